This design comes from an exercise in tuning for small area, a short achievable clock period and few clock cycles per item on the open sky130 flow, not from production work. Function was checked by simulation only, so behaviour that the tests miss may differ from the original. The runs stand in the order in which they began. Some may have run side by side, so a run need not build on the results above it, and the first need not be the original design. Some runs may be left out. An edit can pass the tests and still lose a function that they never use.

[design/flow/design.v]
module mmm_nlp_modexp #(
   parameter int DW = 256,
   parameter int EW = 256
) (
   input  logic          i_clk,
   input  logic          i_rst,
   input  logic          i_valid,
   output logic          o_ready,
   input  logic [DW-1:0] i_m,
   input  logic [EW-1:0] i_e,
   input  logic [DW-1:0] i_n,
   input  logic [DW-1:0] i_r2,
   output logic          o_valid,
   input  logic          i_ready,
   output logic [DW-1:0] o_res,
   output logic          o_err
);
   localparam int K  = 4;
   localparam int ND = 64;
   localparam int W  = 261;
   localparam int CW = 7;
   localparam logic [1:0] ST_IDLE = 2'd0, ST_SCAN = 2'd1, ST_PROD = 2'd2, ST_DONE = 2'd3;
   localparam logic [1:0] OP_CONV = 2'd0, OP_SQR = 2'd1, OP_MUL = 2'd2, OP_POST = 2'd3;
   logic [1:0]    r_state;
   logic [1:0]    r_op;
   logic          r_ready;
   logic          r_valid;
   logic          r_err;
   logic [DW-1:0] r_n;
   logic [K-1:0]  r_np;       
   logic [EW-1:0] r_e;
   logic [8:0]    r_bits;     
   logic [DW-1:0] r_a;        
   logic [DW-1:0] r_m;        
   logic          r_ym;       
   logic [DW:0]   r_s;        
   logic [DW:0]   r_c;
   logic          r_cin;
   logic [K-1:0]  r_xd;       
   logic [CW-1:0] r_cnt;      
   logic [CW-1:0] r_nxt;      
   logic [DW-1:0] w_y;
   logic [K-1:0]  w_u;
   logic [K-1:0]  w_q;
   logic [W-1:0]  rs_ext, rc_ext;
   logic [W-1:0]  xy0, qn0;
   logic [W-1:0]  xy1, qn1;
   logic [W-1:0]  xy2, qn2;
   logic [W-1:0]  xy3, qn3;
   logic [W-1:0]  t1;
   logic [W-1:0]  t2;
   logic [W-1:0]  t3;
   logic [W-1:0]  t4;
   logic [W-1:0]  t5;
   logic [W-1:0]  t6;
   logic [W-1:0]  t7;
   logic [W-1:0]  t8;
   logic [W-1:0]  t9;
   logic [W-1:0]  t10;
   logic [W-1:0]  t11;
   logic [W-1:0]  t12;
   logic [W-1:0]  t13;
   logic [W-1:0]  t14;
   logic [W-1:0]  t15;
   logic [W-1:0]  t16;
   assign w_y = r_ym ? r_m : r_a;
   assign w_u = r_s[K-1:0] + r_c[K-1:0] + K'(r_cin) + K'(r_xd * w_y[K-1:0]);
   assign w_q = K'(w_u * r_np);
   assign rs_ext = W'(r_s);
   assign rc_ext = W'(r_c);
   assign xy0 = W'(r_xd[0] ? w_y : '0) << 0;
   assign xy1 = (W'(r_xd[1] ? w_y : '0) << 1) | W'(r_cin);
   assign xy2 = W'(r_xd[2] ? w_y : '0) << 2;
   assign xy3 = W'(r_xd[3] ? w_y : '0) << 3;
   assign qn0 = W'(w_q[0] ? r_n : '0) << 0;
   assign qn1 = W'(w_q[1] ? r_n : '0) << 1;
   assign qn2 = W'(w_q[2] ? r_n : '0) << 2;
   assign qn3 = W'(w_q[3] ? r_n : '0) << 3;
   assign t1 = rs_ext ^ rc_ext ^ xy0;
   assign t2 = {(((rs_ext & rc_ext) | (rs_ext & xy0) | (rc_ext & xy0)) ), 1'b0} ;
   assign t3 = xy1 ^ xy2 ^ xy3;
   assign t4 = {(((xy1 & xy2) | (xy1 & xy3) | (xy2 & xy3)) ), 1'b0} ;
   assign t5 = t1 ^ t2 ^ t3;
   assign t6 = {(((t1 & t2) | (t1 & t3) | (t2 & t3)) ), 1'b0} ;
   assign t7 = t5 ^ t6 ^ t4;
   assign t8 = {(((t5 & t6) | (t5 & t4) | (t6 & t4)) ), 1'b0} ;
   assign t9 = t7 ^ t8 ^ qn0;
   assign t10 = {(((t7 & t8) | (t7 & qn0) | (t8 & qn0)) ), 1'b0} ;
   assign t11 = qn1 ^ qn2 ^ qn3;
   assign t12 = {(((qn1 & qn2) | (qn1 & qn3) | (qn2 & qn3)) ), 1'b0} ;
   assign t13 = t9 ^ t10 ^ t11;
   assign t14 = {(((t9 & t10) | (t9 & t11) | (t10 & t11)) ), 1'b0} ;
   assign t15 = t13 ^ t14 ^ t12;
   assign t16 = {(((t13 & t14) | (t13 & t12) | (t14 & t12)) ), 1'b0} ;
   logic [DW:0] w_ns, w_nc;
   logic        w_ncin;
   assign w_ns   = t15[W-1:K];
   assign w_nc   = t16[W-1:K];
   assign w_ncin = |{t15[K-1:0], t16[K-1:0]};
   logic          w_cpa2;
   logic [DW+2:0] w_sum;
   logic [DW-1:0] w_res;
   assign w_cpa2 = (r_cnt == CW'(ND + 1));
   assign w_sum  = {2'b00, r_s} + {1'b0, w_cpa2, r_c} + {{(DW+2){1'b0}}, r_cin};
   assign w_res  = w_sum[DW+2] ? w_sum[DW-1:0] : r_s[DW-1:0];
   function automatic logic [K-1:0] neg_inv(input logic [K-1:0] n);
      logic [K-1:0] x;
      logic [K-1:0] t;
      x = n;
      for (int i = 0; i < 4; i++) begin
         t = n * x;
         t = 2 - t;
         x = x * t;
      end
      neg_inv = 0 - x;
   endfunction
   logic [K-1:0] w_adig [ND];
   for (genvar g = 0; g < ND; g++) begin : g_dig
      assign w_adig[g] = r_a[g*K +: K];
   end
   always_ff @(posedge i_clk) begin
      r_np <= neg_inv(r_n[K-1:0]);
      if (i_rst) begin
         r_state <= ST_IDLE;
         r_ready <= 1'b1;
         r_valid <= 1'b0;
         r_err   <= 1'b0;
      end else begin
         case (r_state)
            ST_IDLE: begin
               if (i_valid) begin
                  r_ready <= 1'b0;
                  r_n     <= i_n;
                  r_e     <= i_e;
                  r_bits  <= 9'd256;
                  r_m     <= i_r2;
                  r_ym    <= 1'b1;
                  r_op    <= OP_CONV;
                  if (!i_n[0]) begin
                     r_a     <= '0;
                     r_err   <= 1'b1;
                     r_valid <= 1'b1;
                     r_state <= ST_DONE;
                  end else begin
                     r_a     <= i_m;
                     r_err   <= 1'b0;
                     r_state <= ST_SCAN;
                  end
               end
            end
            ST_SCAN: begin
               r_s   <= '0;
               r_c   <= '0;
               r_cin <= 1'b0;
               r_cnt <= '0;
               r_nxt <= CW'(1);
               if (r_bits == 9'd0) begin
                  r_a     <= DW'(1);
                  r_xd    <= K'(1);
                  r_state <= ST_PROD;
               end else begin
                  r_e    <= r_e << 1;
                  r_bits <= r_bits - 9'd1;
                  r_xd   <= w_adig[0];
                  if (r_e[EW-1]) r_state <= ST_PROD;
               end
            end
            ST_PROD: begin
               r_cnt <= r_nxt;
               r_nxt <= r_nxt + CW'(1);
               if (r_cnt < CW'(ND)) begin
                  r_s   <= w_ns;
                  r_c   <= w_nc;
                  r_cin <= w_ncin;
                  r_xd  <= w_adig[r_nxt[CW-1:0] < CW'(ND) ? r_nxt : '0];
               end else if (!w_cpa2) begin
                  r_s   <= w_sum[DW:0];
                  r_c   <= ~{1'b0, r_n};
                  r_cin <= 1'b1;
               end else begin
                  r_s   <= '0;
                  r_c   <= '0;
                  r_cin <= 1'b0;
                  r_cnt <= '0;
                  r_nxt <= CW'(1);
                  r_xd  <= w_res[K-1:0];
                  r_a   <= w_res;
                  case (r_op)
                     OP_CONV: begin
                        r_m <= w_res;
                        if (r_bits == 9'd0) begin
                           r_m  <= DW'(1);
                           r_ym <= 1'b1;
                           r_op <= OP_POST;
                        end else begin
                           r_ym <= 1'b0;
                           r_op <= OP_SQR;
                        end
                     end
                     OP_SQR: begin
                        r_e    <= r_e << 1;
                        r_bits <= r_bits - 9'd1;
                        if (r_e[EW-1]) begin
                           r_ym <= 1'b1;
                           r_op <= OP_MUL;
                        end else if (r_bits == 9'd1) begin
                           r_m  <= DW'(1);
                           r_ym <= 1'b1;
                           r_op <= OP_POST;
                        end else begin
                           r_ym <= 1'b0;
                           r_op <= OP_SQR;
                        end
                     end
                     OP_MUL: begin
                        if (r_bits == 9'd0) begin
                           r_m  <= DW'(1);
                           r_ym <= 1'b1;
                           r_op <= OP_POST;
                        end else begin
                           r_ym <= 1'b0;
                           r_op <= OP_SQR;
                        end
                     end
                     default: begin
                        r_valid <= 1'b1;
                        r_state <= ST_DONE;
                     end
                  endcase
               end
            end
            default: begin
               if (i_ready) begin
                  r_valid <= 1'b0;
                  r_ready <= 1'b1;
                  r_state <= ST_IDLE;
               end
            end
         endcase
      end
   end
   assign o_ready = r_ready;
   assign o_valid = r_valid;
   assign o_res   = r_a;
   assign o_err   = r_err;
endmodule
[design/flow/config.mk]
export PLATFORM = sky130hd
export DESIGN_NAME = mmm_nlp_modexp
export DESIGN_NICKNAME = mmm_nlp_modexp
export VERILOG_FILES = /design/flow/design.v
export SDC_FILE = /design/flow/constraint.sdc
export NUM_CORES = 4
export LEC_CHECK = 0
export CAP_MARGIN = 30
export CORE_MARGIN = 2
export CORE_UTILIZATION = 30
export PLACE_DENSITY = 0.45
export SLEW_MARGIN = 20
[design/flow/constraint.sdc]
create_clock -name core_clock -period 11.0 [get_ports {i_clk}]
set_input_delay 2.2000 -clock core_clock [delete_from_list [all_inputs] [get_ports {i_clk}]]
set_output_delay 2.2000 -clock core_clock [all_outputs]
set_load 0.01 [all_outputs]
[design/flow/run.sh]
#!/bin/bash
# synth_recipe.tcl (not shown) runs the flow's synth.tcl, then flattens the netlist and writes it again
# the make line also repeats each setting of config.mk as NAME=value (left out here)
make -C /OpenROAD-flow-scripts/flow DESIGN_CONFIG=/design/flow/config.mk WORK_HOME=/design/flow/orfs CLKGATE_MAP_FILE= SYNTH_SCRIPT=/design/flow/synth_recipe.tcl finish
==> impl_results.md, run 1 <==
- Crit end category: flip-flop
- Yosys top cell area share: 31.98%
- Multi-input gate area: approximately 90000 µm²
- Post-route ant nets: 0
- Critical R2R Launch: r_ym$_SDFFCE_PN1P_
- H-tree depth: 4
- Register area share after synthesis: 32.10%
- WL final: between 600000 and 700000 µm
- Synth area leader: edfxtp_1
- Core area: 489400 µm²
- Final period util: 73.34%
- Post-synth cell types: between 90 and 100
- Hold Crit Endpoint: r_state[1]$_SDFFE_PP0P_
- Ys async rst share: 0%
- RSZ-0062 raised after global routing: no
- Worst Setup Start Kind: flip-flop
- EDFF count, synth: 1569
- Largest net degree at the start of global routing: 165
- Root buffer cell: clkbuf_16
- FF-to-FF End: r_s[136]$_SDFFCE_PN0P_
- Total grt overflow: 0
- Initial antenna violation count: 144
- Post-cts sizing count: 0
- Vias in the first global route: 116200
- Outcome: complete, no violations
- WL/cell: 32.49 µm
- Max Freq: roughly 120 MHz
- Avg Inst Size Synth: 10.78 µm²
- Kind of critical path: flip-flop to flip-flop
- Clock buffer depth: 4
- Max-Cap Viols: 0
- Minimum clock period: 8.068 ns
- Hold Crit Depth: 2
- Final nets: approximately 18000
- Post-Syn Area: 147300 µm²
- Port bufs: 1286
- CTS Hold Buffers Added: 0
- Synth area leaders: edfxtp_1, fa_1, inv_1, mux2i_1, nor2b_1
- Remaining DRCs: 0
- Setup bufs post-CTS: 0
- WP data required: 11.68 ns
- R2r setup slk: a little under 3 ns
- Pre-CTS WS: 2.976 ns
- Starting Density: 30.10%
- Synth Register Bits: between 1500 and 2000
- Die area: 496700 µm²
- Worst-Skew Late Latency: 0.98 ns
- Final Core Density: 35.78%
- DP HPWL: roughly 560000 µm
- 1st-pass router iterations: 5
- Area Growth Syn to Fin: 18.85%
- Die X: between 700 and 800 µm
- Hold crit path type: flip-flop to flip-flop
- Arr. time, crit path: 8.75 ns
- Measured slew at the worst slew-check pin: approximately 1.3 ns
- First-pass GRT wire length: ~960000 µm
- Clock Skew: 0.06082 ns
- Setup ws final: 2.932 ns
- Vias post-DR: ~110k
- Hold Fails Final Rpt: 0
- Cell Count Post-Placement: 20910
- Commonest non-fill, non-tap cell in the layout: fa_1
- Register Area: 47300 µm²
- Final Non-Filler Cells: between 20000 and 25000
- I/O pins: 1287
- Via/cell ratio: about 5.2
- Worst hold path startpoint: r_state[1]$_SDFFE_PP0P_
- RePlAce Congestion: 0.9636
- Fraction of layout cells with a size suffix above 1: 5.694%
- Max-slew violation count: 0
- Post-Synthesis Cells: 13670
- Gr usage total: 27.53%
- Reg2reg path depth: 26
- Most frequent cells in the layout: fa_1, inv_1, edfxtp_1
- Crit-path max FO: 124
- First DRT Iteration DRCs: 9568
- Fillers: roughly 49000
- Final setup fails: 0
- Relative slew slack: 14.15%
- CTS tree: built
- Clk pin slew, worst setup/hold paths: 0.06 ns
- Std-Cell Rows: 257
- Synth Warn #: 2
- Number of CTS-inserted buffers: 223
- Most used DFF post-synth: edfxtp_1
- Die Height: approximately 700 µm
- Clk sink count: roughly 1600
==> routing by layer <==
| layer | GRT usage (%) | vias up | share of wire (%) |
|---|---|---|---|
| met3 | 5.407 | 1026 | 6.7 |
| met5 | 0 | - | 0.074 |
| met4 | 15.94 | 80 | 7.2 |
| met1 | 34.75 | 58070 | 40 |
| li1 | - | 47480 | - |
| met2 | 44.00 | 3879 | 46 |
==> kinds of logic (layout without fill, tap and decap cells) <==
| kind of cell | after synthesis | after routing | synth area share, % |
|---|---|---|---|
| fa+ha+maj | 2346 | 2346 | 30.37 |
| other cells | 2 | 60 | 0.005098 |
| simple gates | 3831 | 3831 | 13.61 |
| compound gates | 2288 | 2288 | 10.15 |
| buf+inv | 2587 | 3774 | 6.707 |
| mux | 758 | 758 | 5.368 |
| flops | 1578 | 1578 | 32.10 |
| xor+xnor | 279 | 279 | 1.678 |
==> flip-flops by register name, indices dropped and copies added (netlist names) <==
signal   cells
r_a        256
r_bits       9
r_c        257
r_cin        1
r_cnt        7
r_e        256
r_err        1
r_m        256
r_n        256
r_np         4
r_nxt        7
r_op         2
r_ready      1
r_s        257
r_state      2
r_valid      1
r_xd         4
r_ym         1
==> worst max-delay path by stage <==
stage                       start                endpoint  cells past startpoint
3_3_place_gp   r_ym$_SDFFCE_PN1P_  r_s[147]$_SDFFCE_PN0P_                     24
5_1_grt        r_ym$_SDFFCE_PN1P_  r_s[144]$_SDFFCE_PN0P_                     24
6_report       r_ym$_SDFFCE_PN1P_  r_s[136]$_SDFFCE_PN0P_                     26
2_1_floorplan               i_rst        r_a[0]$_DFFE_PP_                      3
4_1_cts        r_ym$_SDFFCE_PN1P_  r_s[145]$_SDFFCE_PN0P_                     26
3_5_place_dp   r_ym$_SDFFCE_PN1P_  r_s[133]$_SDFFCE_PN0P_                     24
==> stage by stage <==
step | setup TNS, ns | cell area [µm²] | hold slack (ns)
after floorplan | -922.20 | 147400 | 0.3623
after global placement | 0 | 167100 | 0.5081
after detailed placement | 0 | 167400 | 0.5161
after CTS | 0 | 174700 | 0.5260
after global routing | 0 | 175000 | 0.5546
final | 0 | 175100 | 0.5221
==> final cells by class <==
cell class | count | share of cell area, %
diodes | 57 | 0.08147
repair buffers | 1454 | 8.399
inverters | 1913 | 4.105
flip-flops and latches | 1578 | 27.01
clock inverters | 145 | 0.8625
clock buffers | 262 | 3.307
well taps | 6475 | 4.627
multi-input cells | 9505 | 51.61
==> synth_stat cells, types with 257 or more instances <==
library cell and instances:
and2_1 797, nor2b_1 798, mux2i_1 501, nor2_1 372, fa_1 2050, mux2_2 257, a21oi_1 464, nand2b_1 272
a22o_1 283, edfxtp_1 1569, nand2_1 1161, clkbuf_1 563, ha_1 296, o21ai_0 745, inv_1 1911
==> critical path, stage by stage, from the launching register on <==
cell and delay [ns]:
edfxtp_1 0.33, buf_4 0.52, mux2i_1 0.44, nor2b_1 0.14
fa_1 0.46, ha_1 0.30, inv_1 0.05, fa_1 0.48
inv_1 0.05, ha_1 0.28, and2_1 0.16, ha_1 0.31
ha_4 0.17, xor2_1 0.16, xnor2_1 0.19, xnor2_1 0.09
xnor2_1 0.24, xnor2_2 0.18, buf_12 0.35, buf_4 0.66
and2_1 0.25, fa_1 0.40, inv_1 0.09, fa_1 0.40
inv_1 0.08, fa_1 0.41, a22o_1 0.21
Testbench counts, summed over its fixed seeds: cycles 607,932, items 24.
Power of run 1 is left out: the tool's default activity adds up to more than one toggle a clock period on the data nets, which glitch-free logic cannot reach.
==> run 2: changes to the inputs <==
==> design/flow/design.v (replaced) <==
module mmm_nlp_modexp #(
   parameter int DW = 256,
   parameter int EW = 256
) (
   input  logic          i_clk,
   input  logic          i_rst,
   input  logic          i_valid,
   output logic          o_ready,
   input  logic [DW-1:0] i_m,
   input  logic [EW-1:0] i_e,
   input  logic [DW-1:0] i_n,
   input  logic [DW-1:0] i_r2,
   output logic          o_valid,
   input  logic          i_ready,
   output logic [DW-1:0] o_res,
   output logic          o_err
);
   localparam int K     = 8;
   localparam int D     = 35;
   localparam int YW    = 273;
   localparam int SW    = 282;
   localparam int CW    = 9;
   localparam int JX    = 96;
   localparam int NPOST = 280;
   localparam int NIT   = 3;
   localparam logic [3:0] ST_IDLE = 4'd0, ST_INV = 4'd1, ST_NT = 4'd2, ST_NTC = 4'd3,
                          ST_SCAN = 4'd4, ST_PROD = 4'd5, ST_CPA = 4'd6, ST_POST = 4'd7,
                          ST_FIX1 = 4'd8, ST_FIX2 = 4'd9, ST_DONE = 4'd10;
   localparam logic [2:0] OP_CV1 = 3'd0, OP_CV2 = 3'd1, OP_CV3 = 3'd2, OP_SQR = 3'd3,
                          OP_MUL = 3'd4;
   logic [3:0]     r_state;
   logic [2:0]     r_op;
   logic           r_ready;
   logic           r_valid;
   logic           r_err;
   logic [DW-1:0]  r_n;
   logic [DW-1:0]  r_nh;       
   logic [2*K-1:0] r_np;       
   logic [2*K-1:0] r_t;
   logic [EW-1:0]  r_e;
   logic [8:0]     r_bits;     
   logic [YW-1:0]  r_a;        
   logic [YW-1:0]  r_m;        
   logic           r_ym;       
   logic [SW-1:0]  r_s;        
   logic [SW-1:0]  r_c;
   logic           r_cin;      
   logic [K-1:0]   r_ylo;      
   logic [K-1:0]   r_q;        
   logic [K-1:0]   r_xd;       
   logic [CW-1:0]  r_cnt;
   logic [CW-1:0]  r_nxt;      
   logic [YW-1:0]  w_y;
   assign w_y = r_ym ? r_m : r_a;
   logic [K:0]     w_lo;
   logic [SW-1:0]  w_us, w_uc;
   assign w_lo = {1'b0, r_s[K-1:0]} + {1'b0, r_c[K-1:0]};
   assign w_us = SW'(r_s[SW-1:K]);
   assign w_uc = SW'(r_c[SW-1:K]);
   logic [SW-1:0]  xy0, qn0;
   logic [SW-1:0]  xy1, qn1;
   logic [SW-1:0]  xy2, qn2;
   logic [SW-1:0]  xy3, qn3;
   logic [SW-1:0]  xy4, qn4;
   logic [SW-1:0]  xy5, qn5;
   logic [SW-1:0]  xy6, qn6;
   logic [SW-1:0]  xy7, qn7;
   logic [SW-1:0]  t1;
   logic [SW-1:0]  t2;
   logic [SW-1:0]  t3;
   logic [SW-1:0]  t4;
   logic [SW-1:0]  t5;
   logic [SW-1:0]  t6;
   logic [SW-1:0]  t7;
   logic [SW-1:0]  t8;
   logic [SW-1:0]  t9;
   logic [SW-1:0]  t10;
   logic [SW-1:0]  t11;
   logic [SW-1:0]  t12;
   logic [SW-1:0]  t13;
   logic [SW-1:0]  t14;
   logic [SW-1:0]  t15;
   logic [SW-1:0]  t16;
   logic [SW-1:0]  t17;
   logic [SW-1:0]  t18;
   logic [SW-1:0]  t19;
   logic [SW-1:0]  t20;
   logic [SW-1:0]  t21;
   logic [SW-1:0]  t22;
   logic [SW-1:0]  t23;
   logic [SW-1:0]  t24;
   logic [SW-1:0]  t25;
   logic [SW-1:0]  t26;
   logic [SW-1:0]  t27;
   logic [SW-1:0]  t28;
   logic [SW-1:0]  t29;
   logic [SW-1:0]  t30;
   logic [SW-1:0]  t31;
   logic [SW-1:0]  t32;
   assign xy0 = SW'(r_xd[0] ? w_y : '0) << 0;
   assign xy1 = SW'(r_xd[1] ? w_y : '0) << 1;
   assign xy2 = SW'(r_xd[2] ? w_y : '0) << 2;
   assign xy3 = SW'(r_xd[3] ? w_y : '0) << 3;
   assign xy4 = SW'(r_xd[4] ? w_y : '0) << 4;
   assign xy5 = SW'(r_xd[5] ? w_y : '0) << 5;
   assign xy6 = SW'(r_xd[6] ? w_y : '0) << 6;
   assign xy7 = SW'(r_xd[7] ? w_y : '0) << 7;
   assign qn0 = (SW'(r_q[0] ? r_nh : '0) << 8) | SW'(w_lo[K]);
   assign qn1 = SW'(r_q[1] ? r_nh : '0) << 9;
   assign qn2 = SW'(r_q[2] ? r_nh : '0) << 10;
   assign qn3 = SW'(r_q[3] ? r_nh : '0) << 11;
   assign qn4 = SW'(r_q[4] ? r_nh : '0) << 12;
   assign qn5 = SW'(r_q[5] ? r_nh : '0) << 13;
   assign qn6 = SW'(r_q[6] ? r_nh : '0) << 14;
   assign qn7 = SW'(r_q[7] ? r_nh : '0) << 15;
   assign t1 = w_us ^ w_uc ^ xy0;
   assign t2 = {((w_us & w_uc) | (w_us & xy0) | (w_uc & xy0)), 1'b0};
   assign t3 = xy1 ^ xy2 ^ xy3;
   assign t4 = {((xy1 & xy2) | (xy1 & xy3) | (xy2 & xy3)), 1'b0};
   assign t5 = xy4 ^ xy5 ^ xy6;
   assign t6 = {((xy4 & xy5) | (xy4 & xy6) | (xy5 & xy6)), 1'b0};
   assign t7 = xy7 ^ qn0 ^ qn1;
   assign t8 = {((xy7 & qn0) | (xy7 & qn1) | (qn0 & qn1)), 1'b0};
   assign t9 = qn2 ^ qn3 ^ qn4;
   assign t10 = {((qn2 & qn3) | (qn2 & qn4) | (qn3 & qn4)), 1'b0};
   assign t11 = qn5 ^ qn6 ^ qn7;
   assign t12 = {((qn5 & qn6) | (qn5 & qn7) | (qn6 & qn7)), 1'b0};
   assign t13 = t1 ^ t2 ^ t3;
   assign t14 = {((t1 & t2) | (t1 & t3) | (t2 & t3)), 1'b0};
   assign t15 = t4 ^ t5 ^ t6;
   assign t16 = {((t4 & t5) | (t4 & t6) | (t5 & t6)), 1'b0};
   assign t17 = t7 ^ t8 ^ t9;
   assign t18 = {((t7 & t8) | (t7 & t9) | (t8 & t9)), 1'b0};
   assign t19 = t10 ^ t11 ^ t12;
   assign t20 = {((t10 & t11) | (t10 & t12) | (t11 & t12)), 1'b0};
   assign t21 = t13 ^ t14 ^ t15;
   assign t22 = {((t13 & t14) | (t13 & t15) | (t14 & t15)), 1'b0};
   assign t23 = t16 ^ t17 ^ t18;
   assign t24 = {((t16 & t17) | (t16 & t18) | (t17 & t18)), 1'b0};
   assign t25 = t21 ^ t22 ^ t23;
   assign t26 = {((t21 & t22) | (t21 & t23) | (t22 & t23)), 1'b0};
   assign t27 = t24 ^ t19 ^ t20;
   assign t28 = {((t24 & t19) | (t24 & t20) | (t19 & t20)), 1'b0};
   assign t29 = t25 ^ t26 ^ t27;
   assign t30 = {((t25 & t26) | (t25 & t27) | (t26 & t27)), 1'b0};
   assign t31 = t29 ^ t30 ^ t28;
   assign t32 = {((t29 & t30) | (t29 & t28) | (t30 & t28)), 1'b0};
   logic [2*K-1:0] w_lo2;
   logic [K-1:0]   w_qn;
   assign w_lo2 = r_s[2*K-1:0] + r_c[2*K-1:0];
   assign w_qn  = w_lo2[2*K-1:K] + K'(r_xd * r_ylo);
   logic [YW:0]   w_sum;
   logic [YW-1:0] w_res;
   assign w_sum = {1'b0, r_s[YW-1:0]} + {1'b0, r_c[YW-1:0]} + {{YW{1'b0}}, r_cin};
   assign w_res = w_sum[YW-1:0];
   logic [K-1:0] w_adig [D];
   for (genvar g = 0; g < D; g++) begin : g_dig
      if ((g + 1) * K <= YW) begin : g_full
         assign w_adig[g] = r_a[g*K +: K];
      end else if (g * K < YW) begin : g_part
         assign w_adig[g] = K'(r_a[YW-1:g*K]);
      end else begin : g_zero
         assign w_adig[g] = '0;
      end
   end
   logic [K-1:0] w_xnext;
   always_comb begin
      if (r_op == OP_CV2)
         w_xnext = (r_nxt == CW'(JX / K)) ? K'(1 << (JX % K)) : '0;
      else
         w_xnext = (r_nxt < CW'(D)) ? w_adig[r_nxt] : '0;
   end
   always_ff @(posedge i_clk) begin
      r_s   <= t31;
      r_c   <= t32;
      r_q   <= w_qn;
      r_xd  <= w_xnext;
      r_cnt <= r_nxt;
      r_nxt <= r_nxt + CW'(1);
      if (i_rst) begin
         r_state <= ST_IDLE;
         r_ready <= 1'b1;
         r_valid <= 1'b0;
         r_err   <= 1'b0;
      end else begin
         case (r_state)
            ST_IDLE: begin
               r_cnt <= '0;
               r_nxt <= CW'(1);
               if (i_valid) begin
                  r_ready <= 1'b0;
                  r_n     <= i_n;
                  r_nh    <= i_n;
                  r_np    <= (2*K)'(0) - i_n[2*K-1:0];
                  r_e     <= i_e;
                  r_bits  <= 9'd256;
                  r_a     <= YW'(i_m);
                  r_m     <= YW'(i_r2);
                  if (!i_n[0]) begin
                     r_a     <= '0;
                     r_err   <= 1'b1;
                     r_valid <= 1'b1;
                     r_state <= ST_DONE;
                  end else begin
                     r_err   <= 1'b0;
                     r_state <= ST_INV;
                  end
               end
            end
            ST_INV: begin
               if (r_cnt[0] == 1'b0) r_t <= (2*K)'(r_n[2*K-1:0] * r_np) + (2*K)'(2);
               else                  r_np <= (2*K)'(r_np * r_t);
               r_s  <= '0;
               r_c  <= '0;
               r_xd <= '0;
               r_q  <= '0;
               if (r_cnt == CW'(2 * NIT - 1)) begin
                  r_q     <= K'(r_np * r_t);
                  r_state <= ST_NT;
               end
            end
            ST_NT: begin
               r_xd <= '0;
               r_q  <= r_np[2*K-1:K];
               if (r_cnt == CW'(2 * NIT + 1)) begin
                  r_cin   <= 1'b1;
                  r_state <= ST_NTC;
               end
            end
            ST_NTC: begin
               r_nh    <= w_sum[2*K +: DW];
               r_state <= ST_SCAN;
            end
            ST_SCAN: begin
               r_s   <= '0;
               r_c   <= '0;
               r_cin <= 1'b0;
               r_q   <= '0;
               r_ym  <= 1'b1;
               r_ylo <= r_m[K-1:0];
               r_op  <= OP_CV1;
               r_cnt <= '0;
               r_nxt <= CW'(1);
               if (r_bits == 9'd0) begin
                  r_a     <= YW'(1);
                  r_xd    <= K'(1);
                  r_state <= ST_PROD;
               end else begin
                  r_e    <= r_e << 1;
                  r_bits <= r_bits - 9'd1;
                  r_xd   <= w_adig[0];
                  if (r_e[EW-1]) r_state <= ST_PROD;
               end
            end
            ST_PROD: begin
               if (r_cnt == CW'(D)) r_state <= ST_CPA;
            end
            ST_CPA: begin
               r_s   <= '0;
               r_c   <= '0;
               r_q   <= '0;
               r_xd  <= w_res[K-1:0];
               r_cnt <= '0;
               r_nxt <= CW'(1);
               r_a   <= w_res;
               r_state <= ST_PROD;
               r_ylo <= w_res[K-1:0];
               if (r_op == OP_SQR) begin
                  r_e    <= r_e << 1;
                  r_bits <= r_bits - 9'd1;
               end
               if (r_op == OP_CV1) begin
                  r_ylo <= r_m[K-1:0];
                  r_xd  <= (JX / K == 0) ? K'(1 << (JX % K)) : '0;
                  r_op  <= OP_CV2;
               end else if (r_op == OP_CV2) begin
                  r_a  <= r_a;
                  r_m  <= w_res;
                  r_xd <= r_a[K-1:0];
                  r_op <= OP_CV3;
               end else if (r_op == OP_SQR && r_e[EW-1]) begin
                  r_ym  <= 1'b1;
                  r_ylo <= r_m[K-1:0];
                  r_op  <= OP_MUL;
               end else if (r_bits == ((r_op == OP_SQR) ? 9'd1 : 9'd0)) begin
                  r_s     <= SW'(w_res);
                  r_c     <= w_res[0] ? SW'(r_n) : '0;
                  r_state <= ST_POST;
               end else begin
                  if (r_op == OP_CV3) r_m <= w_res;
                  r_ym <= 1'b0;
                  r_op <= OP_SQR;
               end
            end
            ST_POST: begin
               r_s <= SW'(w_sum[YW:1]);
               r_c <= w_sum[1] ? SW'(r_n) : '0;
               if (r_cnt == CW'(NPOST - 1)) begin
                  r_c     <= '0;
                  r_state <= ST_FIX1;
               end
            end
            ST_FIX1: begin
               r_a     <= w_res;
               r_state <= ST_FIX2;
            end
            ST_FIX2: begin
               if (r_a[DW-1:0] == r_n) r_a <= '0;
               r_valid <= 1'b1;
               r_state <= ST_DONE;
            end
            default: begin
               if (i_ready) begin
                  r_valid <= 1'b0;
                  r_ready <= 1'b1;
                  r_state <= ST_IDLE;
               end
            end
         endcase
      end
   end
   assign o_ready = r_ready;
   assign o_valid = r_valid;
   assign o_res   = r_a[DW-1:0];
   assign o_err   = r_err;
endmodule
--- a/design/flow/config.mk
+++ b/design/flow/config.mk
@@ -5,8 +5,10 @@
 export SDC_FILE = /design/flow/constraint.sdc
 export NUM_CORES = 4
 export LEC_CHECK = 0
+export ABC_CLOCK_PERIOD_IN_PS = 4000
 export CAP_MARGIN = 30
 export CORE_MARGIN = 2
-export CORE_UTILIZATION = 30
-export PLACE_DENSITY = 0.45
+export CORE_UTILIZATION = 40
+export PLACE_DENSITY = 0.55
+export SETUP_SLACK_MARGIN = 5
 export SLEW_MARGIN = 20
==> run 2 against run 1 <==
Effect of this change:
- the layout now fails its checks (max-slew violations)
- synthesized cell count grew 84%
- cell count is 60% higher
- maximum frequency up 30%
- setup slack better by 1.9 ns
- flip-flop and latch count grew 394
- sequential share of layout area decreased by 7.5 points
- via count is 75% higher
==> impl_results.md, run 2 <==
- Starting Density: 40.08% (+10 points)
- Root buffer cell: clkbuf_16
- Crit path max-delay cell type: nand4_1
- Post-Synthesis Cells: 25220 (+84%)
- CTS tree: built
- Crit-path max FO: 103 (-17%)
- Reg2reg path depth: 10 (-62%)
- Die Height: 780.1 µm (+11%)
- Crit path top cell by count: buf_4
- H-tree depth: 5 (+1)
- Worst-Skew Late Latency: 1.05 ns (+0.07 ns)
- Die area: 608600 µm² (+23%)
- Clk pin slew, worst setup/hold paths: 0.07 ns (about the same)
- R2r setup slk: 4.79 ns (+1.86 ns)
- Count leader, synth: inv_1
- Grt met2 use: 57.64% (+14 points)
- Critical R2R Launch: r_a[19]$_DFFE_PP_
- WL/cell: 35.68 µm (+9.8%)
- Ys async rst share: 0% (unchanged)
- Remaining DRCs: 0 (unchanged)
- Total grt overflow: 0 (unchanged)
- Max-Cap Viols: 0 (unchanged)
- Worst Setup Start Kind: flip-flop
- Worst hold path startpoint: r_e[117]$_DFFE_PP_
- WP data required: 11.61 ns (-0.07 ns)
- I/O pins: 1287 (unchanged)
- Hold Crit Depth: 2 (unchanged)
- DP HPWL: 1003000 µm (+80%)
- Hold Fails Final Rpt: 0 (unchanged)
- Avg Inst Size Synth: 9.554 µm² (-11%)
- RSZ-0062 raised after global routing: yes
- Final Core Density: 45.34% (+9.6 points)
- Met1 GRT Util: 49.03% (+14 points)
- Arr. time, crit path: 6.81 ns (-1.94 ns)
- Most used routing layer: met2
- Hold Slack: 0.4883 ns (-0.03382 ns)
- CP cell instances: buf_4 > xnor2_1 > nand4_1 > nor4_2 > nand3_1 > nor3_1 > a2111oi_0 > nor4_4 > buf_4 > buf_12
- Post-route ant nets: 0 (unchanged)
- Vias in the first global route: 198500 (+71%)
- Die X: 780.1 µm (+11%)
- Post-Syn Area: 240900 µm² (+64%)
- Final instance area: 272600 µm² (+56%)
- Final nets: 31770 (+76%)
- Fraction of layout cells with a size suffix above 1: 5.737% (+0.042 points)
- First-pass GRT wire length: 1676000 µm (+74%)
- Minimum clock period: 6.205 ns (-1.862 ns)
- Largest regs: r_c: 282 flops, r_s: 281 flops
- Vias post-DR: 193400 (+75%)
- Outcome: complete, but fails checks
- Most used DFF post-synth: edfxtp_1
- Initial antenna violation count: 236 (+64%)
- Measured slew at the worst slew-check pin: 1.571 ns (+0.2832 ns)
- Synth Warn #: 2 (unchanged)
- Fillers: 58660 (+19%)
- Cell Count Post-Placement: 33570 (+61%)
- FF-to-FF End: r_a[197]$_DFFE_PP_
- Final setup fails: 0 (unchanged)
- Relative slew slack: -4.726% (-19 points)
- Clock Skew: 0.08090 ns (+0.02008 ns)
- Number of CTS-inserted buffers: 270 (+21%)
- Synth Register Bits: 1972 (+25%)
- Register area share after synthesis: 22.07% (-10 points)
- Crit-path max cell delay: 0.91 ns (+0.25 ns)
- Gr usage total: 39.86% (+12 points)
- Max-slew violation count: 48 (+48)
- Hold crit path type: flip-flop to flip-flop
- First DRT Iteration DRCs: 21530 (+130%)
- Kind of critical path: flip-flop to flip-flop
- Final Non-Filler Cells: 34290 (+60%)
- EDFF count, synth: 1368 (-13%)
- Multi-input gate area: 163300 µm² (+81%)
- Via/cell ratio: 5.641 (+9.2%)
- Layout check faults: max-slew violations
- Max Freq: 161.2 MHz (+30%)
- 1st-pass router iterations: 6 (+1)
- CTS Hold Buffers Added: 0 (unchanged)
- RePlAce Congestion: 1.092 (+13%)
- Commonest non-fill, non-tap cell in the layout: inv_1
- Routing usage on met3: 12.47% (+7.1 points)
- Synth area leaders: fa_1, edfxtp_1, and2_1, inv_1, nand2_1
- Area Growth Syn to Fin: 13.13%
- Crit end category: flip-flop
- Register Area: 53230 µm² (+13%)
- Final period util: 56.41% (-17 points)
- Core area: 601200 µm² (+23%)
- Most frequent cells in the layout: inv_1, fa_1, nand2_1
- WL final: 1223000 µm (+76%)
- Synth area leader: fa_1
- Port bufs: 1286 (unchanged)
- Hold Crit Endpoint: r_e[118]$_DFFE_PP_
- Clock buffer depth: 4 (unchanged)
- Largest net degree at the start of global routing: 169 (+2.4%)
- Yosys top cell area share: 36.58% (+4.6 points)
- Placed instance area: 262300 µm² (+57%)
- Std-Cell Rows: 285 (+11%)
- Post-synth top cells: inv_1, fa_1, nand2_1
- Clk sink count: 1972 (+25%)
- Max FFs per register: around 280
- Post-synth cell types: 100 (+5.3%)
- Most flops, register: r_c
-- run 2: worst max path at each step --
| stage | to | startpoint | cells past startpoint |
|---|---|---|---|
| final | r_a[197]$_DFFE_PP_ | r_a[19]$_DFFE_PP_ | 10 |
| after global routing | r_np[15]$_DFFE_PP_ | r_t[3]$_DFFE_PP_ | 23 |
| after floorplan | r_a[0]$_DFFE_PP_ | i_valid | 3 |
| after CTS | r_s[205]$_DFF_P_ | r_ym$_SDFFCE_PN1P_ | 12 |
| after detailed placement | r_nh[244]$_DFFE_PP_ | r_s[79]$_DFF_P_ | 16 |
| after global placement | r_s[266]$_DFF_P_ | r_s[123]$_DFF_P_ | 16 |
-- run 2: kinds of logic (layout without fill, tap and decap cells) --
group	Yosys count	after routing	synth area share (%)
AOI/OAI and AO/OA	2914	2914	7.827
xor gates and xnor gates	641	641	2.333
adders and majority gates	4865	4865	38.98
buffers and inverters	6486	7363	10.55
DFF	1972	1972	22.07
muxes	371	371	1.724
other	0	153	0
and+or+nand+nor	7970	7970	16.52
-- run 2: repair_timing --
action	CTS	global route
setup buffers	15	21
setup endpoints to repair	226	309
resized for setup	30	29
pin swaps	5	6
-- run 2: layout make-up --
| cell class | instances | area share (%) |
|---|---|---|
| inverter | 5059 | 6.967 |
| tap | 8036 | 3.689 |
| antenna | 153 | 0.1405 |
| clock inverter | 126 | 0.5151 |
| sequential | 1972 | 19.53 |
| multi-input combinational | 16760 | 59.91 |
| timing repair buffer | 1817 | 6.473 |
| clock buffer | 361 | 2.775 |
-- run 2: critical path: cells and delay by family, from the launching register on --
kind / cells / cell delay [ns]
and+or+nand+nor: 5 / 2.51
buffers and inverters: 3 / 1.34
AOI/OAI and AO/OA: 1 / 0.21
xor gates and xnor gates: 1 / 0.75
DFF: 1 / 0.40
-- run 2: routing by layer --
metal | routed length [µm] | up-vias
met5 | 702 | -
met4 | 123900 | 110
met3 | 130700 | 2676
met2 | 510500 | 10470
met1 | 457400 | 101600
li1 | - | 78590
-- run 2: stage by stage --
stage	setup TNS, ns	setup WS, ns
2_1_floorplan	-169.74	-0.6218
6_report	0	4.795
3_3_place_gp	0	3.897
3_5_place_dp	0	4.300
5_1_grt	0	4.736
4_1_cts	0	5.002
Testbench counts for the RTL of run 2, summed over its fixed seeds: cycles 348,714, items 24.
Power of run 2 is left out for the same reason.
==> run 3: changes to the inputs <==
==> design/flow/flow/run.sh (new file) <==
#!/bin/bash
# Layout flow: the standard layout (standard.sh), with two changes.
# 1. Synthesis: Yosys's `synth` runs with -noabc, so its generic ABC pass does not
# rewrite the design's carry-save adders before extract_fa maps them to full-adder
# cells (after that pass, most adders come out with inverted outputs and an
# inverter between them).  Everything else is the standard script, and the
# flip-flops are renamed to the names the standard synthesis gives them (matched by
# the net each drives), so the layout's registers pair with it by name.
# 2. The final DEF: see fix_def.py (written stubs where a via's pad only overlaps a
# wire of its net).
# Each tool's output goes to a log file of its own in this folder.
set -euo pipefail
W=$(pwd)
B=results/$FLOW_PLATFORM/mmm_nlp_modexp/base

# The standard synthesis, for the register names.
bash standard.sh WORK_HOME="$W/ref" synth > ref_synth.log 2>&1

sed 's/yosys synth -nofsm -noshare/yosys synth -nofsm -noshare -noabc/' \
   synth_recipe.tcl > noabc_synth.tcl
grep -q -- '-noabc' noabc_synth.tcl
bash standard.sh SYNTH_SCRIPT="$W/noabc_synth.tcl" synth > synth.log 2>&1

python3 flow/rename_ffs.py "ref/$B/1_2_yosys.v" "orfs/$B/1_2_yosys.v" > rename.log 2>&1
touch "orfs/$B/1_2_yosys.v"

bash standard.sh > layout.log 2>&1
test -s out/final.def

# Where a via's pad overlaps a wire of its net that does not pass through the via's
# point, join the two by a written stub inside the metal already there.
python3 flow/fix_def.py "$FLOW_HOME/platforms/$FLOW_PLATFORM/lef/sky130_fd_sc_hd.tlef" \
   out/final.def out/final_fixed.def > fix_def.log 2>&1
mv out/final_fixed.def out/final.def
==> design/flow/flow/fix_def.py (new file) <==
#!/usr/bin/env python3
"""Join vias to the wires their pads already overlap, by written points.

The detailed router sometimes leaves a via whose metal pad overlaps a wire of its net
on that layer while no wire passes through the via's point, so the two are joined by
metal alone.  For each such via this adds a straight stub on that layer from the via's
point to the centre line of the wire, when the via and the wire are not joined already
by written points.  The stub lies inside the via's pad and the wire, so the metal does
not change.
usage: fix_def.py TECH.lef IN.def OUT.def"""
import re
import sys

tech, src, dst = sys.argv[1:4]

# via pads per layer from the technology LEF
vias, widths, cur, lay = {}, {}, None, None
for line in open(tech):
    t = line.split()
    if not t:
        continue
    if t[0] == 'VIA' and len(t) >= 2:
        cur, lay = t[1], None
        vias[cur] = {}
    elif cur and t[0] == 'END' and len(t) > 1 and t[1] == cur:
        cur = None
    elif cur and t[0] == 'LAYER':
        lay = t[1]
    elif cur and lay and t[0] == 'RECT':
        x1, y1, x2, y2 = (round(float(v) * 1000) for v in t[1:5])
        vias[cur][lay] = (x1, y1, x2, y2)
    elif t[0] == 'LAYER' and len(t) == 2:
        lay = t[1]
    elif lay and not cur and t[0] == 'WIDTH' and lay not in widths:
        widths[lay] = round(float(t[1]) * 1000)
metal = set(widths)

POINT = re.compile(r'\(\s*(\S+)\s+(\S+)(?:\s+\S+)?\s*\)')


def parse(stmt):
    """(layer, [points], via or None) of one routing statement, or None."""
    t = stmt.split()
    if not t or t[0] not in metal:
        return None
    layer = t[0]
    body = stmt.split(None, 1)[1] if len(t) > 1 else ''
    if 'RECT' in t or 'VIRTUAL' in t:
        return None
    pts, px, py = [], None, None
    for m in POINT.finditer(body):
        x = px if m.group(1) == '*' else int(m.group(1))
        y = py if m.group(2) == '*' else int(m.group(2))
        pts.append((x, y))
        px, py = x, y
    rest = POINT.sub(' ', body).split()
    via = rest[-1] if rest and rest[-1] in vias else None
    return layer, pts, via


def on(run, p):
    (x1, y1), (x2, y2) = run[1], run[2]
    return (x1 == x2 == p[0] and min(y1, y2) <= p[1] <= max(y1, y2)) or \
           (y1 == y2 == p[1] and min(x1, x2) <= p[0] <= max(x1, x2))


def fix_net(lines):
    stmts = []
    for i, line in enumerate(lines):
        s = line.strip()
        if s.startswith('+ ROUTED '):
            stmts.append((i, s[len('+ ROUTED '):]))
        elif s.startswith('NEW '):
            stmts.append((i, s[4:]))
    runs, vs = [], []
    for _, s in stmts:
        p = parse(s.rstrip(';').strip())
        if not p:
            continue
        layer, pts, via = p
        for a, b in zip(pts, pts[1:]):
            if a != b:
                runs.append((layer, a, b))
        if via and pts:
            vs.append((via, pts[-1]))
    parent = {}

    def find(a):
        parent.setdefault(a, a)
        while parent[a] != a:
            parent[a] = parent[parent[a]]
            a = parent[a]
        return a

    def join(a, b):
        parent[find(a)] = find(b)
    for i, r in enumerate(runs):
        for j in range(i):
            q = runs[j]
            if q[0] == r[0] and (on(q, r[1]) or on(q, r[2]) or on(r, q[1]) or on(r, q[2])):
                join(('r', i), ('r', j))
    for k, (name, p) in enumerate(vs):
        for i, r in enumerate(runs):
            if r[0] in vias[name] and on(r, p):
                join(('v', k), ('r', i))
        for k2 in range(k):
            name2, p2 = vs[k2]
            if p2 == p and set(vias[name]) & set(vias[name2]) & metal:
                join(('v', k), ('v', k2))
    added = []
    for k, (name, p) in enumerate(vs):
        for layer, (a, b, c, d) in vias[name].items():
            if layer not in metal or any(r[0] == layer and on(r, p) for r in runs):
                continue
            pad = (p[0] + a, p[1] + b, p[0] + c, p[1] + d)
            h = widths[layer] // 2
            for i, r in enumerate(runs):
                if r[0] != layer or find(('r', i)) == find(('v', k)):
                    continue
                (x1, y1), (x2, y2) = r[1], r[2]
                box = (min(x1, x2) - h, min(y1, y2) - h, max(x1, x2) + h, max(y1, y2) + h)
                if min(pad[2], box[2]) <= max(pad[0], box[0]) or min(pad[3], box[3]) <= max(pad[1], box[1]):
                    continue
                if y1 == y2 and min(x1, x2) <= p[0] <= max(x1, x2) and c - a >= 2 * h:
                    stub = (p, (p[0], y1))
                elif x1 == x2 and min(y1, y2) <= p[1] <= max(y1, y2) and d - b >= 2 * h:
                    stub = (p, (x1, p[1]))
                else:
                    continue
                runs.append((layer, stub[0], stub[1]))
                join(('r', len(runs) - 1), ('r', i))
                join(('r', len(runs) - 1), ('v', k))
                added.append((layer, stub))
                break
    return added


text = open(src).read().split('\n')
out, i, total = [], 0, 0
in_nets = False
while i < len(text):
    line = text[i]
    if line.startswith('NETS '):
        in_nets = True
    elif line.startswith('END NETS'):
        in_nets = False
    if in_nets and line.lstrip().startswith('- '):
        j = i
        while not text[j].rstrip().endswith(';'):
            j += 1
        net = text[i:j + 1]
        added = fix_net(net)
        if added:
            last = max(k for k, l in enumerate(net) if l.strip().startswith(('NEW ', '+ ROUTED ')))
            ind = re.match(r'\s*', net[last]).group(0)
            new = ['%sNEW %s ( %d %d ) ( %s %s )' % (ind, layer, a[0], a[1], '*' if b[0] == a[0] else b[0],
                                                       '*' if b[1] == a[1] else b[1]) for layer, (a, b) in added]
            if net[last].rstrip().endswith(';'):
                body = net[last].rstrip()[:-1].rstrip()
                net = net[:last] + [body] + new[:-1] + [new[-1] + ' ;'] + net[last + 1:]
            else:
                net = net[:last + 1] + new + net[last + 1:]
            total += len(added)
            sys.stderr.write('%s: %s\n' % (net[0].split()[1], added))
        out.extend(net)
        i = j + 1
        continue
    out.append(line)
    i += 1
open(dst, 'w').write('\n'.join(out))
print('stubs added: %d' % total)
==> design/flow/flow/rename_ffs.py (new file) <==
#!/usr/bin/env python3
"""Rename the flip-flop instances of a netlist to the names another synthesis of the
same design gave them, matching each flip-flop by the net on its Q output.
usage: rename_ffs.py REFERENCE.v NETLIST.v   (NETLIST.v is rewritten in place)"""
import re
import sys

CELL = re.compile(r'^(\s*)(sky130_\w+)\s+(\\\S+|\S+)\s*\((.*?)\);', re.S | re.M)
PIN = re.compile(r'\.(\w+)\(\s*([^()]*?)\s*\)')


def flops(text):
    out = {}
    for m in CELL.finditer(text):
        pins = dict(PIN.findall(m.group(4)))
        if 'CLK' in pins:
            q = pins.get('Q') or pins.get('Q_N')
            assert q not in out, q
            out[q] = (m.group(3), m.group(2), m.start(3), m.end(3))
    return out


ref = flops(open(sys.argv[1]).read())
text = open(sys.argv[2]).read()
mine = flops(text)
assert set(ref) == set(mine), 'flip-flop outputs differ'
for q in ref:
    assert ref[q][1] == mine[q][1], ('cell type differs', q, ref[q][1], mine[q][1])
names = set(m.group(3) for m in CELL.finditer(text))
edits = []
for q, (name, _, a, b) in mine.items():
    want = ref[q][0]
    if name != want:
        assert want not in names, ('name taken', want)
        edits.append((a, b, want))
for a, b, want in sorted(edits, reverse=True):
    text = text[:a] + want + ' ' + text[b:]
open(sys.argv[2], 'w').write(text)
print('flip-flops: %d, renamed: %d' % (len(mine), len(edits)))
==> design/flow/standard.sh (new file) <==
#!/bin/bash
# synth_recipe.tcl (not shown) runs the flow's synth.tcl, then flattens the netlist and writes it again
# the make line also repeats each setting of config.mk as NAME=value (left out here)
make -C /OpenROAD-flow-scripts/flow DESIGN_CONFIG=/design/flow/config.mk WORK_HOME=/design/flow/orfs CLKGATE_MAP_FILE= SYNTH_SCRIPT=/design/flow/synth_recipe.tcl "${@:-finish}"
removed: design/flow/run.sh
==> run 3 against run 2 <==
Effect of this change:
- synthesized cell count shrank 19%
- the run now finishes clean
- first-iteration DRC count grew 7.1%
- area after synthesis shrank 6.0%
- critical endpoint is now r_nh[243]$_DFFE_PP_
- worst hold slack gained 0.0037 ns
- die area shrank 6.0%
- via count shrank 7.6%
- clock-buffer cell count shrank 12
- critical path depth grew 6
- global-route usage grew 1.9 points
- register-to-register slack lost 0.04 ns
- sequential share of layout area grew 0.96 points
==> impl_results.md, run 3 <==
- Hold Slack: 0.4920 ns (+0.003671 ns)
- Core area: 564600 µm² (-6.1%)
- Post-Synthesis Cells: 20500 (-19%)
- CTS tree: built
- Critical R2R Launch: r_s[74]$_DFF_P_
- Final Core Density: 46.01% (+0.67 points)
- Post-synth top cells: fa_1, and2_1, nor2b_1
- Register area share after synthesis: 23.48% (+1.4 points)
- Hold crit path type: flip-flop to flip-flop
- Die area: 572200 µm² (-6.0%)
- FF-to-FF End: r_nh[243]$_DFFE_PP_
- DP HPWL: 981300 µm (-2.2%)
- Compound-Gate Fraction of Synth Area: 8.527% (+0.70 points)
- H-tree depth: 5 (unchanged)
- Worst-Skew Late Latency: 1.02 ns (-0.03 ns)
- Most frequent cells in the layout: fa_1, and2_1, nor2b_1
- Area Growth Syn to Fin: 14.70%
- Register Area: 53230 µm² (unchanged)
- CTS Hold Buffers Added: 0 (unchanged)
- Fillers: 53100 (-9.5%)
- Max-Cap Viols: 0 (unchanged)
- Via/cell ratio: 6.124 (+8.5%)
- Largest family of logic cells by synthesized area: adder cells
- Std-Cell Rows: 276 (-3.2%)
- Final nets: 27270 (-14%)
- Max-slew violation count: 0 (-100%)
- Crit-path max FO: 7 (-93%)
- Count leader, synth: fa_1
- I/O pins: 1287 (unchanged)
- WL final: 1207000 µm (-1.4%)
- Remaining DRCs: 0 (unchanged)
- Post-synth cell types: 115 (+15%)
- Final period util: 56.79% (+0.38 points)
- Arr. time, crit path: 6.95 ns (+0.14 ns)
- 1st-pass router iterations: 7 (+1)
- Clock buffer depth: 4 (unchanged)
- Largest regs: r_c: 282 flops, r_s: 281 flops
- Clk pin slew, worst setup/hold paths: 0.05 ns (-0.02 ns)
- Avg Inst Size Synth: 11.05 µm² (+16%)
- Max FFs per register: 282 (unchanged)
- Synth Warn #: 2 (unchanged)
- Most flops, register: r_c
- Synth area leaders: fa_1, edfxtp_1, and2_1, nor2b_1, dfxtp_1
- Post-Syn Area: 226500 µm² (-6.0%)
- Synth Register Bits: 1972 (unchanged)
- Initial antenna violation count: 160 (-32%)
- Number of CTS-inserted buffers: 272 (+0.74%)
- Multi-input gate area: 168200 µm² (+3.0%)
- Clk sink count: 1972 (unchanged)
- Starting Density: 40.11% (about the same)
- R2r setup slk: 4.75 ns (-0.04 ns)
- Worst hold path startpoint: r_nxt[8]$_DFF_P_
- Vias post-DR: 178700 (-7.6%)
- Vias in the first global route: 183300 (-7.7%)
- Yosys top cell area share: 38.92% (+2.3 points)
- Kind of critical path: flip-flop to flip-flop
- First-pass GRT wire length: 1630000 µm (-2.7%)
- Hold Crit Depth: 1 (-1)
- Synth area leader: fa_1
- Largest net degree at the start of global routing: 186 (+10%)
- WP data required: 11.70 ns (+0.09 ns)
- Clock Skew: 0.06718 ns (-0.01371 ns)
- Measured slew at the worst slew-check pin: 1.384 ns (-0.1870 ns)
- Root buffer cell: clkbuf_16
- Worst Setup Start Kind: flip-flop
- Mux contribution to synthesized area: 1.652% (-0.072 points)
- Reg2reg path depth: 16 (+6)
- XOR/XNOR share of the synthesized area: 2.532% (+0.20 points)
- Commonest non-fill, non-tap cell in the layout: fa_1
- Simple-Gate Fraction of Synth Area: 19.30% (+2.8 points)
- Final setup fails: 0 (unchanged)
- Hold Fails Final Rpt: 0 (unchanged)
- Post-route ant nets: 0 (unchanged)
- Gr usage total: 41.78% (+1.9 points)
- Most used DFF post-synth: edfxtp_1
- Hold Crit Endpoint: r_cnt[8]$_DFF_P_
- Outcome: complete, no violations
- Crit end category: flip-flop
- EDFF count, synth: 1368 (unchanged)
- Ys async rst share: 0% (unchanged)
- Die X: 756.5 µm (-3.0%)
- Total grt overflow: 0 (unchanged)
- Die Height: 756.5 µm (-3.0%)
- Relative slew slack: 7.740% (+12 points)
- WL/cell: 41.34 µm (+16%)
- Max Freq: 160.1 MHz (-0.67%)
- Fraction of layout cells with a size suffix above 1: 7.417% (+1.7 points)
- Port bufs: 1286 (unchanged)
- First DRT Iteration DRCs: 23050 (+7.1%)
- Adder-cell share of the synthesized area: 41.48% (+2.5 points)
- RePlAce Congestion: 1.095 (+0.27%)
- Minimum clock period: 6.247 ns (+0.04184 ns)
- RSZ-0062 raised after global routing: yes
==> run 3: cell count changes in the layout (fill, tap and decap cells not counted), moves of 38 or more <==
cell | previous run | this run
inv_1 | 5059 | 102
nor2b_1 | 50 | 2215
nand2_1 | 3330 | 2162
and2_1 | 3310 | 2385
mux2_2 | 352 | 86
buf_4 | 424 | 590
mux2i_1 | 19 | 167
mux2i_2 | 0 | 89
diode_2 | 153 | 83
nor2_1 | 636 | 686
o21ai_0 | 890 | 935
xor2_1 | 285 | 242
a221oi_1 | 88 | 126
==> run 3: how the worst max path moves through the flow <==
stage | start | to | slack (ns)
after floorplan | i_rst | r_bits[0]$_SDFFCE_PP0P_ | -0.87
after global placement | r_ym$_SDFFCE_PN1P_ | r_s[126]$_DFF_P_ | 3.94
after detailed placement | r_cin$_DFFE_PP_ | r_s[156]$_DFF_P_ | 4.18
after CTS | r_ym$_SDFFCE_PN1P_ | r_s[168]$_DFF_P_ | 5.00
after global routing | r_n[7]$_DFFE_PP_ | r_t[15]$_DFFE_PP_ | 4.97
final | r_s[74]$_DFF_P_ | r_nh[243]$_DFFE_PP_ | 4.75
==> run 3: cell type report <==
class | instances | share of cell area (%)
Tap cell | 7506 | 3.616
Clock buffer | 349 | 2.865
Timing Repair Buffer | 2030 | 7.472
Multi-Input combinational cell | 17000 | 64.76
Clock inverter | 148 | 0.5694
Sequential cell | 1972 | 20.49
Antenna cell | 83 | 0.07996
Inverter | 104 | 0.1503
==> run 3: per-layer routing <==
layer  share of wire [%]  wire [µm]  track usage (%)
met3                  11     137400            14.03
met5               0.052        632                0
met1                  39     470300            54.40
met2                  41     494400            58.44
met4                 8.6     103900            29.13
==> run 3: through the flow <==
step           worst slack [ns]  instance area (µm²)  std cells  TNS, ns
2_1_floorplan           -0.8658               226500      20500  -229.44
3_3_place_gp              3.943               247400      28400        0
3_5_place_dp              4.177               249200      28530        0
4_1_cts                   5.003               258600      29040        0
5_1_grt                   4.971               259600      29120        0
6_report                  4.753               259800      29190        0
==> run 3: cells by family (layout without fill, tap and decap cells) <==
logic type                 Yosys count  after routing
xor gates and xnor gates           653            653
and+or+nand+nor                   8136           8136
AOI/OAI and AO/OA                 2978           2978
DFF                               1972           1972
adders and majority gates         4866           4866
buffers and inverters             1534           2631
muxes                              363            363
other                                0             83
==> run 3: worst max-delay path, cell delays in order (launching register included) <==
cell and delay [ns]:
dfxtp_1 0.33, ha_1 0.47, nand2_1 0.19, nor2_1 0.72
nand4_1 0.30, o221ai_1 0.77, o21ai_0 0.60, nand2_1 0.28
a31oi_1 0.11, buf_4 0.22, o41ai_2 0.22, buf_4 0.29
a311oi_1 0.22, o21ai_1 0.31, a21boi_1 0.13, xor2_1 0.56
o21ai_0 0.21
==> run 3: timing repair <==
action,CTS,global route
setup buffers,16,31
hold endpoints to repair,0,0
resized for setup,62,67
setup endpoints to repair,528,317
pin swaps,4,3
Power of run 3 is left out for the same reason.
==> run 4: changes to the inputs <==
==> design/flow/design.v (replaced) <==
module mmm_nlp_modexp #(
   parameter int DW = 256,
   parameter int EW = 256
) (
   input  logic          i_clk,
   input  logic          i_rst,
   input  logic          i_valid,
   output logic          o_ready,
   input  logic [DW-1:0] i_m,
   input  logic [EW-1:0] i_e,
   input  logic [DW-1:0] i_n,
   input  logic [DW-1:0] i_r2,
   output logic          o_valid,
   input  logic          i_ready,
   output logic [DW-1:0] o_res,
   output logic          o_err
);
   localparam int K     = 8;
   localparam int D     = 35;
   localparam int YW    = 273;
   localparam int SW    = 282;
   localparam int CW    = 6;
   localparam int JX    = 96;
   localparam logic [3:0] ST_IDLE = 4'd0, ST_INV = 4'd1, ST_NT = 4'd2, ST_NTC = 4'd3,
                          ST_SCAN = 4'd4, ST_PROD = 4'd5, ST_CPA = 4'd6, ST_NRA = 4'd7,
                          ST_NRB = 4'd8, ST_NRC = 4'd9, ST_NRD = 4'd10, ST_DONE = 4'd11,
                          ST_PREP = 4'd12;
   localparam logic [2:0] OP_CV1 = 3'd0, OP_CV2 = 3'd1, OP_CV3 = 3'd2, OP_PRE1 = 3'd3,
                          OP_PRE2 = 3'd4, OP_SQR = 3'd5, OP_MUL = 3'd6, OP_FIN = 3'd7;
   localparam logic [1:0] PD_NONE = 2'd0, PD_MUL1 = 2'd1, PD_SQR3 = 2'd2, PD_MUL3 = 2'd3;
   logic [3:0]     r_state;
   logic [2:0]     r_op;
   logic           r_ready;
   logic           r_valid;
   logic           r_err;
   logic [DW-1:0]  r_n;
   logic [DW-1:0]  r_nh;       
   logic [2*K-1:0] r_np;       
   logic [2*K-1:0] r_t;        
   logic [EW-1:0]  r_e;
   logic [8:0]     r_bits;     
   logic [YW-1:0]  r_a;        
   logic [YW-1:0]  r_m;        
   logic [YW-1:0]  r_m3;       
   logic           r_swp;      
   logic [1:0]     r_pend;
   logic [YW:0]    r_yn;       
   logic           r_t0;       
   logic           r_ym;       
   logic [SW-1:0]  r_s;        
   logic [SW-1:0]  r_c;
   logic           r_cin;      
   logic [K-1:0]   r_ylo;      
   logic [K-1:0]   r_q;        
   logic [K-1:0]   r_xd;       
   logic [K-1:0]   r_xdn;      
   logic [K-1:0]   r_xy;       
   logic [2*K-1:0] r_vlo;      
   logic           r_sign;     
   logic [CW-1:0]  r_cnt;
   logic [CW-1:0]  r_nxt;      
   logic [YW-1:0]  w_y;
   assign w_y = r_ym ? r_m : r_a;
   logic [K:0]     w_lo;
   logic [SW-1:0]  w_us, w_uc;
   logic [SW-1:0]  w_sg, w_cg;
   assign w_sg = r_t0 ? '0 : r_s;
   assign w_cg = r_t0 ? '0 : r_c;
   assign w_lo = {1'b0, w_sg[K-1:0]} + {1'b0, w_cg[K-1:0]};
   assign w_us = SW'(w_sg[SW-1:K]);
   assign w_uc = SW'(w_cg[SW-1:K]);
   logic [SW-1:0]  w_y0, w_yn0, w_nh0;
   assign w_y0  = SW'(w_y);
   assign w_yn0 = SW'(r_yn);
   assign w_nh0 = SW'({r_nh, {K{1'b0}}});
   logic [SW-1:0]  pp0;
   logic [SW-1:0]  pp1;
   logic [SW-1:0]  pp2;
   logic [SW-1:0]  pp3;
   logic [SW-1:0]  pp4;
   logic [SW-1:0]  pp5;
   logic [SW-1:0]  pp6;
   logic [SW-1:0]  pp7;
   logic [SW-1:0]  t1;
   logic [SW-1:0]  t2;
   logic [SW-1:0]  t3;
   logic [SW-1:0]  t4;
   logic [SW-1:0]  t5;
   logic [SW-1:0]  t6;
   logic [SW-1:0]  t7;
   logic [SW-1:0]  t8;
   logic [SW-1:0]  t9;
   logic [SW-1:0]  t10;
   logic [SW-1:0]  t11;
   logic [SW-1:0]  t12;
   logic [SW-1:0]  t13;
   logic [SW-1:0]  t14;
   logic [SW-1:0]  t15;
   logic [SW-1:0]  t16;
   assign pp0 = (r_xd[0] ? (r_q[0] ? w_yn0 : w_y0) : (r_q[0] ? w_nh0 : '0)) << 0;
   assign pp1 = ((r_xd[1] ? (r_q[1] ? w_yn0 : w_y0) : (r_q[1] ? w_nh0 : '0)) << 1) | SW'(w_lo[K]);
   assign pp2 = (r_xd[2] ? (r_q[2] ? w_yn0 : w_y0) : (r_q[2] ? w_nh0 : '0)) << 2;
   assign pp3 = (r_xd[3] ? (r_q[3] ? w_yn0 : w_y0) : (r_q[3] ? w_nh0 : '0)) << 3;
   assign pp4 = (r_xd[4] ? (r_q[4] ? w_yn0 : w_y0) : (r_q[4] ? w_nh0 : '0)) << 4;
   assign pp5 = (r_xd[5] ? (r_q[5] ? w_yn0 : w_y0) : (r_q[5] ? w_nh0 : '0)) << 5;
   assign pp6 = (r_xd[6] ? (r_q[6] ? w_yn0 : w_y0) : (r_q[6] ? w_nh0 : '0)) << 6;
   assign pp7 = (r_xd[7] ? (r_q[7] ? w_yn0 : w_y0) : (r_q[7] ? w_nh0 : '0)) << 7;
   assign t1 = w_us ^ w_uc ^ pp0;
   assign t2 = {((w_us & w_uc) | (w_us & pp0) | (w_uc & pp0)), 1'b0};
   assign t3 = pp1 ^ pp2 ^ pp3;
   assign t4 = {((pp1 & pp2) | (pp1 & pp3) | (pp2 & pp3)), 1'b0};
   assign t5 = pp4 ^ pp5 ^ pp6;
   assign t6 = {((pp4 & pp5) | (pp4 & pp6) | (pp5 & pp6)), 1'b0};
   assign t7 = t1 ^ t2 ^ t3;
   assign t8 = {((t1 & t2) | (t1 & t3) | (t2 & t3)), 1'b0};
   assign t9 = t4 ^ t5 ^ t6;
   assign t10 = {((t4 & t5) | (t4 & t6) | (t5 & t6)), 1'b0};
   assign t11 = t7 ^ t8 ^ t9;
   assign t12 = {((t7 & t8) | (t7 & t9) | (t8 & t9)), 1'b0};
   assign t13 = t11 ^ t12 ^ t10;
   assign t14 = {((t11 & t12) | (t11 & t10) | (t12 & t10)), 1'b0};
   assign t15 = t13 ^ t14 ^ pp7;
   assign t16 = {((t13 & t14) | (t13 & pp7) | (t14 & pp7)), 1'b0};
   logic [2*K-1:0] w_lo2;
   logic [K-1:0]   w_qn;
   assign w_lo2 = w_sg[2*K-1:0] + w_cg[2*K-1:0];
   assign w_qn  = w_lo2[2*K-1:K] + r_xy;
   logic [YW:0]   w_sum;
   logic [YW-1:0] w_res;
   assign w_sum = {1'b0, r_s[YW-1:0]} + {1'b0, r_c[YW-1:0]} + {{YW{1'b0}}, r_cin};
   assign w_res = w_sum[YW-1:0];
   logic [K-1:0] w_adig [D];
   for (genvar g = 0; g < D; g++) begin : g_dig
      if ((g + 1) * K <= YW) begin : g_full
         assign w_adig[g] = r_a[g*K +: K];
      end else if (g * K < YW) begin : g_part
         assign w_adig[g] = K'(r_a[YW-1:g*K]);
      end else begin : g_zero
         assign w_adig[g] = '0;
      end
   end
   logic [CW-1:0] w_nx2;
   logic [K-1:0]  w_xnext;
   assign w_nx2 = r_nxt + CW'(1);
   always_comb begin
      if (r_op == OP_CV2)
         w_xnext = (w_nx2 == CW'(JX / K)) ? K'(1 << (JX % K)) : '0;
      else
         w_xnext = (w_nx2 < CW'(D)) ? w_adig[w_nx2] : '0;
   end
   logic [K-1:0] w_ma, w_mb, w_mp;
   logic [K-1:0] mr0;
   assign mr0 = w_ma[0] ? (w_mb << 0) : '0;
   logic [K-1:0] mr1;
   assign mr1 = w_ma[1] ? (w_mb << 1) : '0;
   logic [K-1:0] mr2;
   assign mr2 = w_ma[2] ? (w_mb << 2) : '0;
   logic [K-1:0] mr3;
   assign mr3 = w_ma[3] ? (w_mb << 3) : '0;
   logic [K-1:0] mr4;
   assign mr4 = w_ma[4] ? (w_mb << 4) : '0;
   logic [K-1:0] mr5;
   assign mr5 = w_ma[5] ? (w_mb << 5) : '0;
   logic [K-1:0] mr6;
   assign mr6 = w_ma[6] ? (w_mb << 6) : '0;
   logic [K-1:0] mr7;
   assign mr7 = w_ma[7] ? (w_mb << 7) : '0;
   logic [K-1:0] ms1, mc1;
   assign ms1 = mr0 ^ mr1 ^ mr2;
   assign mc1 = {((mr0 & mr1) | (mr0 & mr2) | (mr1 & mr2)), 1'b0};
   logic [K-1:0] ms2, mc2;
   assign ms2 = mr3 ^ mr4 ^ mr5;
   assign mc2 = {((mr3 & mr4) | (mr3 & mr5) | (mr4 & mr5)), 1'b0};
   logic [K-1:0] ms3, mc3;
   assign ms3 = ms1 ^ mc1 ^ ms2;
   assign mc3 = {((ms1 & mc1) | (ms1 & ms2) | (mc1 & ms2)), 1'b0};
   logic [K-1:0] ms4, mc4;
   assign ms4 = mc2 ^ mr6 ^ mr7;
   assign mc4 = {((mc2 & mr6) | (mc2 & mr7) | (mr6 & mr7)), 1'b0};
   logic [K-1:0] ms5, mc5;
   assign ms5 = ms3 ^ mc3 ^ ms4;
   assign mc5 = {((ms3 & mc3) | (ms3 & ms4) | (mc3 & ms4)), 1'b0};
   logic [K-1:0] ms6, mc6;
   assign ms6 = ms5 ^ mc5 ^ mc4;
   assign mc6 = {((ms5 & mc5) | (ms5 & mc4) | (mc5 & mc4)), 1'b0};
   assign w_mp = ms6 + mc6;
   logic         r_fcpa;        
   logic         r_kmaq, r_kmbq;
   logic [K-1:0] r_kma, r_kmb;
   assign w_ma = !r_fcpa ? r_xdn : (r_kmaq ? r_q : r_kma);
   assign w_mb = !r_fcpa ? r_ylo : (r_kmbq ? r_q : r_kmb);
   logic           w_topw, w_keep, w_dpt;
   logic [YW-1:0]  w_anew;
   logic [K-1:0]   w_alo;
   logic [EW-1:0]  w_de;
   logic [8:0]     w_dbits;
   logic           w_dwin3;    
   logic           w_fin;
   always_comb begin
      w_topw  = (r_op == OP_PRE2) && r_bits != 9'd0 && r_e[EW-1];
      w_keep  = r_op == OP_CV2 || r_op == OP_PRE1 || (r_op == OP_PRE2 && !w_topw);
      w_anew  = w_keep ? r_a : w_res;
      w_alo   = w_keep ? r_a[K-1:0] : r_q;
      w_dpt   = r_op == OP_PRE2 || r_op == OP_MUL || (r_op == OP_SQR && r_pend == PD_NONE);
      w_fin   = r_op == OP_FIN;
      w_de    = w_topw ? r_e << 1 : r_e;
      w_dbits = w_topw ? r_bits - 9'd1 : r_bits;
      w_dwin3 = w_de[EW-1] && w_dbits >= 9'd2 && w_de[EW-2];
   end
   always_ff @(posedge i_clk) begin
      logic [K-1:0] v_xd, v_ylo;
      r_s   <= t15;
      r_c   <= t16;
      r_q   <= w_qn;
      r_xd  <= r_xdn;
      r_xdn <= w_xnext;
      r_cnt <= r_nxt;
      r_nxt <= r_nxt + CW'(1);
      r_kmaq  <= !(r_op == OP_CV1 || w_keep);
      r_kma   <= (r_op == OP_CV1) ? ((JX / K == 0) ? K'(1 << (JX % K)) : '0) : r_a[K-1:0];
      if (r_op == OP_CV1 || (r_op == OP_SQR && r_pend != PD_NONE && r_pend != PD_SQR3)) begin
         r_kmbq <= 1'b0;
         r_kmb  <= r_m[K-1:0];
      end else if (r_op == OP_CV2 || r_op == OP_PRE1) begin
         r_kmbq <= 1'b1;
         r_kmb  <= r_m[K-1:0];
      end else if (w_dpt && w_dbits == 9'd0) begin
         r_kmbq <= 1'b0;
         r_kmb  <= K'(1);
      end else begin
         r_kmbq <= !w_keep;
         r_kmb  <= r_a[K-1:0];
      end
      r_fcpa  <= 1'b0;
      if (i_rst) begin
         r_state <= ST_IDLE;
         r_ready <= 1'b1;
         r_valid <= 1'b0;
         r_err   <= 1'b0;
      end else begin
         case (r_state)
            ST_IDLE: begin
               r_t0  <= 1'b0;
               r_cnt <= '0;
               r_nxt <= CW'(1);
               if (i_valid) begin
                  r_ready <= 1'b0;
                  r_n     <= i_n;
                  r_nh    <= i_n;
                  r_t     <= (2*K)'(1);
                  r_e     <= i_e;
                  r_bits  <= 9'd256;
                  r_a     <= YW'(i_m);
                  r_m     <= YW'(i_r2);
                  if (!i_n[0]) begin
                     r_a     <= '0;
                     r_err   <= 1'b1;
                     r_valid <= 1'b1;
                     r_state <= ST_DONE;
                  end else begin
                     r_err   <= 1'b0;
                     r_state <= ST_INV;
                  end
               end
            end
            ST_INV: begin
               r_np <= {r_t[0], r_np[2*K-1:1]};
               r_t  <= (r_t + (r_t[0] ? r_n[2*K-1:0] : '0)) >> 1;
               r_s  <= '0;
               r_c  <= '0;
               r_xd <= '0;
               r_q  <= '0;
               if (r_cnt == CW'(2 * K - 1)) begin
                  r_q     <= r_np[K:1];
                  r_state <= ST_NT;
               end
            end
            ST_NT: begin
               r_xd <= '0;
               r_q  <= r_np[2*K-1:K];
               if (r_cnt == CW'(2 * K + 1)) begin
                  r_cin   <= 1'b1;
                  r_state <= ST_NTC;
               end
            end
            ST_NTC: begin
               r_nh    <= w_sum[2*K +: DW];
               r_state <= ST_SCAN;
            end
            ST_SCAN: begin
               v_xd  = r_xd;
               v_ylo = r_ylo;
               r_s   <= '0;
               r_c   <= '0;
               r_cin <= 1'b0;
               r_q   <= '0;
               r_ym  <= 1'b1;
               r_pend <= PD_NONE;
               r_op  <= OP_CV1;
               r_nxt <= '0;
               v_ylo = r_m[K-1:0];
               v_xd  = w_adig[0];
               if (r_bits == 9'd0) begin
                  r_a     <= YW'(1);
                  v_xd    = K'(1);
                  r_state <= ST_PREP;
               end else begin
                  r_e    <= r_e << 1;
                  r_bits <= r_bits - 9'd1;
                  if (r_e[EW-1]) r_state <= ST_PREP;
               end
               r_xd  <= v_xd;
               r_xdn <= v_xd;
               r_ylo <= v_ylo;
            end
            ST_PREP: begin
               r_s   <= SW'(r_m);
               r_c   <= SW'({r_nh, {K{1'b0}}});
               r_q   <= '0;
               r_t0  <= 1'b1;
               r_cnt <= '0;
               r_nxt <= CW'(1);
               r_state <= ST_PROD;
            end
            ST_PROD: begin
               if (r_t0) r_yn <= w_sum;
               r_t0 <= 1'b0;
               if (r_cnt == CW'(D)) begin
                  r_fcpa  <= 1'b1;
                  r_state <= ST_CPA;
               end
            end
            ST_CPA: begin
               v_xd  = r_xd;
               v_ylo = r_ylo;
               r_s   <= SW'(w_res);
               r_c   <= SW'({r_nh, {K{1'b0}}});
               r_q   <= '0;
               r_t0  <= 1'b1;
               r_cnt <= '0;
               r_nxt <= CW'(1);
               r_state <= ST_PROD;
               if (!w_keep) r_a <= w_res;
               v_ylo  = w_alo;
               v_xd   = w_alo;
               if (w_dpt) begin
                  r_e    <= w_de << 1;
                  r_bits <= w_dbits - 9'd1;
               end else if (w_topw || (r_op == OP_SQR && r_pend == PD_SQR3)) begin
                  r_e    <= r_e << 1;
                  r_bits <= r_bits - 9'd1;
               end
               case (r_op)
                  OP_CV1: begin
                     r_s    <= SW'(r_m);
                     v_ylo   = r_m[K-1:0];
                     v_xd    = (JX / K == 0) ? K'(1 << (JX % K)) : '0;
                     r_op   <= OP_CV2;
                  end
                  OP_CV2: begin
                     r_m    <= w_res;
                     v_ylo   = r_q;
                     r_op   <= OP_CV3;
                  end
                  OP_CV3: begin
                     r_ym   <= 1'b0;
                     r_op   <= OP_PRE1;
                  end
                  OP_PRE1: begin
                     r_m    <= w_res;
                     r_m3   <= r_a;
                     v_ylo   = r_q;
                     r_ym   <= 1'b1;
                     r_op   <= OP_PRE2;
                  end
                  OP_SQR: begin
                     if (r_pend == PD_SQR3) begin
                        r_pend <= PD_MUL3;
                     end else if (r_pend != PD_NONE) begin
                        r_s    <= SW'(r_m);
                        v_ylo   = r_m[K-1:0];
                        r_ym   <= 1'b1;
                        r_pend <= PD_NONE;
                        r_op   <= OP_MUL;
                     end
                  end
                  default: ;
               endcase
               if (r_op == OP_PRE2) begin
                  r_m   <= r_m3;
                  r_m3  <= w_res;
                  r_swp <= 1'b0;
                  if (w_dwin3) begin
                     r_m   <= w_res;
                     r_m3  <= r_m3;
                     r_swp <= 1'b1;
                  end
                  if (!w_topw) r_s <= SW'(r_m3);
               end else if (w_dpt && w_de[EW-1] && (w_dwin3 != r_swp)) begin
                  r_m   <= r_m3;
                  r_m3  <= r_m;
                  r_swp <= w_dwin3;
               end
               if (w_dpt) begin
                  r_ym   <= 1'b0;
                  r_op   <= OP_SQR;
                  r_pend <= !w_de[EW-1] ? PD_NONE : w_dwin3 ? PD_SQR3 : PD_MUL1;
                  if (w_dbits == 9'd0) begin
                     r_m    <= YW'(1);
                     r_s    <= SW'(1);
                     v_ylo  = K'(1);
                     r_ym   <= 1'b1;
                     r_e    <= r_e;
                     r_bits <= r_bits;
                     r_op   <= OP_FIN;
                  end
               end
               if (w_fin) begin
                  r_s     <= SW'(w_res[YW-1:2*K]);
                  r_vlo   <= w_res[2*K-1:0];
                  r_sign  <= 1'b0;
                  r_t0    <= 1'b0;
                  r_state <= ST_NRA;
               end
               r_xd  <= v_xd;
               r_xdn <= (r_op == OP_CV1) ? ((JX / K == 1) ? K'(1 << (JX % K)) : '0)
                                         : (w_keep ? r_a[2*K-1:K] : w_res[2*K-1:K]);
               r_ylo <= v_ylo;
            end
            ST_NRA: begin
               r_s     <= SW'({r_s[YW-2:0], r_vlo[2*K-1]});
               r_vlo   <= r_vlo << 1;
               r_c     <= r_sign ? SW'(r_n) : ~{{(SW-DW){1'b0}}, r_n};
               r_cin   <= !r_sign;
               r_state <= ST_NRB;
            end
            ST_NRB: begin
               r_s     <= SW'(w_sum[YW-1:0]);
               r_c     <= '0;
               r_cin   <= 1'b0;
               r_sign  <= w_sum[YW-1];
               r_state <= (r_cnt == CW'(4 * K - 1)) ? ST_NRC : ST_NRA;
            end
            ST_NRC: begin
               r_s     <= SW'(w_sum[YW-1:0]);
               r_c     <= r_sign ? SW'(r_n) : '0;
               r_cin   <= 1'b0;
               r_state <= ST_NRD;
            end
            ST_NRD: begin
               r_a     <= w_res;
               r_valid <= 1'b1;
               r_state <= ST_DONE;
            end
            default: begin
               if (i_ready) begin
                  r_valid <= 1'b0;
                  r_ready <= 1'b1;
                  r_state <= ST_IDLE;
               end
            end
         endcase
      end
      r_xy <= w_mp;
   end
   assign o_ready = r_ready;
   assign o_valid = r_valid;
   assign o_res   = r_a[DW-1:0];
   assign o_err   = r_err;
endmodule
==> run 4 against run 3 <==
Effect of this change:
- synthesized cell count up 27%
- die area is 7.1% higher
- maximum frequency about the same
- critical endpoint is now r_s[223]$_DFF_P_
- cell count rose by 20%
- clock-buffer cell count up 87
- largest cell class unchanged
- via count up 38%
- global-route usage is 7.3 points higher
- flip-flop and latch count increased by 595
- clock skew is 0.063 ns higher
- still clean on timing, DRC and antenna
==> impl_results.md, run 4 <==
- Outcome: complete, no violations
- Die area: 612900 µm² (+7.1%)
- Arr. time, crit path: 7.20 ns (+0.25 ns)
- First-pass GRT wire length: 2075000 µm (+27%)
- Largest regs: r_c: 282 flops, r_s: 281 flops, r_yn: 274 flops
- Core area: 605500 µm² (+7.2%)
- WP depth: 19 (+3)
- Vias in the first global route: 226200 (+23%)
- Fraction of layout cells with a size suffix above 1: 15.73% (+8.3 points)
- Synth Warn #: 2 (unchanged)
- RSZ-0062 raised after global routing: yes
- Die X: 782.9 µm (+3.5%)
- Crit-path max FO: 7 (unchanged)
- WP data required: 11.94 ns (+0.24 ns)
- CTS tree: built
- Max-slew violation count: 0 (unchanged)
- R2r setup slk: 4.75 ns (about the same)
- CTS Hold Buffers Added: 0 (unchanged)
- Std-Cell Rows: 286 (+3.6%)
- Synth area leaders: edfxtp_1, fa_1, mux2_2, o21ai_0, nand2_1
- FF-to-FF End: r_s[223]$_DFF_P_
- Most flops, register: r_c
- Final nets: 29910 (+9.7%)
- Crit-path max cell delay: 0.63 ns (-0.14 ns)
- Hold Fails Final Rpt: 0 (unchanged)
- Avg Inst Size Synth: 9.338 µm² (-15%)
- Final Core Density: 46.11% (+0.10 points)
- Clk pin slew, worst setup/hold paths: 0.06 ns (about the same)
- Final setup fails: 0 (unchanged)
- Synth Register Bits: 2567 (+30%)
- Yosys top cell area share: 23.93% (-15 points)
- Port bufs: 1286 (unchanged)
- DR WL met2: 605300 µm (+22%)
- Most frequent cells in the layout: nand2_1, o21ai_0, mux2_2
- Worst Setup Start Kind: flip-flop
- Most used DFF post-synth: edfxtp_1
- 1st-pass router iterations: 14 (+7)
- Crit end category: flip-flop
- Fillers: 58620 (+10%)
- Synth area leader: edfxtp_1
- Vias post-DR: 246000 (+38%)
- I/O pins: 1287 (unchanged)
- Hold Slack: 0.4424 ns (-0.04955 ns)
- Die Height: 782.9 µm (+3.5%)
- Buffers and inverters on the worst path: 4 (+2)
- Delay-heaviest family, CP: simple AND/OR/NAND/NOR gates
- Post-route ant nets: 0 (unchanged)
- Kind of critical path: flip-flop to flip-flop
- Initial antenna violation count: 336 (+110%)
- H-tree depth: 5 (unchanged)
- DR top layer: met5
- Post-synth top cells: nand2_1, o21ai_0, mux2_2
- Count leader, synth: nand2_1
- Post-Synthesis Cells: 25990 (+27%)
- Minimum clock period: 6.253 ns (+0.005970 ns)
- Total grt overflow: 0 (unchanged)
- Register area share after synthesis: 29.15% (+5.7 points)
- Met3 WL: 248100 µm (+81%)
- Hold crit path type: flip-flop to flip-flop
- Starting Density: 40.08% (about the same)
- Measured slew at the worst slew-check pin: 1.430 ns (+0.04586 ns)
- Setup TNS: 0 ns (unchanged)
- CP cell instances: ha_1 > nand2_1 > nor2_2 > nand2_1 > nor3_1 > buf_4 > nand4_1 > a31oi_1 > buf_4 > o21ai_0 > buf_4 > nand2_2 > and2_1 > a221oi_1 > buf_4 > o41ai_4 > xnor2_4 > a221oi_2 > nor2_1
- Clock Skew: 0.1298 ns (+0.06258 ns)
- Setup ws final: 4.747 ns (-0.005970 ns)
- Clk sink count: 2567 (+30%)
- Commonest non-fill, non-tap cell in the layout: nand2_1
- Post-synth cell types: 94 (-18%)
- Reg2reg path depth: 19 (+3)
- Final period util: 56.85% (about the same)
- Critical R2R Launch: r_s[56]$_DFF_P_
- Pre-CTS WS: 3.826 ns (-0.3515 ns)
- DP HPWL: 1161000 µm (+18%)
- Post-Syn Area: 242700 µm² (+7.1%)
- Hold Crit Depth: 0 (-1)
- Ys async rst share: 0% (unchanged)
- CP Launch Point: r_s[56]$_DFF_P_
- Number of CTS-inserted buffers: 337 (+24%)
- EDFF count, synth: 1934 (+41%)
- RePlAce Congestion: 1.080 (-1.3%)
- First DRT Iteration DRCs: 44420 (+93%)
- Max-Cap Viols: 0 (unchanged)
- Remaining DRCs: 0 (unchanged)
- Root buffer cell: clkbuf_16
- WL final: 1571000 µm (+30%)
- Largest net degree at the start of global routing: 204 (+9.7%)
- Max Freq: 159.9 MHz (about the same)
- Setup crit end: r_s[223]$_DFF_P_
- Max FFs per register: 282 (unchanged)
- Clock buffer depth: 4 (unchanged)
- M1 WL: 566500 µm (+20%)
- Via/cell ratio: 7.043 (+15%)
- Crit path top cell by count: buf_4
- Worst-Skew Late Latency: 1.14 ns (+0.12 ns)
- Area Growth Syn to Fin: 15.04%
- Crit path max-delay cell type: a221oi_2
- Relative slew slack: 4.682% (-3.1 points)
- WL/cell: 44.96 µm (+8.7%)
- Gr usage total: 49.10% (+7.3 points)
## run 4: final cells by class
cell class                      instances  area, µm²  share of cell area (%)
Clock buffer                          436       9089                   3.256
Inverter                              462       1742                  0.6239
Timing Repair Buffer                 2325      22150                   7.934
Clock inverter                        185       2220                  0.7951
Multi-Input combinational cell      20640     162400                   58.18
Antenna cell                          254      635.6                  0.2277
Sequential cell                      2567      70810                   25.37
Tap cell                             8064      10090                   3.614
## run 4: per-layer routing
metal  up-vias  track usage (%)
met3      5100            23.63
met4       230            37.11
li1      94800                -
met1    123600            60.88
met5         -           0.4308
met2     22260            65.08
## run 4: worst min-delay path by stage
stage / startpoint / to / slack [ns]
3_5_place_dp: r_np[10]$_DFFE_PP_ / r_np[9]$_DFFE_PP_ / 0.44
6_report: r_np[11]$_DFFE_PP_ / r_np[10]$_DFFE_PP_ / 0.44
4_1_cts: r_np[11]$_DFFE_PP_ / r_np[10]$_DFFE_PP_ / 0.45
5_1_grt: r_np[11]$_DFFE_PP_ / r_np[10]$_DFFE_PP_ / 0.46
2_1_floorplan: r_np[11]$_DFFE_PP_ / r_np[10]$_DFFE_PP_ / 0.43
3_3_place_gp: r_np[13]$_DFFE_PP_ / r_np[12]$_DFFE_PP_ / 0.43
## run 4: repair_timing
item                                    in CTS  in global routing
endpoints found under the setup margin     324                216
setup buffers                               14                 27
gates resized for setup                     55                 51
pin swaps                                    8                  9
cloned                                       3                  2
## run 4: kinds of logic (layout without fill, tap and decap cells)
| family | Yosys count | after routing | share of synthesized area [%] |
|---|---|---|---|
| flip-flops | 2567 | 2567 | 29.15 |
| buffers and inverters | 2783 | 3408 | 4.739 |
| other | 0 | 254 | 0 |
| XOR/XNOR | 328 | 328 | 1.196 |
| adder cells (fa/ha/maj) | 2551 | 2551 | 19.96 |
| AO/OA/AOI/OAI | 7774 | 7774 | 19.41 |
| multiplexers | 2834 | 2834 | 12.87 |
| AND/OR/NAND/NOR | 7150 | 7153 | 12.67 |
## run 4: through the flow
step	area, µm²	std cells
2_1_floorplan	242900	25990
4_1_cts	277400	34590
3_3_place_gp	264400	33850
5_1_grt	278600	34730
3_5_place_dp	265600	33950
6_report	279200	34930
Testbench counts for the RTL of run 4, summed over its fixed seeds: cycles 306,914, items 24.
Power of run 4 is left out for the same reason.
==> run 5: changes to the inputs <==
--- a/design/flow/design.v
+++ b/design/flow/design.v
@@ -15,12 +15,12 @@
    output logic [DW-1:0] o_res,
    output logic          o_err
 );
-   localparam int K     = 8;
-   localparam int D     = 35;
-   localparam int YW    = 273;
-   localparam int SW    = 282;
+   localparam int K     = 12;
+   localparam int D     = 24;
+   localparam int YW    = 281;
+   localparam int SW    = 294;
    localparam int CW    = 6;
-   localparam int JX    = 96;
+   localparam int JX    = 128;
    localparam logic [3:0] ST_IDLE = 4'd0, ST_INV = 4'd1, ST_NT = 4'd2, ST_NTC = 4'd3,
                           ST_SCAN = 4'd4, ST_PROD = 4'd5, ST_CPA = 4'd6, ST_NRA = 4'd7,
                           ST_NRB = 4'd8, ST_NRC = 4'd9, ST_NRD = 4'd10, ST_DONE = 4'd11,
@@ -81,6 +81,10 @@
    logic [SW-1:0]  pp5;
    logic [SW-1:0]  pp6;
    logic [SW-1:0]  pp7;
+   logic [SW-1:0]  pp8;
+   logic [SW-1:0]  pp9;
+   logic [SW-1:0]  pp10;
+   logic [SW-1:0]  pp11;
    logic [SW-1:0]  t1;
    logic [SW-1:0]  t2;
    logic [SW-1:0]  t3;
@@ -97,6 +101,14 @@
    logic [SW-1:0]  t14;
    logic [SW-1:0]  t15;
    logic [SW-1:0]  t16;
+   logic [SW-1:0]  t17;
+   logic [SW-1:0]  t18;
+   logic [SW-1:0]  t19;
+   logic [SW-1:0]  t20;
+   logic [SW-1:0]  t21;
+   logic [SW-1:0]  t22;
+   logic [SW-1:0]  t23;
+   logic [SW-1:0]  t24;
    assign pp0 = (r_xd[0] ? (r_q[0] ? w_yn0 : w_y0) : (r_q[0] ? w_nh0 : '0)) << 0;
    assign pp1 = ((r_xd[1] ? (r_q[1] ? w_yn0 : w_y0) : (r_q[1] ? w_nh0 : '0)) << 1) | SW'(w_lo[K]);
    assign pp2 = (r_xd[2] ? (r_q[2] ? w_yn0 : w_y0) : (r_q[2] ? w_nh0 : '0)) << 2;
@@ -105,22 +117,34 @@
    assign pp5 = (r_xd[5] ? (r_q[5] ? w_yn0 : w_y0) : (r_q[5] ? w_nh0 : '0)) << 5;
    assign pp6 = (r_xd[6] ? (r_q[6] ? w_yn0 : w_y0) : (r_q[6] ? w_nh0 : '0)) << 6;
    assign pp7 = (r_xd[7] ? (r_q[7] ? w_yn0 : w_y0) : (r_q[7] ? w_nh0 : '0)) << 7;
+   assign pp8 = (r_xd[8] ? (r_q[8] ? w_yn0 : w_y0) : (r_q[8] ? w_nh0 : '0)) << 8;
+   assign pp9 = (r_xd[9] ? (r_q[9] ? w_yn0 : w_y0) : (r_q[9] ? w_nh0 : '0)) << 9;
+   assign pp10 = (r_xd[10] ? (r_q[10] ? w_yn0 : w_y0) : (r_q[10] ? w_nh0 : '0)) << 10;
+   assign pp11 = (r_xd[11] ? (r_q[11] ? w_yn0 : w_y0) : (r_q[11] ? w_nh0 : '0)) << 11;
    assign t1 = w_us ^ w_uc ^ pp0;
    assign t2 = {((w_us & w_uc) | (w_us & pp0) | (w_uc & pp0)), 1'b0};
    assign t3 = pp1 ^ pp2 ^ pp3;
    assign t4 = {((pp1 & pp2) | (pp1 & pp3) | (pp2 & pp3)), 1'b0};
    assign t5 = pp4 ^ pp5 ^ pp6;
    assign t6 = {((pp4 & pp5) | (pp4 & pp6) | (pp5 & pp6)), 1'b0};
-   assign t7 = t1 ^ t2 ^ t3;
-   assign t8 = {((t1 & t2) | (t1 & t3) | (t2 & t3)), 1'b0};
-   assign t9 = t4 ^ t5 ^ t6;
-   assign t10 = {((t4 & t5) | (t4 & t6) | (t5 & t6)), 1'b0};
-   assign t11 = t7 ^ t8 ^ t9;
-   assign t12 = {((t7 & t8) | (t7 & t9) | (t8 & t9)), 1'b0};
-   assign t13 = t11 ^ t12 ^ t10;
-   assign t14 = {((t11 & t12) | (t11 & t10) | (t12 & t10)), 1'b0};
-   assign t15 = t13 ^ t14 ^ pp7;
-   assign t16 = {((t13 & t14) | (t13 & pp7) | (t14 & pp7)), 1'b0};
+   assign t7 = pp7 ^ pp8 ^ pp9;
+   assign t8 = {((pp7 & pp8) | (pp7 & pp9) | (pp8 & pp9)), 1'b0};
+   assign t9 = t1 ^ t2 ^ t3;
+   assign t10 = {((t1 & t2) | (t1 & t3) | (t2 & t3)), 1'b0};
+   assign t11 = t4 ^ t5 ^ t6;
+   assign t12 = {((t4 & t5) | (t4 & t6) | (t5 & t6)), 1'b0};
+   assign t13 = t7 ^ t8 ^ pp10;
+   assign t14 = {((t7 & t8) | (t7 & pp10) | (t8 & pp10)), 1'b0};
+   assign t15 = t9 ^ t10 ^ t11;
+   assign t16 = {((t9 & t10) | (t9 & t11) | (t10 & t11)), 1'b0};
+   assign t17 = t12 ^ t13 ^ t14;
+   assign t18 = {((t12 & t13) | (t12 & t14) | (t13 & t14)), 1'b0};
+   assign t19 = t15 ^ t16 ^ t17;
+   assign t20 = {((t15 & t16) | (t15 & t17) | (t16 & t17)), 1'b0};
+   assign t21 = t19 ^ t20 ^ t18;
+   assign t22 = {((t19 & t20) | (t19 & t18) | (t20 & t18)), 1'b0};
+   assign t23 = t21 ^ t22 ^ pp11;
+   assign t24 = {((t21 & t22) | (t21 & pp11) | (t22 & pp11)), 1'b0};
    logic [2*K-1:0] w_lo2;
    logic [K-1:0]   w_qn;
    assign w_lo2 = w_sg[2*K-1:0] + w_cg[2*K-1:0];
@@ -165,6 +189,14 @@
    assign mr6 = w_ma[6] ? (w_mb << 6) : '0;
    logic [K-1:0] mr7;
    assign mr7 = w_ma[7] ? (w_mb << 7) : '0;
+   logic [K-1:0] mr8;
+   assign mr8 = w_ma[8] ? (w_mb << 8) : '0;
+   logic [K-1:0] mr9;
+   assign mr9 = w_ma[9] ? (w_mb << 9) : '0;
+   logic [K-1:0] mr10;
+   assign mr10 = w_ma[10] ? (w_mb << 10) : '0;
+   logic [K-1:0] mr11;
+   assign mr11 = w_ma[11] ? (w_mb << 11) : '0;
    logic [K-1:0] ms1, mc1;
    assign ms1 = mr0 ^ mr1 ^ mr2;
    assign mc1 = {((mr0 & mr1) | (mr0 & mr2) | (mr1 & mr2)), 1'b0};
@@ -172,18 +204,30 @@
    assign ms2 = mr3 ^ mr4 ^ mr5;
    assign mc2 = {((mr3 & mr4) | (mr3 & mr5) | (mr4 & mr5)), 1'b0};
    logic [K-1:0] ms3, mc3;
-   assign ms3 = ms1 ^ mc1 ^ ms2;
-   assign mc3 = {((ms1 & mc1) | (ms1 & ms2) | (mc1 & ms2)), 1'b0};
+   assign ms3 = mr6 ^ mr7 ^ mr8;
+   assign mc3 = {((mr6 & mr7) | (mr6 & mr8) | (mr7 & mr8)), 1'b0};
    logic [K-1:0] ms4, mc4;
-   assign ms4 = mc2 ^ mr6 ^ mr7;
-   assign mc4 = {((mc2 & mr6) | (mc2 & mr7) | (mr6 & mr7)), 1'b0};
+   assign ms4 = mr9 ^ mr10 ^ mr11;
+   assign mc4 = {((mr9 & mr10) | (mr9 & mr11) | (mr10 & mr11)), 1'b0};
    logic [K-1:0] ms5, mc5;
-   assign ms5 = ms3 ^ mc3 ^ ms4;
-   assign mc5 = {((ms3 & mc3) | (ms3 & ms4) | (mc3 & ms4)), 1'b0};
+   assign ms5 = ms1 ^ mc1 ^ ms2;
+   assign mc5 = {((ms1 & mc1) | (ms1 & ms2) | (mc1 & ms2)), 1'b0};
    logic [K-1:0] ms6, mc6;
-   assign ms6 = ms5 ^ mc5 ^ mc4;
-   assign mc6 = {((ms5 & mc5) | (ms5 & mc4) | (mc5 & mc4)), 1'b0};
-   assign w_mp = ms6 + mc6;
+   assign ms6 = mc2 ^ ms3 ^ mc3;
+   assign mc6 = {((mc2 & ms3) | (mc2 & mc3) | (ms3 & mc3)), 1'b0};
+   logic [K-1:0] ms7, mc7;
+   assign ms7 = ms5 ^ mc5 ^ ms6;
+   assign mc7 = {((ms5 & mc5) | (ms5 & ms6) | (mc5 & ms6)), 1'b0};
+   logic [K-1:0] ms8, mc8;
+   assign ms8 = mc6 ^ ms4 ^ mc4;
+   assign mc8 = {((mc6 & ms4) | (mc6 & mc4) | (ms4 & mc4)), 1'b0};
+   logic [K-1:0] ms9, mc9;
+   assign ms9 = ms7 ^ mc7 ^ ms8;
+   assign mc9 = {((ms7 & mc7) | (ms7 & ms8) | (mc7 & ms8)), 1'b0};
+   logic [K-1:0] ms10, mc10;
+   assign ms10 = ms9 ^ mc9 ^ mc8;
+   assign mc10 = {((ms9 & mc9) | (ms9 & mc8) | (mc9 & mc8)), 1'b0};
+   assign w_mp = ms10 + mc10;
    logic         r_fcpa;        
    logic         r_kmaq, r_kmbq;
    logic [K-1:0] r_kma, r_kmb;
@@ -209,8 +253,8 @@
    end
    always_ff @(posedge i_clk) begin
       logic [K-1:0] v_xd, v_ylo;
-      r_s   <= t15;
-      r_c   <= t16;
+      r_s   <= t23;
+      r_c   <= t24;
       r_q   <= w_qn;
       r_xd  <= r_xdn;
       r_xdn <= w_xnext;
--- a/design/flow/config.mk
+++ b/design/flow/config.mk
@@ -8,7 +8,7 @@
 export ABC_CLOCK_PERIOD_IN_PS = 4000
 export CAP_MARGIN = 30
 export CORE_MARGIN = 2
-export CORE_UTILIZATION = 40
-export PLACE_DENSITY = 0.55
+export CORE_UTILIZATION = 30
+export PLACE_DENSITY = 0.42
 export SETUP_SLACK_MARGIN = 5
-export SLEW_MARGIN = 20
+export SLEW_MARGIN = 40
==> run 5 against run 4 <==
Effect of this change:
- synthesized cell count is 24% higher
- flip-flop and latch count rose by 108
- setup slack better by 0.020 ns
- wire length up 33%
- sequential share of layout area shrank 4.2 points
- clock skew is 0.046 ns higher
- register-to-register slack improved by 0.02 ns
- area after synthesis rose by 23%
- non-clock buffer count grew 524
- still clean on timing, DRC and antenna
- critical path type unchanged
- worst hold slack lost 0.084 ns
==> impl_results.md, run 5 <==
- Outcome: complete, no violations
- Fraction of layout cells with a size suffix above 1: 18.19% (+2.5 points)
- Area Growth Syn to Fin: 16.64%
- Clock buffer depth: 5 (+1)
- Clk sink count: 2675 (+4.2%)
- Via/cell ratio: 6.425 (-8.8%)
- Arr. time, crit path: 7.07 ns (-0.13 ns)
- Crit path max-delay cell type: dfxtp_1
- Vias in the first global route: 278300 (+23%)
- Final period util: 56.66% (-0.18 points)
- Clk pin slew, worst setup/hold paths: 0.06 ns (about the same)
- Max FFs per register: 294 (+4.3%)
- CTS Hold Buffers Added: 0 (unchanged)
- Post-route ant nets: 0 (unchanged)
- WL/cell: 45.64 µm (+1.5%)
- Die X: 1001 µm (+28%)
- Worst Setup Start Kind: flip-flop
- Hold Crit Depth: 0 (unchanged)
- Synth Warn #: 2 (unchanged)
- Fillers: 101100 (+72%)
- Remaining DRCs: 0 (unchanged)
- CTS tree: built
- Synth Register Bits: 2675 (+4.2%)
- Ys async rst share: 0% (unchanged)
- Most used DFF post-synth: edfxtp_1
- Die area: 1003000 µm² (+64%)
- Vias post-DR: 293600 (+19%)
- I/O pins: 1287 (unchanged)
- Post-synth cell types: 101 (+7.4%)
- Most flops, register: r_c
- Post-Syn Area: 298400 µm² (+23%)
- Largest net degree at the start of global routing: 166 (-19%)
- Largest regs: r_c: 294 flops, r_s: 293 flops, r_yn: 282 flops
- Yosys top cell area share: 22.89% (-1.0 points)
- EDFF count, synth: 1994 (+3.1%)
- Gr usage total: 39.70% (-9.4 points)
- Multi-input gate area: 214000 µm² (+32%)
- Post-Synthesis Cells: 32200 (+24%)
- Crit path top cell by count: nor2_1
- H-tree depth: 5 (unchanged)
- Starting Density: 30.07% (-10 points)
- Total grt overflow: 0 (unchanged)
- Minimum clock period: 6.233 ns (-0.02015 ns)
- Die Height: 1001 µm (+28%)
- First DRT Iteration DRCs: 44190 (-0.51%)
- Commonest non-fill, non-tap cell in the layout: nand2_1
- Kind of critical path: flip-flop to flip-flop
- Final setup fails: 0 (unchanged)
- First-pass GRT wire length: 2719000 µm (+31%)
- Clock Skew: 0.1754 ns (+0.04561 ns)
- Core area: 992400 µm² (+64%)
- WL final: 2086000 µm (+33%)
- Initial antenna violation count: 411 (+22%)
- Max Freq: 160.4 MHz (+0.32%)
- Register Area: 73600 µm² (+3.9%)
- Max-Cap Viols: 0 (unchanged)
- CP cell instances: ha_1 > nand2_1 > nor2_1 > nand2_1 > nor4_4 > nand3_1 > nor2_1 > o211a_1 > or3_4 > a21oi_4 > o21ai_1 > a31oi_1 > xnor2_1 > buf_4 > a222oi_1 > nor2_1
- Reg2reg path depth: 16 (-3)
- Worst-Skew Late Latency: 1.21 ns (+0.07 ns)
- Crit-path max FO: 8 (+1)
- Count leader, synth: nand2_1
- Relative slew slack: 22.53% (+18 points)
- Synth area leaders: fa_1, edfxtp_1, mux2_2, o21ai_0, nand2_1
- Hold Fails Final Rpt: 0 (unchanged)
- Hold crit path type: flip-flop to flip-flop
- Most frequent cells in the layout: nand2_1, o21ai_0, fa_1
- Final Core Density: 35.07% (-11 points)
- Register area share after synthesis: 24.64% (-4.5 points)
- DP HPWL: 1553000 µm (+34%)
- Final nets: 36760 (+23%)
- Measured slew at the worst slew-check pin: 1.162 ns (-0.2677 ns)
- Synth area leader: fa_1
- Number of CTS-inserted buffers: 381 (+13%)
- RSZ-0062 raised after global routing: yes
- Max-slew violation count: 0 (unchanged)
- Root buffer cell: clkbuf_16
- Avg Inst Size Synth: 9.266 µm² (-0.77%)
- Crit-path max cell delay: 0.64 ns (about the same)
- Crit end category: flip-flop
- Std-Cell Rows: 366 (+28%)
- RePlAce Congestion: 1.035 (-4.2%)
- Post-synth top cells: nand2_1, o21ai_0, fa_1
- WP data required: 11.84 ns (-0.10 ns)
- 1st-pass router iterations: 15 (+1)
- Port bufs: 1286 (unchanged)
-- run 5: layout make-up --
cell class,count,share of cell area (%)
Antenna cell,248,0.1783
Clock buffer,495,2.982
Clock inverter,182,0.5270
Inverter,450,0.4875
Multi-Input combinational cell,25550,61.49
Sequential cell,2675,21.15
Tap cell,13250,4.763
Timing Repair Buffer,2849,8.421
-- run 5: stage by stage --
step                      setup TNS, ns  setup slack, ns  hold slack, ns  cells  cell area, µm²
after floorplan                 -779.80           -1.198          0.4264  32200          298400
after detailed placement              0            3.816          0.4408  44450          328800
after global routing                  0            4.876          0.3872  45500          347600
final                                 0            4.767          0.3585  45700          348000
after CTS                             0            4.821          0.3680  45290          344300
after global placement                0            3.158          0.4305  44380          326200
-- run 5: metal layers --
metal  share of wire, %  global-route usage [%]  vias up
li1                   -                       -   113800
met1                 37                   48.38   152100
met2                 41                   56.21    22410
met3                 13                   15.79     5122
met4                9.4                   29.79      220
met5              0.071                       0        -
-- run 5: cells by family after synthesis --
group	Yosys count	synth area share, %
AOI/OAI and AO/OA	9135	18.59
and+or+nand+nor	8610	12.30
buffers and inverters	3983	5.365
adders and majority gates	3826	24.63
muxes	3612	13.39
DFF	2675	24.64
xor gates and xnor gates	359	1.088
-- run 5: worst max-delay path: cells and delay by family, from the launching register on --
family / cells / cell delay (ns)
flops: 1 / 0.64
simple gates: 8 / 2.80
compound gates: 5 / 1.53
fa+ha+maj: 1 / 0.49
buf+inv: 1 / 0.22
xor+xnor: 1 / 0.15
-- run 5: worst paths after layout --
kind	from	to	slack, ns
max reg2reg	r_s[178]$_DFF_P_	r_m[268]$_SDFFCE_PN0P_	4.77
max	r_s[178]$_DFF_P_	r_m[268]$_SDFFCE_PN0P_	4.77
min	r_np[5]$_DFFE_PP_	r_np[4]$_DFFE_PP_	0.36
min reg2reg	r_np[5]$_DFFE_PP_	r_np[4]$_DFFE_PP_	0.36
-- run 5: timing repair --
item,4_1_cts,5_1_grt
pin swaps,31,16
gates resized for setup,257,215
endpoints found under the setup margin,1153,563
setup buffers,149,112
gates cloned,13,18
Testbench counts for the RTL of run 5, summed over its fixed seeds: cycles 216,652, items 24.
Power of run 5 is left out for the same reason.

what the ideal ports hide:
No port has a modelled driver above. Below, the same layouts with a new extraction and two added sets of constraints. Step 1 sets driving cells, clkbuf_16 on the clock port and buf_2 on the other inputs (assumed; they add their load-dependent delay and slew). Step 2 moves the port delays by t, midway between the first and last clock arrival at a register: inputs arrive t later, outputs are due t later. That takes back most of the time a late clock gives input paths. Slacks: no drivers / after step 1 / after step 2; pairs: no drivers / after step 1.
| run | t, ns | setup WS [ns] | worst setup path after step 2 | cell pins on the clock port's net |
|---|---|---|---|---|
| run 1 | 1.075 | 2.932 / 2.932 / 2.932 | register to register | 1 |
| run 2 | 1.144 | 4.795 / 4.795 / 4.473 | input to register | 1 |
| run 3 | 1.135 | 4.753 / 4.753 / 4.369 | input to register | 1 |
| run 4 | 1.223 | 4.747 / 4.747 / 4.693 | input to register | 1 |
| run 5 | 1.252 | 4.767 / 4.767 / 4.767 | register to register | 1 |
The setup slack of run 3, which loses most, moves by 0.000 ns with the drivers and by -0.384 ns with both steps.
